This design comes from an exercise in tuning for small area on the open sky130 flow, not from production work. RTL that was checked went through simulation tests only; none was proved equivalent to the original. Order is by start time. A run may have started before the one above it ended, and the first run may already hold edits. Some runs may be left out. An edit can pass the tests and still lose a function that they never use. For runs 2 and 3, only the layout was checked, not whether the RTL still works. The clock cells of runs 5 and 7 to 14 come from the design's own scripts or RTL, not from TritonCTS. The clock input has no modelled driver; a real chip could not lean on it and would need a root buffer or a full tree. No activity file was given, so power comes from the tool's default toggle rates.

File: constraint.sdc
create_clock -name core_clock -period 40.0 [get_ports {clk}]
set_input_delay 8.0000 -clock core_clock [delete_from_list [all_inputs] [get_ports {clk}]]
set_output_delay 8.0000 -clock core_clock [all_outputs]
set_load 0.01 [all_outputs]
File: config.mk
export PLATFORM = sky130hd
export DESIGN_NAME = calc_top
export DESIGN_NICKNAME = calc_top
export VERILOG_FILES = /design/flow/design.v
export SDC_FILE = /design/flow/constraint.sdc
export NUM_CORES = 4
export LEC_CHECK = 0
export CAP_MARGIN = 20
export CORE_MARGIN = 2
export CORE_UTILIZATION = 40
export SLEW_MARGIN = 20
File: design.v
package calc_pkg;
    localparam int DATA_W = 8;   
    typedef logic [DATA_W-1:0] ascii_t;
    localparam logic [1:0] OP_ADD = 2'b00;   
    localparam logic [1:0] OP_MUL = 2'b01;   
    localparam logic [1:0] OP_DIV = 2'b10;   
    localparam logic [1:0] OP_SUB = 2'b11;   
endpackage
module uart_rx (
    input  logic             clk,
    input  logic             rstn,
    input  logic             rxd,
    output logic             rx_valid,
    output calc_pkg::ascii_t rx_data
);
    logic [1:0]       rxd_sync;
    logic             rxd_s;
    logic [7:0]       k;
    logic             idle;
    logic             bit_end;
    calc_pkg::ascii_t shift_q;
    assign rxd_s    = rxd_sync[1];
    assign idle     = (k[7:4] == 4'h1);
    assign bit_end  = (k[3:0] == 4'hf);
    assign rx_valid = idle & k[0];
    assign rx_data  = shift_q;
    always_ff @(posedge clk or negedge rstn) begin
        if (!rstn) begin
            rxd_sync <= 2'b11;   
            k        <= 8'h10;
        end else begin
            rxd_sync <= {rxd_sync[0], rxd};
            if (idle)
                k <= rxd_s ? 8'h10 : 8'h78;
            else if (k == 8'h7f && rxd_s)
                k <= 8'h10;                  
            else if (k == 8'h0f)
                k <= {7'h08, rxd_s};         
            else
                k <= k + 8'd1;
        end
    end
    always_ff @(posedge clk) begin
        if (k[7] && bit_end)
            shift_q <= {rxd_s, shift_q[7:1]};   
    end
endmodule
module uart_tx (
    input  logic       clk,
    input  logic       rstn,
    input  logic       press,
    input  logic [3:0] sh_t,
    input  logic [3:0] sh_u,
    input  logic       sh_nb,
    output logic       txd
);
    logic       sec;     
    logic [7:0] k;
    logic [3:0] cap_t;
    logic [3:0] cap_u;
    logic       cap_nb;
    logic       idle;
    logic [3:0] cur;
    logic       dbit;
    assign idle = sec && (k[7:4] == 4'h1) && k[1];
    always_ff @(posedge clk or negedge rstn) begin
        if (!rstn) begin
            sec <= 1'b1;
            k   <= 8'h12;
        end else begin
            if (idle) begin
                if (press) begin
                    sec <= 1'b0;
                    k   <= 8'h6e;
                end
            end else if (k == 8'h0f && !sec) begin
                sec <= 1'b1;
                k   <= 8'h6f;
            end else begin
                k <= k + 8'd1;
            end
        end
    end
    always_ff @(posedge clk) begin
        if (k == 8'h6e && !sec) begin
            cap_t  <= sh_t;
            cap_u  <= sh_u;
            cap_nb <= sh_nb;
        end
    end
    assign cur = sec ? cap_u : cap_t;
    always_comb begin
        case (k[6:4])
            3'd0, 3'd1, 3'd2, 3'd3: dbit = cur[k[5:4]];
            3'd4, 3'd5:             dbit = sec ? cap_nb : 1'b1;
            default:                dbit = 1'b0;
        endcase
    end
    assign txd = k[7] ? dbit : (k[6:4] != 3'd7);
endmodule
module ascii_alu (
    input  logic [3:0] r_t,
    input  logic [3:0] r_u,
    input  logic [3:0] y_t,
    input  logic [3:0] y_u,
    input  logic       sub,
    output logic [3:0] s_t,
    output logic [3:0] s_u,
    output logic       cout
);
    logic [3:0] c_t, c_u;    
    logic [4:0] b_u, b_t;    
    logic       c1;
    function automatic logic [3:0] nines(input logic [3:0] d);
        nines = {~(d[3] | d[2] | d[1]), d[2] ^ d[1], d[1], ~d[0]};
    endfunction
    always_comb begin
        c_u  = sub ? nines(y_u) : y_u;
        c_t  = sub ? nines(y_t) : y_t;
        b_u  = {1'b0, r_u} + {1'b0, c_u} + {4'b0, sub};
        c1   = (b_u > 5'd9);
        s_u  = c1 ? (b_u[3:0] + 4'd6) : b_u[3:0];
        b_t  = {1'b0, r_t} + {1'b0, c_t} + {4'b0, c1};
        cout = (b_t > 5'd9);
        s_t  = cout ? (b_t[3:0] + 4'd6) : b_t[3:0];
    end
endmodule
module calc_fsm (
    input  logic             clk,
    input  logic             rstn,
    input  logic             rx_valid,
    input  calc_pkg::ascii_t rx_data,
    output logic [3:0]       sh_t,
    output logic [3:0]       sh_u,
    output logic             sh_nb
);
    localparam logic [2:0] S_TENS  = 3'd0;
    localparam logic [2:0] S_BUF   = 3'd1;
    localparam logic [2:0] S_UNITS = 3'd2;
    localparam logic [2:0] S_OPER  = 3'd3;
    localparam logic [2:0] S_CALC  = 3'd4;
    localparam logic [2:0] S_CALC2 = 3'd5;
    logic [2:0] s;
    logic [3:0] d;        
    logic [1:0] op_q;
    logic [3:0] r_t, r_u;
    logic [3:0] q_t, q_u;
    logic       is_digit, is_op, is_space, is_equal, is_clear;
    logic [1:0] key_op;
    logic [3:0] key_val;
    logic [3:0] b_t, b_u;      
    logic [3:0] y_t, y_u;
    logic       sub;
    logic [3:0] s_t, s_u;
    logic       cout;
    logic       sel10;
    logic [3:0] res_t, res_u;
    always_comb begin
        is_digit = (rx_data[7:4] == 4'h3) && (rx_data[3:0] <= 4'h9);
        is_space = (rx_data == 8'h20);
        is_equal = (rx_data == 8'h3d);
        is_clear = (rx_data == 8'h63);
        is_op    = (rx_data == 8'h2a) || (rx_data == 8'h2b) ||
                   (rx_data == 8'h2d) || (rx_data == 8'h2f);
        key_op   = {rx_data[2], rx_data[1] ^ rx_data[0]};
        key_val  = rx_data[3:0];
    end
    assign b_t = (s == S_BUF || s == S_UNITS) ? 4'd0 : sh_t;
    assign b_u = (s == S_BUF || s == S_UNITS) ? d    : sh_u;
    always_comb begin
        sel10 = 1'b0;
        sub   = 1'b0;
        y_t   = b_t;
        y_u   = b_u;
        if (op_q == calc_pkg::OP_DIV) begin
            sel10 = (b_t == 4'd0) && (b_u != 4'd0) && (r_t >= b_u);
            sub   = 1'b1;
            if (sel10) begin
                y_t = b_u;
                y_u = 4'd0;
            end
        end else if (q_u != 4'd0) begin
            sub = (op_q == calc_pkg::OP_SUB);
        end else if (op_q == calc_pkg::OP_SUB) begin
            y_t = 4'd8;
            y_u = 4'd4;
        end else begin
            y_t = b_u;
            y_u = 4'd0;
        end
    end
    ascii_alu i_alu (
        .r_t  (r_t),
        .r_u  (r_u),
        .y_t  (y_t),
        .y_u  (y_u),
        .sub  (sub),
        .s_t  (s_t),
        .s_u  (s_u),
        .cout (cout)
    );
    assign res_t = (op_q == calc_pkg::OP_DIV) ? q_t : r_t;
    assign res_u = (op_q == calc_pkg::OP_DIV) ? q_u : r_u;
    always_ff @(posedge clk or negedge rstn) begin
        if (!rstn) begin
            s     <= S_TENS;
            sh_nb <= 1'b0;
            sh_t  <= 4'd0;
            sh_u  <= 4'd0;
        end else if (rx_valid && is_clear) begin
            s     <= S_TENS;
            sh_nb <= 1'b0;
            sh_t  <= 4'd0;
            sh_u  <= 4'd0;
        end else if (s == S_CALC2) begin
            sh_t <= res_t;
            sh_u <= res_u;
            s    <= S_OPER;
        end else if (rx_valid) begin
            case (s)
                S_TENS: if (is_digit) s <= S_BUF;
                S_BUF:  if (is_space) s <= S_UNITS;
                S_UNITS: begin
                    if (is_digit) begin
                        sh_t  <= d;
                        sh_u  <= key_val;
                        s     <= sh_nb ? S_CALC : S_OPER;
                        sh_nb <= 1'b1;
                    end else if (sh_nb ? is_equal : is_op) begin
                        sh_t  <= 4'd0;
                        sh_u  <= d;
                        s     <= sh_nb ? S_CALC2 : S_TENS;
                        sh_nb <= 1'b1;
                    end
                end
                S_OPER: if (is_op) s <= S_TENS;
                S_CALC: if (is_equal) begin
                    sh_t <= res_t;
                    sh_u <= res_u;
                    s    <= S_OPER;
                end
                default: ;
            endcase
        end
    end
    always_ff @(posedge clk) begin
        if (rx_valid && is_digit && s == S_TENS)
            d <= key_val;
        if (rx_valid && is_op && (s == S_OPER || (s == S_UNITS && !sh_nb)))
            op_q <= key_op;
    end
    always_ff @(posedge clk) begin
        if (rx_valid && is_digit && !s[2]) begin
            r_t <= (op_q == calc_pkg::OP_MUL) ? 4'd0 : sh_t;
            r_u <= (op_q == calc_pkg::OP_MUL) ? 4'd0 : sh_u;
            q_t <= (op_q == calc_pkg::OP_MUL) ? sh_t : 4'd0;
            q_u <= (op_q == calc_pkg::OP_MUL) ? sh_u :
                   {3'd0, ~op_q[1] ^ op_q[0]};   
        end else if (op_q == calc_pkg::OP_DIV) begin
            if (cout && (b_t != 4'd0 || b_u != 4'd0)) begin
                r_t <= s_t;
                r_u <= s_u;
                if (sel10)
                    q_t <= q_t + 4'd1;
                else
                    q_u <= q_u + 4'd1;
            end
        end else if (q_u != 4'd0) begin
            r_t <= s_t;
            r_u <= s_u;
            q_u <= q_u - 4'd1;
            if (op_q == calc_pkg::OP_SUB)
                q_t <= {3'd0, ~cout};
        end else if (q_t != 4'd0) begin
            r_t <= s_t;
            r_u <= s_u;
            q_t <= q_t - 4'd1;
        end
    end
endmodule
module key_debounce (
    input  logic clk,
    input  logic rstn,
    input  logic key,
    output logic press    
);
    logic [1:0] key_sync;
    logic       key_s;
    logic       level;
    logic [2:0] cnt;
    logic       diff;
    assign key_s = key_sync[1];
    assign diff  = key_s ^ level;
    assign press = diff & key_s & (&cnt);
    always_ff @(posedge clk or negedge rstn) begin
        if (!rstn) begin
            key_sync <= 2'b00;
            level    <= 1'b0;
            cnt      <= '0;
        end else begin
            key_sync <= {key_sync[0], key};
            cnt      <= diff ? cnt + 3'd1 : 3'd0;   
            if (diff && (&cnt))
                level <= key_s;
        end
    end
endmodule
module calc_top #(
    parameter int CLKS_PER_BIT    = 16,
    parameter int DEBOUNCE_CYCLES = 8
) (
    input  logic             clk,
    input  logic             rstn,
    input  logic             rxd,
    input  logic             key,
    output logic             txd,
    output calc_pkg::ascii_t digit_tens,
    output calc_pkg::ascii_t digit_units
);
    logic             rx_valid;
    calc_pkg::ascii_t rx_data;
    logic [3:0]       sh_t;
    logic [3:0]       sh_u;
    logic             sh_nb;
    logic             press;
    uart_rx i_uart_rx (
        .clk      (clk),
        .rstn     (rstn),
        .rxd      (rxd),
        .rx_valid (rx_valid),
        .rx_data  (rx_data)
    );
    calc_fsm i_calc_fsm (
        .clk      (clk),
        .rstn     (rstn),
        .rx_valid (rx_valid),
        .rx_data  (rx_data),
        .sh_t     (sh_t),
        .sh_u     (sh_u),
        .sh_nb    (sh_nb)
    );
    key_debounce i_key_debounce (
        .clk   (clk),
        .rstn  (rstn),
        .key   (key),
        .press (press)
    );
    uart_tx i_uart_tx (
        .clk   (clk),
        .rstn  (rstn),
        .press (press),
        .sh_t  (sh_t),
        .sh_u  (sh_u),
        .sh_nb (sh_nb),
        .txd   (txd)
    );
    assign digit_tens  = {4'h3, sh_t};
    assign digit_units = {2'b00, sh_nb, sh_nb, sh_u};
endmodule
File: run.sh
#!/bin/bash
# synth_recipe.tcl (not shown) runs the flow's synth.tcl, then flattens the netlist and writes it again
# the make line also repeats each setting of config.mk as NAME=value (left out here)
make -C /OpenROAD-flow-scripts/flow DESIGN_CONFIG=/design/flow/config.mk WORK_HOME=/design/flow/orfs CLKGATE_MAP_FILE= SYNTH_SCRIPT=/design/flow/synth_recipe.tcl finish
==> results of run 1 <==
==> placed cells by master (no fill, tap or decap), types with 7 or more instances in the layout <==
master / instances
mux2i_1: 14
o21ai_0: 33
clkbuf_16: 10
nand2_1: 47
nor4_1: 8
edfxtp_1: 39
nand3b_1: 8
a211oi_1: 9
ha_1: 33
xnor2_1: 14
dfrtp_1: 31
inv_1: 26
a21oi_1: 23
a31oi_1: 9
nand3_1: 24
a21o_1: 10
nor3_1: 7
nor2b_1: 11
clkdlybuf4s50_1: 13
nor2_1: 36
==> power by group through the flow <==
stage          sequential [mW]  clock, mW  combinational, mW
2_1_floorplan            0.114          0              0.109
3_3_place_gp             0.120          0              0.127
3_5_place_dp             0.120          0              0.134
4_1_cts                  0.119     0.0813              0.135
5_1_grt                  0.121     0.0848              0.152
6_report                 0.119     0.0791              0.135
==> metal layers <==
layer  up-vias  routed length, um
li1       1912                  -
met1      1888               5290
met2        99               5460
met3        19                490
met4         0                273
met5         -                  0
==> kinds of logic after synthesis <==
| logic type | share of synthesized area, % |
|---|---|
| other | 0.148 |
| xor gates and xnor gates | 4.13 |
| muxes | 4.30 |
| DFF | 41.4 |
| AOI/OAI and AO/OA | 16.9 |
| buffers and inverters | 4.99 |
| and+or+nand+nor | 18.5 |
| adders and majority gates | 9.69 |
==> critical path, stage by stage (launching register included) <==
cell	delay (ps)
dfstp_2	640
mux4_2	550
mux2i_1	160
a31oi_1	110
clkdlybuf4s50_1	490
==> stage by stage <==
stage | power, mW | instance area [um2] | setup slack (ps)
floorplan | 0.223 | 5100 | 30400
global placement | 0.247 | 5330 | 30080
detailed placement | 0.254 | 5330 | 30070
CTS | 0.335 | 5620 | 29670
global route | 0.358 | 5630 | 29620
finish | 0.333 | 5630 | 29710
==> cell usage after synthesis, types with 7 or more instances <==
cell      number
nor2b_1       11
nor4_1         8
nor2_1        36
mux2i_1       14
nor3_1         7
a31oi_1        9
a21o_1        10
dfrtp_1       31
clkbuf_1      14
edfxtp_1      39
nand2_1       47
nand3b_1       8
xnor2_1       14
buf_4          8
ha_1          33
inv_1         26
a21oi_1       23
a211oi_1       9
o21ai_0       33
nand3_1       24
==> final timing paths <==
kind                                       startpoint                         end  slack (ps)  cells past startpoint
max                                    i_uart_tx.k[4]                         txd       29710                      4
min                        i_key_debounce.key_sync[0]  i_key_debounce.key_sync[1]         350                      0
max reg2reg                           i_calc_fsm.s[2]           i_calc_fsm.q_t[2]       31530                     30
min reg2reg                i_key_debounce.key_sync[0]  i_key_debounce.key_sync[1]         350                      0
max in group asynchronous                        rstn          i_calc_fsm.sh_u[0]       31690                      1
min in group asynchronous                        rstn              i_uart_rx.k[3]        7770                      1
==> area by class of cell <==
type,instances,area share [%]
Clock buffer,14,4.89
Clock inverter,2,0.289
Inverter,28,1.87
Multi-Input combinational cell,392,48.8
Sequential cell,76,37.4
Tap cell,172,3.82
Timing Repair Buffer,18,2.93
==> out/metrics.cfg, run 1 <==
[detailed_routing]
antenna_left=0
drt_iter0_markers=281
dr.pass1.iters=5
routedWlPerCell_um=16.4
vias_per_cell=5.58
drcViolationCount=0
vias=3918
totalWireLength_mm=11.5

[placement]
port_buffers=14
dp_cells=686
place.gp.congestion=0.874
dp_hpwl_mm=8.40

[clocking]
ctsHoldBuffers=0
h-tree-depth=3
clock_latency_ps=340
numClockSinks=76
cts_root_buffer=clkbuf_16
clk_pin_slew_ps=60
cts.path.max_buffers=2
cts_tree=built
numCtsBuffers=9
cts-resized-gates=0
postCtsSetupBuffers=0

[logic_synthesis]
synth-async-reset-ratio_pct=48.7
synth_edf_count=39
synth_cell_types=75
synth.cell_area_mm2=0.00509
synth.top_cell.area_share_pct=23.0
avgSynthCellArea_um2=9.80
synth_ff_type=edfxtp_1
synth_top_area_cell=edfxtp_1
synthTopCellsByArea=edfxtp_1 (23%), dfrtp_1 (15%), ha_1 (8.1%)
synth_cells=519
ys.warnings.count=5
ys_ff_latch=76
ys_seq_area_share_pct=41.4

[final_layout]
ff_latch_area_mm2=0.00210
multi_input_area_mm2=0.00275
final_util_pct=45.0
reg_top3=i_uart_rx.k (8), i_uart_rx.shift_q (8), i_uart_tx.k (8)
fillerInstances=1199
syn2layout_area_growth_pct=10.7
stdcell_count=702
fin_nets=566
post_route_cells_drive_above_1_share_pct=7.92
diodes=0

[power]
internal_power_uw=212
power.clock.fraction_pct=23.8
ir_drop_mv=0.0223
p_sw_uw=121
power_frac_comb_pct=40.5
seqPwrFrac_pct=35.7
p_leak_nw=2.25
power.density_mw_per_mm2=59.1
switching_share_pct=36.2

[floorplan]
dieArea_mm2=0.0136
initial_core_util_pct=40.6
rows=41
chipHeight_um=117
io_pins=21
coreArea_mm2=0.0125
die_x_um=117

[global_routing]
grt_busiest_layer=met2
antenna_found_initial=0
grt_usage_pct=17.9
met1_usage_pct=23.3
grt_overflow=0
grt.met3_usage_pct=3.63
grt_pass1_vias=3705
grt_max_degree=38
use_met2_pct=29.0
grt_first_pass_wirelength_mm=18.8

[sta]
fmax_mhz=97.2
fin_crit_sh_pct=25.7
finalMaxSlewViolations=0
slew_headroom_pct=41.3
rsz0062_at_grt=false
fin_crit_ps=10290
whs_ps=348
setup_tns_ps=0
setup-violations-final=0
hold_violations=0
fin_skew_ps=5.09
worst_slew_pin_slew_ps=869

[setup_path]
crit_required_ps=32000
path_class=reg -> out
cp-start-kind=register
arrival_ps=2290
path_max_fanout=10
endpoint_kind=output pin

[hold_path]
hold_class=reg -> reg

[job]
drv_cap=0

[run_status]
run_status=finished clean

==> run 2: changes to the inputs <==
--- a/design.v
+++ b/design.v
@@ -153,7 +153,10 @@
     logic       sub;
     logic [3:0] s_t, s_u;
     logic       cout;
-    logic       sel10;
+    logic       b_nz, q_nz;
+    logic       is_div, is_sub, is_mul;
+    logic       step;
+    logic [3:0] qd_t, qd_u;    
     logic [3:0] res_t, res_u;
     always_comb begin
         is_digit = (rx_data[7:4] == 4'h3) && (rx_data[3:0] <= 4'h9);
@@ -165,30 +168,16 @@
         key_op   = {rx_data[2], rx_data[1] ^ rx_data[0]};
         key_val  = rx_data[3:0];
     end
-    assign b_t = (s == S_BUF || s == S_UNITS) ? 4'd0 : sh_t;
-    assign b_u = (s == S_BUF || s == S_UNITS) ? d    : sh_u;
-    always_comb begin
-        sel10 = 1'b0;
-        sub   = 1'b0;
-        y_t   = b_t;
-        y_u   = b_u;
-        if (op_q == calc_pkg::OP_DIV) begin
-            sel10 = (b_t == 4'd0) && (b_u != 4'd0) && (r_t >= b_u);
-            sub   = 1'b1;
-            if (sel10) begin
-                y_t = b_u;
-                y_u = 4'd0;
-            end
-        end else if (q_u != 4'd0) begin
-            sub = (op_q == calc_pkg::OP_SUB);
-        end else if (op_q == calc_pkg::OP_SUB) begin
-            y_t = 4'd8;
-            y_u = 4'd4;
-        end else begin
-            y_t = b_u;
-            y_u = 4'd0;
-        end
-    end
+    assign is_div = (op_q == calc_pkg::OP_DIV);
+    assign is_sub = (op_q == calc_pkg::OP_SUB);
+    assign is_mul = (op_q == calc_pkg::OP_MUL);
+    assign b_t  = (s == S_BUF || s == S_UNITS) ? 4'd0 : sh_t;
+    assign b_u  = (s == S_BUF || s == S_UNITS) ? d    : sh_u;
+    assign b_nz = (b_t != 4'd0) || (b_u != 4'd0);
+    assign q_nz = (q_t != 4'd0) || (q_u != 4'd0);
+    assign y_t = (is_sub && q_u == 4'd0) ? 4'd8 : b_t;
+    assign y_u = (is_sub && q_u == 4'd0) ? 4'd4 : b_u;
+    assign sub = is_div || (is_sub && q_u != 4'd0);
     ascii_alu i_alu (
         .r_t  (r_t),
         .r_u  (r_u),
@@ -199,8 +188,17 @@
         .s_u  (s_u),
         .cout (cout)
     );
-    assign res_t = (op_q == calc_pkg::OP_DIV) ? q_t : r_t;
-    assign res_u = (op_q == calc_pkg::OP_DIV) ? q_u : r_u;
+    assign step = is_div ? (cout && b_nz) : q_nz;
+    always_comb begin
+        qd_u = q_u - 4'd1;
+        qd_t = q_t;
+        if (q_u == 4'd0) begin
+            qd_u = 4'd9;
+            qd_t = q_t - 4'd1;
+        end
+    end
+    assign res_t = is_div ? {~(q_t[3] | q_t[2] | q_t[1]), q_t[2] ^ q_t[1], q_t[1], ~q_t[0]} : r_t;
+    assign res_u = is_div ? {~(q_u[3] | q_u[2] | q_u[1]), q_u[2] ^ q_u[1], q_u[1], ~q_u[0]} : r_u;
     always_ff @(posedge clk or negedge rstn) begin
         if (!rstn) begin
             s     <= S_TENS;
@@ -251,30 +249,20 @@
     end
     always_ff @(posedge clk) begin
         if (rx_valid && is_digit && !s[2]) begin
-            r_t <= (op_q == calc_pkg::OP_MUL) ? 4'd0 : sh_t;
-            r_u <= (op_q == calc_pkg::OP_MUL) ? 4'd0 : sh_u;
-            q_t <= (op_q == calc_pkg::OP_MUL) ? sh_t : 4'd0;
-            q_u <= (op_q == calc_pkg::OP_MUL) ? sh_u :
-                   {3'd0, ~op_q[1] ^ op_q[0]};   
-        end else if (op_q == calc_pkg::OP_DIV) begin
-            if (cout && (b_t != 4'd0 || b_u != 4'd0)) begin
-                r_t <= s_t;
-                r_u <= s_u;
-                if (sel10)
-                    q_t <= q_t + 4'd1;
-                else
-                    q_u <= q_u + 4'd1;
-            end
-        end else if (q_u != 4'd0) begin
+            r_t <= is_mul ? 4'd0 : sh_t;
+            r_u <= is_mul ? 4'd0 : sh_u;
+            q_t <= is_mul ? sh_t : (is_div ? 4'd9 : 4'd0);
+            q_u <= is_mul ? sh_u : (is_div ? 4'd9 : 4'd1);
+        end else if (step) begin
             r_t <= s_t;
             r_u <= s_u;
-            q_u <= q_u - 4'd1;
-            if (op_q == calc_pkg::OP_SUB)
-                q_t <= {3'd0, ~cout};
-        end else if (q_t != 4'd0) begin
-            r_t <= s_t;
-            r_u <= s_u;
-            q_t <= q_t - 4'd1;
+            if (is_sub) begin
+                q_t <= {3'd0, ~cout & (q_u != 4'd0)};
+                q_u <= 4'd0;
+            end else begin
+                q_t <= qd_t;
+                q_u <= qd_u;
+            end
         end
     end
 endmodule
--- a/config.mk
+++ b/config.mk
@@ -5,7 +5,11 @@
 export SDC_FILE = /design/flow/constraint.sdc
 export NUM_CORES = 4
 export LEC_CHECK = 0
+export ABC_AREA = 1
 export CAP_MARGIN = 20
 export CORE_MARGIN = 2
-export CORE_UTILIZATION = 40
+export CORE_UTILIZATION = 70
+export CTS_BUF_LIST = sky130_fd_sc_hd__clkbuf_8
+export CTS_CLUSTER_DIAMETER = 100
+export CTS_CLUSTER_SIZE = 40
 export SLEW_MARGIN = 20
==> run 2 against run 1 <==
  * Still clean
  * Hold slack got worse by 0.65 ps
  * Setup slack improved by 150 ps
  * Global-route usage increased by 13 points
  * Total power increased by 7.1%
  * Design area decreased by 7.7%
  * Largest power group unchanged
  * Highest routed layer unchanged
==> out/metrics.cfg, run 2 <==
[run_status]
run_status=finished clean

[floorplan]
io_pins=21  ; unchanged
initial_core_util_pct=71.5  ; +31 points
rows=30  ; -27%
coreArea_mm2=0.00672  ; -46%
chipHeight_um=86.8  ; -26%
dieArea_mm2=0.00754  ; -45%
die_x_um=86.8  ; -26%

[sta]
finalMaxSlewViolations=0  ; unchanged
fin_skew_ps=10.1  ; +5.00 ps
fin_crit_sh_pct=25.3  ; -0.38 points
setup_tns_ps=0  ; unchanged
hold_violations=0  ; unchanged
rsz0062_at_grt=false
fin_ws_ps=29860  ; +153 ps
fmax_mhz=98.7  ; +1.5%
slew_headroom_pct=37.1  ; -4.2 points
fin_crit_ps=10140  ; -153 ps
worst_slew_pin_slew_ps=920  ; +51.1 ps
setup-violations-final=0  ; unchanged

[clocking]
cts_root_buffer=clkbuf_8
cts_tree=built
cts-resized-gates=0  ; unchanged
cts.path.max_buffers=2  ; unchanged
numCtsBuffers=9  ; unchanged
numClockSinks=76  ; unchanged
clock_latency_ps=350  ; about the same
postCtsSetupBuffers=0  ; unchanged
h-tree-depth=3  ; unchanged
ctsHoldBuffers=0  ; unchanged
clk_pin_slew_ps=80  ; +20 ps

[detailed_routing]
vias_per_cell=5.97  ; +7.0%
routedWlPerCell_um=16.6  ; +0.93%
drcViolationCount=0  ; unchanged
dr.pass1.iters=5  ; unchanged
drt_iter0_markers=448  ; +59%
antenna_left=0  ; unchanged
vias=4002  ; +2.1%
totalWireLength_mm=11.1  ; -3.7%

[logic_synthesis]
synth_top_area_cell=edfxtp_1
synth_ff_type=edfxtp_1
yosysMostFrequentCell=nand2_1
synth-adder-area-share_pct=8.55  ; -1.1 points
synth_cells=567  ; +9.2%
avgSynthCellArea_um2=8.47  ; -14%
synth.cell_area_mm2=0.00480  ; -5.6%
synth_compound_gate_area_share_pct=12.0  ; -4.9 points
synth-async-reset-ratio_pct=48.7  ; unchanged
ys_seq_area_share_pct=43.8  ; +2.4 points
ys_ff_latch=76  ; unchanged
synth_cell_types=51  ; -32%
synth.top_cell.area_share_pct=24.4  ; +1.4 points
synthSimpleGateAreaFrac_pct=24.0  ; +5.5 points
ys.warnings.count=5  ; unchanged
synth_comb_area_leader=simple AND/OR/NAND/NOR gates
synth_common_cells=nand2_1 (97), inv_1 (86), nand3_1 (47), nor2_1 (47)
synthTopCellsByArea=edfxtp_1 (24%), dfrtp_1 (16%), nand2_1 (7.6%)
synth_mux_area_share_pct=0  ; -4.3 points
synth-xor-area-share_pct=2.01  ; -2.1 points
synth_edf_count=39  ; unchanged

[placement]
place_ws_ps=30270  ; +204 ps
place.gp.congestion=0.958  ; +9.6%
dp_hpwl_mm=8.49  ; +1.0%
port_buffers=14  ; unchanged

[setup_path]
crit_path_end=txd
endpoint_kind=output pin
path_max_fanout=5  ; -5
cp-start-kind=register
reg2reg_from=i_calc_fsm.s[2]
r2r_setup_slack_ps=34110  ; +2580 ps
startpoint=i_uart_tx.sec
arrival_ps=2140  ; -150 ps
reg2reg_depth=26  ; -13%
path_class=reg -> out
worstReg2RegEnd=i_calc_fsm.r_t[0]
crit_required_ps=32000  ; about the same

[final_layout]
fin_nets=620  ; +9.5%
ff_latch_area_mm2=0.00210  ; unchanged
final_util_pct=77.3  ; +32 points
diodes=0  ; unchanged
reg_top3=i_uart_rx.k (8), i_uart_rx.shift_q (8), i_uart_tx.k (8)
final_common_cell=nand2_1
fillerInstances=490  ; -59%
post_route_cells_drive_above_1_share_pct=11.4  ; +3.4 points
final_cell_mix=nand2_1 (97), inv_1 (87), nand3_1 (47), nor2_1 (47)
syn2layout_area_growth_pct=8.21
multi_input_area_mm2=0.00226  ; -18%

[job]
drv_cap=0  ; unchanged

[global_routing]
antenna_found_initial=0  ; unchanged
grt_max_degree=38  ; unchanged
grt_overflow=0  ; unchanged
grt_first_pass_wirelength_mm=17.8  ; -5.1%
grt_pass1_vias=3747  ; +1.1%
grt_usage_pct=30.9  ; +13 points

[power]
ir_drop_mv=0.0561  ; +150%
power.density_mw_per_mm2=68.6  ; +16%
p_leak_nw=2.44  ; +8.5%

[hold_path]
hold_class=reg -> reg

-- run 2: cell types whose count changed after synthesis, moves of 8 or more --
cell,delta
inv_1,+60
nand2_1,+50
nand3_1,+23
mux2i_1,-14
clkbuf_1,-13
nand2_2,+13
nor2_1,+11
nor2b_1,-11
a21o_1,-10
inv_2,+8
nand3b_1,-8
xnor2_1,-8
-- run 2: worst min-delay path by stage --
stage                                from                          to  slack (ps)  cells after the start
6_report       i_key_debounce.key_sync[0]  i_key_debounce.key_sync[1]         350                      0
5_1_grt        i_key_debounce.key_sync[0]  i_key_debounce.key_sync[1]         360                      0
4_1_cts        i_key_debounce.key_sync[0]  i_key_debounce.key_sync[1]         350                      0
3_5_place_dp   i_key_debounce.key_sync[0]  i_key_debounce.key_sync[1]         330                      0
3_3_place_gp   i_key_debounce.key_sync[0]  i_key_debounce.key_sync[1]         330                      0
2_1_floorplan  i_key_debounce.key_sync[0]  i_key_debounce.key_sync[1]         330                      0
-- run 2: stage by stage --
step / instance area [um2] / cells / hold WS, ps / power (mW)
after floorplan: 4820 / 571 / 331 / 0.252
after global placement: 4970 / 654 / 332 / 0.279
after detailed placement: 4970 / 654 / 335 / 0.291
after CTS: 5190 / 670 / 349 / 0.356
after global routing: 5200 / 670 / 362 / 0.383
final: 5200 / 670 / 347 / 0.356
-- run 2: per-layer routing --
| metal | up-vias | share of wire, % | global-route usage, % |
|---|---|---|---|
| met3 | 32 | 8.8 | 7.14 |
| met5 | - | 0 | 0 |
| met1 | 1845 | 42 | 43.6 |
| li1 | 1918 | - | - |
| met4 | 0 | 2.9 | 11.4 |
| met2 | 207 | 46 | 46.7 |
-- run 2: where the power goes --
part	leakage [nW]	switching [mW]	internal (mW)
registers	0.859	0.0119	0.105
clock network	0.118	0.0292	0.0369
logic	1.46	0.108	0.0652
-- run 2: layout make-up --
cell class / count / share of cell area (%)
timing repair buffer: 14 / 2.60
inverter: 97 / 7.08
clock inverter: 6 / 1.69
clock buffer: 10 / 2.65
tap: 80 / 1.93
multi-input combinational: 387 / 43.6
sequential: 76 / 40.5
-- run 2: cells by family (layout without fill, tap and decap cells) --
family          count (synthesis)  count (layout)
simple gates                  240             240
other cells                     2               6
compound gates                 99              99
xor+xnor                       11              11
buf+inv                       108             127
flops                          76              76
fa+ha+maj                      31              31
-- run 2: worst max-delay path: stages, from the launching register on --
cell,delay (ps)
dfstp_2,580
nor2_1,70
o311ai_0,300
o21ai_0,130
a22oi_1,150
clkdlybuf4s50_1,560
==> run 3: changes to the inputs <==
==> flow/run.sh (new file) <==
#!/bin/bash
bash standard.sh finish "BUFFER_PORTS_ARGS=-buffer_cell sky130_fd_sc_hd__buf_1" "CTS_ARGS=-sink_clustering_enable -sink_clustering_size 100 -sink_clustering_max_diameter 300 -buf_list sky130_fd_sc_hd__clkbuf_16 -dont_use_dummy_load -repair_clock_nets" > standard_run.log 2>&1
==> standard.sh (new file) <==
#!/bin/bash
# synth_recipe.tcl (not shown) runs the flow's synth.tcl, then flattens the netlist and writes it again
# the make line also repeats each setting of config.mk as NAME=value (left out here)
make -C /OpenROAD-flow-scripts/flow DESIGN_CONFIG=/design/flow/config.mk WORK_HOME=/design/flow/orfs CLKGATE_MAP_FILE= SYNTH_SCRIPT=/design/flow/synth_recipe.tcl "${@:-finish}"
removed: run.sh
==> run 3 against run 2 <==
  * Still clean on timing, DRC and antenna
  * Via count decreased by 1.0%
  * Clock-buffer cell count decreased by 1
  * Total power decreased by 0.28%
  * Setup slack improved by 350 ps
  * Wire length decreased by 4.9%
  * Fmax increased by 3.6%
  * Global-route usage decreased by 1.4 points
  * Critical endpoint unchanged
==> out/metrics.cfg, run 3 <==
[setup_path]
path_max_fanout=9  ; +4
worst-path-buf-inv=2  ; +1
r2r_setup_slack_ps=34260  ; +150 ps
arrival_ps=1790  ; -350 ps
path_class=reg -> out
crit_chain=inv_1 -> o21ai_0 -> o311ai_0 -> o21ai_0 -> a22oi_1 -> buf_1
crit_path_end=txd
worstReg2RegEnd=i_calc_fsm.r_t[0]
endpoint_kind=output pin
cpMaxStageDelayCell=dfstp_2
reg2reg_from=i_calc_fsm.s[0]
cp-start-kind=register
reg2reg_depth=26  ; unchanged
critPathTopFamily=compound AO/OA/AOI/OAI gates
max_stage_delay_ps=560  ; -20 ps
critPathMostFrequentCell=o21ai_0
startpoint=i_uart_tx.sec
crit_required_ps=32000  ; about the same
cp.depth=6  ; +1

[logic_synthesis]
ys_seq_area_share_pct=43.8  ; unchanged
synth_cell_types=51  ; unchanged
synth_cells=567  ; unchanged
yosysMostFrequentCell=nand2_1
synth_edf_count=39  ; unchanged
synth_ff_type=edfxtp_1
ys.warnings.count=5  ; unchanged
synth.top_cell.area_share_pct=24.4  ; unchanged
synthTopCellsByArea=edfxtp_1 (24%), dfrtp_1 (16%), nand2_1 (7.6%)
synth.cell_area_mm2=0.00480  ; unchanged
avgSynthCellArea_um2=8.47  ; unchanged
synth_common_cells=nand2_1 (97), inv_1 (86), nand3_1 (47), nor2_1 (47)
ys_ff_latch=76  ; unchanged
synth-async-reset-ratio_pct=48.7  ; unchanged
synth_top_area_cell=edfxtp_1

[clocking]
cts.path.max_buffers=2  ; unchanged
postCtsSetupBuffers=0  ; unchanged
cts-resized-gates=0  ; unchanged
clk_pin_slew_ps=60  ; -20 ps
numCtsBuffers=9  ; unchanged
clock_latency_ps=330  ; -20 ps
cts_tree=built
h-tree-depth=3  ; unchanged
numClockSinks=76  ; unchanged
ctsHoldBuffers=0  ; unchanged
cts_root_buffer=clkbuf_16

[sta]
worst_slew_pin_slew_ps=872  ; -48.1 ps
hold_violations=0  ; unchanged
fmax_mhz=102  ; +3.6%
slew_headroom_pct=41.9  ; +4.8 points
setup-violations-final=0  ; unchanged
fin_crit_sh_pct=24.5  ; -0.87 points
fin_crit_ps=9790  ; -348 ps
rsz0062_at_grt=false
finalMaxSlewViolations=0  ; unchanged
fin_skew_ps=19.5  ; +9.46 ps
setup_tns_ps=0  ; unchanged

[global_routing]
grt_pass1_vias=3575  ; -4.6%
grt_max_degree=38  ; unchanged
grt_usage_pct=29.5  ; -1.4 points
met1_usage_pct=41.8  ; -1.7 points
antenna_found_initial=0  ; unchanged
grt_busiest_layer=met2
grt_first_pass_wirelength_mm=17.0  ; -4.4%
use_met2_pct=46.1  ; -0.62 points
grt_overflow=0  ; unchanged
grt.met3_usage_pct=4.76  ; -2.4 points

[power]
p_sw_uw=146  ; -2.3%
internal_power_uw=210  ; +1.2%
total_power_uw=355  ; -0.28%
power.density_mw_per_mm2=69.5  ; +1.3%
power.clock.fraction_pct=18.6  ; about the same
ir_drop_mv=0.0346  ; -38%
switching_share_pct=41.0  ; -0.85 points
power_frac_comb_pct=48.3  ; -0.3 points
seqPwrFrac_pct=33.2  ; +0.3 points
p_leak_nw=2.40  ; -1.5%

[detailed_routing]
drcViolationCount=0  ; unchanged
dr.pass1.iters=5  ; unchanged
antenna_left=0  ; unchanged
vias=3962  ; -1.0%
drt_iter0_markers=446  ; -0.45%
routedWlPerCell_um=15.9  ; -3.8%
vias_per_cell=5.98  ; about the same
totalWireLength_mm=10.6  ; -4.9%

[final_layout]
diodes=0  ; unchanged
fin_nets=620  ; unchanged
syn2layout_area_growth_pct=6.51
post_route_cells_drive_above_1_share_pct=10.5  ; -0.89 points
final_cell_mix=nand2_1 (97), inv_1 (86), nand3_1 (47), nor2_1 (47)
stdcell_count=663  ; -1.0%
final_common_cell=nand2_1
reg_top3=i_uart_rx.k (8), i_uart_rx.shift_q (8), i_uart_tx.k (8)

[floorplan]
rows=30  ; unchanged
chipHeight_um=86.8  ; unchanged
coreArea_mm2=0.00672  ; unchanged
io_pins=21  ; unchanged
dieArea_mm2=0.00754  ; unchanged
die_x_um=86.8  ; unchanged
initial_core_util_pct=71.5  ; unchanged

[placement]
dp_hpwl_mm=8.01  ; -5.6%
dp_cells=654  ; unchanged
port_buffers=14  ; unchanged
place.gp.congestion=0.997  ; +4.1%

[job]
drv_cap=0  ; unchanged

[hold_path]
hold_class=reg -> reg

[run_status]
run_status=finished clean

[run 3: cell counts after synthesis]
No cell type changed its count.
[run 3: cells by family after synthesis]
group | Yosys count | synth area share [%]
AND/OR/NAND/NOR | 240 | 24.0
buffers and inverters | 108 | 9.46
AO/OA/AOI/OAI | 99 | 12.0
flip-flops | 76 | 43.8
adder cells (fa/ha/maj) | 31 | 8.55
XOR/XNOR | 11 | 2.01
other | 2 | 0.156
[run 3: layout make-up]
| class | instances | area [um2] |
|---|---|---|
| Clock buffer | 9 | 225 |
| Fill cell | 513 | 1600 |
| Inverter | 97 | 368 |
| Timing Repair Buffer | 14 | 53.8 |
| Sequential cell | 76 | 2100 |
| Tap cell | 80 | 100 |
| Multi-Input combinational cell | 387 | 2260 |
[run 3: metrics by stage]
step / setup WS [ps] / cell area [um2] / util, % / hold slack [ps]
3_3_place_gp: 30660 / 4880 / 72.7 / 332
5_1_grt: 30040 / 5110 / 76.1 / 353
6_report: 30210 / 5110 / 76.1 / 349
4_1_cts: 30220 / 5110 / 76.1 / 351
3_5_place_dp: 30570 / 4880 / 72.7 / 339
2_1_floorplan: 30810 / 4820 / - / 331
[run 3: power by group through the flow]
stage                     Sequential (mW)  Clock [mW]  Combinational, mW
after global placement              0.119           0              0.161
after CTS                           0.118      0.0663              0.171
after detailed placement            0.119           0              0.168
after global routing                0.119      0.0696              0.195
after floorplan                     0.115           0              0.137
final                               0.118      0.0659              0.172
[run 3: how the worst min path moves through the flow]
stage / to / from / slack [ps] / cells past startpoint
2_1_floorplan: i_key_debounce.key_sync[1] / i_key_debounce.key_sync[0] / 330 / 0
3_3_place_gp: i_key_debounce.key_sync[1] / i_key_debounce.key_sync[0] / 330 / 0
3_5_place_dp: i_key_debounce.key_sync[1] / i_key_debounce.key_sync[0] / 340 / 0
4_1_cts: i_key_debounce.key_sync[1] / i_key_debounce.key_sync[0] / 350 / 0
5_1_grt: i_key_debounce.key_sync[1] / i_key_debounce.key_sync[0] / 350 / 0
6_report: i_key_debounce.key_sync[1] / i_key_debounce.key_sync[0] / 350 / 0
[run 3: routing by layer]
metal / vias up / part of all wire, % / wire length, um
li1: 1911 / - / -
met1: 1827 / 43 / 4550
met2: 193 / 47 / 4940
met3: 31 / 7.6 / 801
met4: 0 / 2.5 / 259
met5: - / 0 / 0
==> run 4: changes to the inputs <==
--- a/design.v
+++ b/design.v
@@ -284,14 +284,15 @@
         if (!rstn) begin
             key_sync <= 2'b00;
             level    <= 1'b0;
-            cnt      <= '0;
         end else begin
             key_sync <= {key_sync[0], key};
-            cnt      <= diff ? cnt + 3'd1 : 3'd0;   
             if (diff && (&cnt))
                 level <= key_s;
         end
     end
+    always_ff @(posedge clk) begin
+        cnt <= diff ? cnt + 3'd1 : 3'd0;   
+    end
 endmodule
 module calc_top #(
     parameter int CLKS_PER_BIT    = 16,
==> flow/run.sh (replaced) <==
#!/bin/bash
# The standard flow's layout, with: synthesis logic mapped by an area-only abc script and
# no adder extraction (same flip-flops), unit-size port buffers, and a clock
# tree of small buffers without dummy loads.
set -eo pipefail
F=$(pwd)/flow
bash standard.sh finish \
  "SYNTH_SCRIPT=$F/synth.tcl" \
  "ADDER_MAP_FILE=" \
  "BUFFER_PORTS_ARGS=-buffer_cell sky130_fd_sc_hd__buf_1" \
  "CTS_ARGS=-sink_clustering_enable -sink_clustering_size 30 -sink_clustering_max_diameter 100 -root_buf sky130_fd_sc_hd__clkbuf_8 -buf_list sky130_fd_sc_hd__clkbuf_4 -dont_use_dummy_load -repair_clock_nets" \
  > standard_run.log 2>&1
==> flow/area.abc (new file) <==
strash
dch -f
amap
strash
dch -f
amap
topo
==> flow/synth.tcl (new file) <==
# The standard flow's synthesis script, with an area-only abc script for the logic
# (flip-flop mapping and everything else unchanged)
proc synth {args} { yosys synth -nofsm -noshare {*}$args }
set ::area_abc_script [file join [file dirname [file normalize [info script]]] area.abc]
proc abc {args} {
  set i [lsearch -exact $args -script]
  if { $i >= 0 } {
    set args [lreplace $args [expr {$i + 1}] [expr {$i + 1}] $::area_abc_script]
  }
  yosys abc {*}$args
}
source $::env(SCRIPTS_DIR)/synth.tcl
# left out here: clear keep_hierarchy, flatten, clean up, hide names made inside functions, write 1_2_yosys.v
==> run 4 against run 3 <==
  * Still clean
  * Combinational power fell by 49%
  * Synthesized cell count fell by 20%
  * First-iteration DRC count fell by 9.4%
  * Global-route usage rose by 1.0 points
  * Sequential share of layout area rose by 7.9 points
  * Wire length fell by 15%
  * Via count fell by 12%
  * Clock power fell by 33%
  * Cell count fell by 18%
  * Area after synthesis fell by 17%
  * Clock skew fell by 0.61 ps
  * Critical path depth rose by 4
==> out/metrics.cfg, run 4 <==
[global_routing]
grt_pass1_vias=3225  ; -9.8%
grt_overflow=0  ; unchanged
grt_usage_pct=30.5  ; +1.0 points
antenna_found_initial=0  ; unchanged
grt_max_degree=35  ; -7.9%
grt_first_pass_wirelength_mm=14.7  ; -14%

[logic_synthesis]
synth_edf_count=39  ; unchanged
synth_common_cells=nor2_1 (81), clkinv_1 (60), edfxtp_1 (39)
ys_ff_latch=76  ; unchanged
synth.cell_area_mm2=0.00401  ; -17%
synthTopCellsByArea=edfxtp_1 (29%), dfrtp_1 (17%), nor2_1 (7.6%)
synth_cells=452  ; -20%
avgSynthCellArea_um2=8.86  ; +4.6%
yosysMostFrequentCell=nor2_1
synth_top_area_cell=edfxtp_1
ys.warnings.count=5  ; unchanged
synth_cell_types=40  ; -22%
synth.top_cell.area_share_pct=29.2  ; +4.9 points
synth-async-reset-ratio_pct=44.7  ; -3.9 points
synth_ff_type=edfxtp_1
ys_seq_area_share_pct=52.2  ; +8.3 points

[setup_path]
critPathMostFrequentCell=nor2_1
r2r_setup_slack_ps=33520  ; -740 ps
crit_required_ps=32000  ; about the same
worstReg2RegEnd=i_calc_fsm.q_u[1]
crit_chain=clkinv_1 -> nor2_1 -> nor2_1 -> o21ai_0 -> o311ai_0 -> nor2_1 -> nor2_1 -> nor3_1 -> a31oi_1 -> buf_1
cpMaxStageDelayCell=dfstp_2
reg2reg_from=i_calc_fsm.op_q[1]
reg2reg_depth=24  ; -7.7%
cp-start-kind=register
endpoint_kind=output pin
startpoint=i_uart_tx.sec
arrival_ps=2170  ; +380 ps
crit_path_end=txd
path_max_fanout=7  ; -2
path_class=reg -> out
max_stage_delay_ps=600  ; +40 ps

[power]
p_leak_nw=1.54  ; -36%
total_power_uw=241  ; -32%
power.density_mw_per_mm2=56.5  ; -19%
ir_drop_mv=0.0490  ; +42%

[detailed_routing]
vias_per_cell=6.42  ; +7.4%
highest_layer=met4
drcViolationCount=0  ; unchanged
totalWireLength_mm=8.97  ; -15%
wl_met3_um=713  ; -11%
vias=3503  ; -12%
antenna_left=0  ; unchanged
dr.pass1.iters=7  ; +2
wl_met1_mm=3.83  ; -16%
drt_iter0_markers=404  ; -9.4%
routedWlPerCell_um=16.4  ; +3.2%
wl_met2_mm=4.16  ; -16%

[sta]
fin_ws_ps=29830  ; -386 ps
setup-violations-final=0  ; unchanged
rsz0062_at_grt=false
fin_crit_sh_pct=25.4  ; +0.96 points
finalMaxSlewViolations=0  ; unchanged
hold_violations=0  ; unchanged
setup_tns_ps=0  ; unchanged
fin_crit_ps=10170  ; +386 ps
fmax_mhz=98.3  ; -3.8%
slew_headroom_pct=43.3  ; +1.5 points
fin_skew_ps=18.9  ; -0.612 ps
worst_slew_pin_slew_ps=843  ; -29.4 ps

[clocking]
cts.path.max_buffers=2  ; unchanged
clk_pin_slew_ps=80  ; +20 ps
numCtsBuffers=9  ; unchanged
postCtsSetupBuffers=0  ; unchanged
ctsHoldBuffers=0  ; unchanged
cts_root_buffer=clkbuf_8
h-tree-depth=3  ; unchanged
cts_tree=built
numClockSinks=76  ; unchanged
clock_latency_ps=350  ; +20 ps
cts-resized-gates=0  ; unchanged

[floorplan]
initial_core_util_pct=72.7  ; +1.3 points
dieArea_mm2=0.00634  ; -16%
rows=27  ; -10%
coreArea_mm2=0.00551  ; -18%
chipHeight_um=79.6  ; -8.3%
die_x_um=79.6  ; -8.3%
io_pins=21  ; unchanged

[job]
drv_cap=0  ; unchanged

[placement]
dp_hpwl_mm=6.65  ; -17%
place_ws_ps=30200  ; -364 ps
place.gp.congestion=0.955  ; -4.2%
port_buffers=14  ; unchanged

[final_layout]
diodes=0  ; unchanged
final_common_cell=nor2_1
final_cell_mix=nor2_1 (81), clkinv_1 (60), edfxtp_1 (39), nand2_1 (35), o22ai_1 (34)
post_route_cells_drive_above_1_share_pct=4.22  ; -6.2 points
syn2layout_area_growth_pct=6.28
reg_top3=i_uart_rx.k (8), i_uart_rx.shift_q (8), i_uart_tx.k (8)
fin_nets=480  ; -23%

[hold_path]
hold_depth=0  ; unchanged
hold_class=reg -> reg

[run_status]
run_status=finished clean

run 4: layout make-up:
class                      instances  area, um2
clock buffer                       9        124
fill                             402       1250
inverter                          60        225
multi-input combinational        312       1650
sequential                        76       2090
tap                               72       90.1
timing repair buffer              17       76.3
run 4: cells by family after synthesis:
logic type | synth area share, %
AOI/OAI and AO/OA | 22.6
buffers and inverters | 7.12
DFF | 52.2
other | 0.188
and+or+nand+nor | 17.9
run 4: worst max-delay path: cells and delay by family, from the launching register on:
kind | cells | cell delay, ps
AO/OA/AOI/OAI | 3 | 320
buffers and inverters | 2 | 340
flip-flops | 1 | 600
AND/OR/NAND/NOR | 5 | 560
run 4: where the power goes:
group | internal [mW] | switching, mW | total (mW)
logic | 0.0334 | 0.0536 | 0.0870
registers | 0.0997 | 0.00965 | 0.109
clock network | 0.0201 | 0.0241 | 0.0442
total | 0.153 | 0.0874 | 0.241
run 4: stage by stage:
stage / hold WS [ps] / area, um2 / cells / utilization [%]
after floorplan: 331 / 4020 / 456 / -
after global placement: 334 / 4130 / 537 / 75.1
after detailed placement: 336 / 4130 / 537 / 75.1
after CTS: 356 / 4260 / 546 / 77.3
after global routing: 356 / 4260 / 546 / 77.3
final: 353 / 4260 / 546 / 77.3
run 4: routing by layer:
metal	up-vias	global-route usage, %
met5	-	0
met4	0	14.1
met3	32	4.98
met2	190	48.3
met1	1595	41.4
li1	1686	-
run 4: worst min-delay path by stage:
stage | startpoint | end | slack [ps]
2_1_floorplan | i_key_debounce.key_sync[0] | i_key_debounce.key_sync[1] | 330
6_report | i_key_debounce.key_sync[0] | i_key_debounce.key_sync[1] | 350
5_1_grt | i_key_debounce.key_sync[0] | i_key_debounce.key_sync[1] | 360
3_3_place_gp | i_key_debounce.key_sync[0] | i_key_debounce.key_sync[1] | 330
4_1_cts | i_key_debounce.key_sync[0] | i_key_debounce.key_sync[1] | 360
3_5_place_dp | i_key_debounce.key_sync[0] | i_key_debounce.key_sync[1] | 340
==> run 5: changes to the inputs <==
==> flow/run.sh (replaced) <==
#!/bin/bash
# The standard flow's layout, with: synthesis logic mapped by an area-oriented abc script
# (area.abc) and no adder extraction (same flip-flops), unit-size port
# buffers, and a small clock tree built by cts_hook.tcl instead of an H-tree.
set -eo pipefail
F=$(pwd)/flow
bash standard.sh finish \
  "SYNTH_SCRIPT=$F/synth.tcl" \
  "ADDER_MAP_FILE=" \
  "BUFFER_PORTS_ARGS=-buffer_cell sky130_fd_sc_hd__buf_1" \
  "PRE_CTS_TCL=$F/cts_hook.tcl" \
  > standard_run.log 2>&1
==> flow/area.abc (replaced) <==
strash
&get -n
&deepsyn -T 60
&put
dch -f
amap
topo
==> flow/cts_hook.tcl (new file) <==
# Sourced by ORFS's cts.tcl just before it builds the clock tree.  The design
# is small, so instead of an H-tree the clock sinks are split into a few
# clusters by location (k-means), each driven by one clock buffer at its
# centre, and a root buffer drives those; cts.tcl then legalizes the buffers
# and repairs timing as usual.
set ::cts_clusters 7
set ::cts_leaf_buf sky130_fd_sc_hd__clkbuf_8
set ::cts_root_buf sky130_fd_sc_hd__clkbuf_4

proc clock_tree_synthesis { args } {
  set block [ord::get_db_block]
  set dbu [$block getDbUnitsPerMicron]
  set pins [get_pins -of_objects [get_nets clk]]
  set xs {}
  set ys {}
  foreach p $pins {
    set bbox [[[sta::sta_to_db_pin $p] getInst] getBBox]
    lappend xs [expr {([$bbox xMin] + [$bbox xMax]) / 2.0 / $dbu}]
    lappend ys [expr {([$bbox yMin] + [$bbox yMax]) / 2.0 / $dbu}]
  }
  set n [llength $pins]
  set k $::cts_clusters
  # k-means, seeded with sinks spread along the list sorted by x + y
  set order [lsort -real -indices [lmap x $xs y $ys {expr {$x + $y}}]]
  set cx {}
  set cy {}
  for {set c 0} {$c < $k} {incr c} {
    set i [lindex $order [expr {int(($c + 0.5) * $n / $k)}]]
    lappend cx [lindex $xs $i]
    lappend cy [lindex $ys $i]
  }
  for {set iter 0} {$iter < 50} {incr iter} {
    set assign {}
    for {set i 0} {$i < $n} {incr i} {
      set best 0
      set bd 1e30
      for {set c 0} {$c < $k} {incr c} {
        set d [expr {abs([lindex $xs $i] - [lindex $cx $c]) + abs([lindex $ys $i] - [lindex $cy $c])}]
        if {$d < $bd} { set bd $d; set best $c }
      }
      lappend assign $best
    }
    set ncx {}
    set ncy {}
    for {set c 0} {$c < $k} {incr c} {
      set sx 0.0; set sy 0.0; set m 0
      for {set i 0} {$i < $n} {incr i} {
        if {[lindex $assign $i] == $c} {
          set sx [expr {$sx + [lindex $xs $i]}]
          set sy [expr {$sy + [lindex $ys $i]}]
          incr m
        }
      }
      if {$m > 0} {
        lappend ncx [expr {$sx / $m}]
        lappend ncy [expr {$sy / $m}]
      } else {
        lappend ncx [lindex $cx $c]
        lappend ncy [lindex $cy $c]
      }
    }
    set cx $ncx
    set cy $ncy
  }
  # one buffer per cluster on the clock net, then a root buffer between the
  # clock port and those buffers, at the centre of the cluster centres
  for {set c 0} {$c < $k} {incr c} {
    set load {}
    for {set i 0} {$i < $n} {incr i} {
      if {[lindex $assign $i] == $c} { lappend load [lindex $pins $i] }
    }
    if {[llength $load] == 0} { continue }
    puts "clock cluster $c: [llength $load] sinks at [lindex $cx $c] [lindex $cy $c]"
    insert_buffer -buffer_cell $::cts_leaf_buf -net clk -load_pins $load \
      -location [list [lindex $cx $c] [lindex $cy $c]] \
      -buffer_name clkbuf_leaf_$c -net_name clk_leaf_$c
  }
  set rx [expr {([tcl::mathop::+ {*}$cx]) / $k}]
  set ry [expr {([tcl::mathop::+ {*}$cy]) / $k}]
  insert_buffer -buffer_cell $::cts_root_buf -net clk -location [list $rx $ry] \
    -buffer_name clkbuf_root -net_name clk_root
}
--- a/config.mk
+++ b/config.mk
@@ -9,7 +9,4 @@
 export CAP_MARGIN = 20
 export CORE_MARGIN = 2
 export CORE_UTILIZATION = 70
-export CTS_BUF_LIST = sky130_fd_sc_hd__clkbuf_8
-export CTS_CLUSTER_DIAMETER = 100
-export CTS_CLUSTER_SIZE = 40
 export SLEW_MARGIN = 20
==> run 5 against run 4 <==
  * Design area is 2.1% lower
  * Total power is 22% lower
  * Die area is 1.6% lower
  * Wire length is 3.3% lower
  * Hold slack worse by 11 ps
  * Flip-flop and latch count stayed put
  * Largest power group unchanged
==> out/metrics.cfg, run 5 <==
[floorplan]
initial_core_util_pct=72.0  ; -0.76 points
coreArea_mm2=0.00547  ; -0.61%
chipHeight_um=79.0  ; -0.79%
io_pins=21  ; unchanged
rows=27  ; unchanged
die_x_um=79.0  ; -0.79%
dieArea_mm2=0.00624  ; -1.6%

[logic_synthesis]
synthTopCellsByArea=edfxtp_1 (30%), dfrtp_1 (18%), nor2_1 (7.9%)
synth-async-reset-ratio_pct=44.7  ; unchanged
synth_common_cells=nor2_1 (83), clkinv_1 (65), edfxtp_1 (39)
ys_ff_latch=76  ; unchanged
synth_ff_type=edfxtp_1
synth.cell_area_mm2=0.00394  ; -1.7%
synth_cells=438  ; -3.1%
synth_cell_types=39  ; -2.5%
synth_top_area_cell=edfxtp_1
synth_edf_count=39  ; unchanged
ys_seq_area_share_pct=53.0  ; +0.88 points
yosysMostFrequentCell=nor2_1
ys.warnings.count=5  ; unchanged
synth.top_cell.area_share_pct=29.7  ; +0.49 points
avgSynthCellArea_um2=8.99  ; +1.5%

[final_layout]
diodes=0  ; unchanged
post_route_cells_drive_above_1_share_pct=4.15  ; -0.071 points
multi_input_area_mm2=0.00157  ; -4.8%
fillerInstances=404  ; +0.50%
final_common_cell=nor2_1
reg_top3=i_uart_rx.k (8), i_uart_rx.shift_q (8), i_uart_tx.k (8)
fin_nets=464  ; -3.3%
syn2layout_area_growth_pct=5.85
final_cell_mix=nor2_1 (83), clkinv_1 (65), edfxtp_1 (39), nand2_1 (29)
ff_latch_area_mm2=0.00209  ; unchanged

[setup_path]
arrival_ps=2090  ; -80 ps
path_max_fanout=7  ; unchanged
crit_required_ps=32000  ; about the same
path_class=reg -> out
startpoint=i_uart_tx.k[4]
cp-start-kind=register
reg2reg_from=i_calc_fsm.s[1]
endpoint_kind=output pin

[sta]
fin_crit_sh_pct=25.2  ; -0.20 points
hold_violations=0  ; unchanged
slew_headroom_pct=45.5  ; +2.2 points
setup-violations-final=0  ; unchanged
fin_crit_ps=10090  ; -80.9 ps
setup_tns_ps=0  ; unchanged
fin_skew_ps=65.2  ; +46.3 ps
fin_ws_ps=29910  ; +80.9 ps
rsz0062_at_grt=false
finalMaxSlewViolations=0  ; unchanged
worst_slew_pin_slew_ps=817  ; -25.7 ps
fmax_mhz=99.1  ; +0.80%

[power]
power.clock.fraction_pct=21.1  ; +2.7 points
seqPwrFrac_pct=55.5  ; +10 points
power_frac_comb_pct=23.4  ; -13 points
p_sw_uw=58.0  ; -34%
internal_power_uw=131  ; -15%
total_power_uw=189  ; -22%
power.density_mw_per_mm2=45.2  ; -20%
p_leak_nw=1.50  ; -3.1%
ir_drop_mv=0.0387  ; -21%
switching_share_pct=30.8  ; -5.6 points

[detailed_routing]
vias_per_cell=6.32  ; -1.4%
routedWlPerCell_um=16.4  ; -0.36%
antenna_left=0  ; unchanged
dr.pass1.iters=5  ; -2
totalWireLength_mm=8.67  ; -3.3%
vias=3352  ; -4.3%
drcViolationCount=0  ; unchanged
drt_iter0_markers=484  ; +20%

[clocking]
ctsHoldBuffers=0  ; unchanged
postCtsSetupBuffers=0  ; unchanged
clk_pin_slew_ps=120  ; +40 ps
clock_latency_ps=460  ; +110 ps
cts-resized-gates=0  ; unchanged

[global_routing]
grt_pass1_vias=3055  ; -5.3%
grt_overflow=0  ; unchanged
grt_max_degree=35  ; unchanged
use_met2_pct=46.0  ; -2.3 points
met1_usage_pct=42.7  ; +1.3 points
grt_busiest_layer=met2
grt.met3_usage_pct=4.09  ; -0.89 points
grt_usage_pct=28.8  ; -1.7 points
antenna_found_initial=0  ; unchanged
grt_first_pass_wirelength_mm=14.4  ; -2.4%

[hold_path]
worstHoldStart=i_uart_rx.rxd_sync[0]
hold_class=reg -> reg

[placement]
place_ws_ps=30460  ; +256 ps
port_buffers=14  ; unchanged
place.gp.congestion=0.954  ; -0.12%
dp_hpwl_mm=6.52  ; -2.0%

[run_status]
run_status=finished clean

[job]
drv_cap=0  ; unchanged

-- run 5: changes by cell type in the layout (fill, tap and decap cells not counted), moves of 5 or more --
cell / before / now
o22ai_1: 34 / 12
nor3_1: 22 / 15
nand3_1: 8 / 3
o221ai_1: 2 / 8
clkinv_1: 60 / 65
nand2_1: 35 / 29
-- run 5: final timing paths --
kind / to / slack [ps] / cells after the start
max: txd / 29910 / 6
min: i_uart_rx.rxd_sync[1] / 340 / 0
max reg2reg: i_calc_fsm.r_t[2] / 34470 / 25
min reg2reg: i_uart_rx.rxd_sync[1] / 340 / 0
max in group asynchronous: i_uart_rx.k[7] / 31810 / 1
min in group asynchronous: i_uart_tx.k[7] / 7610 / 1
-- run 5: final cells by class, without the clock buffers --
cell class,instances,area share (%)
sequential,76,50.1
multi-input combinational,293,37.7
inverter,65,5.85
tap,72,2.16
timing repair buffer,16,1.65
-- run 5: per-layer routing --
layer / wire [um] / vias to the layer above / part of all wire (%)
li1: - / 1608 / -
met1: 3830 / 1549 / 44
met2: 3840 / 172 / 44
met3: 832 / 23 / 9.6
met4: 176 / 0 / 2.0
met5: 0 / - / 0
-- run 5: cells by family (layout without fill, tap and decap cells) --
kind of cell,Yosys count,in the layout,synth area share (%)
and+or+nand+nor,165,165,18.5
AOI/OAI and AO/OA,122,122,20.6
DFF,76,76,53.0
buffers and inverters,73,89,7.72
other,2,6,0.191
-- run 5: critical path, cell delays in order, from the launching register on --
cell and delay, ps:
dfstp_2 610, clkinv_1 130, nand3_1 120, nor2_1 50, nor4_1 360, o32a_1 220
buf_1 150
-- run 5: power groups by stage --
stage	sequential (mW)	clock, mW	combinational, mW
finish	0.105	0.0398	0.0442
global route	0.106	0.0430	0.0513
CTS	0.106	0.0306	0.0440
detailed placement	0.106	0	0.0440
global placement	0.106	0	0.0419
floorplan	0.103	0	0.0364
-- run 5: per-stage QoR --
| step | cell area [um2] | hold slack (ps) | util [%] | cells |
|---|---|---|---|---|
| after floorplan | 3950 | 331 | - | 442 |
| after global placement | 4060 | 335 | 74.2 | 522 |
| after detailed placement | 4060 | 339 | 74.2 | 522 |
| after CTS | 4160 | 339 | 76.1 | 530 |
| after global routing | 4170 | 346 | 76.2 | 530 |
| final | 4170 | 342 | 76.2 | 530 |
==> run 6: changes to the inputs <==
--- a/config.mk
+++ b/config.mk
@@ -8,5 +8,6 @@
 export ABC_AREA = 1
 export CAP_MARGIN = 20
 export CORE_MARGIN = 2
-export CORE_UTILIZATION = 70
+export CORE_UTILIZATION = 85
+export PLACE_DENSITY = 0.9
 export SLEW_MARGIN = 20
==> run 6 against run 5 <==
  * The run now fails in global placement without I/O (3_1_place_gp_skip_io)
  * Area after synthesis is the same
  * Synthesized cell count unchanged
==> out/metrics.cfg, run 6 <==
[logic_synthesis]
synth_common_cells=nor2_1 (83), clkinv_1 (65), edfxtp_1 (39)
avgSynthCellArea_um2=8.99  ; unchanged
synth_cell_types=39  ; unchanged
ys_ff_latch=76  ; unchanged
synth-async-reset-ratio_pct=44.7  ; unchanged
yosysMostFrequentCell=nor2_1
synth_cells=438  ; unchanged
synth_top_area_cell=edfxtp_1
synthTopCellsByArea=edfxtp_1 (30%), dfrtp_1 (18%), nor2_1 (7.9%)
synth_edf_count=39  ; unchanged
ys_seq_area_share_pct=53.0  ; unchanged
synth_ff_type=edfxtp_1
synth.top_cell.area_share_pct=29.7  ; unchanged
ys.warnings.count=5  ; unchanged
synth.cell_area_mm2=0.00394  ; unchanged

[floorplan]
die_x_um=72.1  ; -8.8%
initial_core_util_pct=89.2  ; +17 points
rows=24  ; -11%
chipHeight_um=72.1  ; -8.8%

[run_status]
run_status=stopped before the end
error=[ERROR GPL-0301] Utilization 100.960 % exceeds 100%.
failing_step=global placement without I/O (3_1_place_gp_skip_io)

==> run 6: cells by family after synthesis <==
group	after synthesis	share of synthesized area, %
compound gates	122	20.6
buf+inv	73	7.72
flops	76	53.0
other cells	2	0.191
simple gates	165	18.5
==> run 7: changes to the inputs <==
--- a/design.v
+++ b/design.v
@@ -59,30 +59,25 @@
     logic [3:0] cap_t;
     logic [3:0] cap_u;
     logic       cap_nb;
-    logic       idle;
+    logic       wait_q;   
+    logic       jump;
     logic [3:0] cur;
     logic       dbit;
-    assign idle = sec && (k[7:4] == 4'h1) && k[1];
+    assign wait_q = sec && (k[7:4] == 4'h1) && k[1];
+    assign jump   = (wait_q && k[0]) || (!sec && k == 8'h0f);
     always_ff @(posedge clk or negedge rstn) begin
         if (!rstn) begin
             sec <= 1'b1;
             k   <= 8'h12;
-        end else begin
-            if (idle) begin
-                if (press) begin
-                    sec <= 1'b0;
-                    k   <= 8'h6e;
-                end
-            end else if (k == 8'h0f && !sec) begin
-                sec <= 1'b1;
-                k   <= 8'h6f;
-            end else begin
-                k <= k + 8'd1;
-            end
+        end else if (jump) begin
+            sec <= ~sec;
+            k   <= 8'h6f;
+        end else if (!(wait_q && !press)) begin
+            k <= k + 8'd1;
         end
     end
     always_ff @(posedge clk) begin
-        if (k == 8'h6e && !sec) begin
+        if (wait_q) begin
             cap_t  <= sh_t;
             cap_u  <= sh_u;
             cap_nb <= sh_nb;
@@ -242,9 +237,9 @@
         end
     end
     always_ff @(posedge clk) begin
-        if (rx_valid && is_digit && s == S_TENS)
+        if (rx_valid && s == S_TENS)
             d <= key_val;
-        if (rx_valid && is_op && (s == S_OPER || (s == S_UNITS && !sh_nb)))
+        if (rx_valid && (s == S_OPER || (s == S_UNITS && !sh_nb)))
             op_q <= key_op;
     end
     always_ff @(posedge clk) begin
--- a/config.mk
+++ b/config.mk
@@ -8,6 +8,5 @@
 export ABC_AREA = 1
 export CAP_MARGIN = 20
 export CORE_MARGIN = 2
-export CORE_UTILIZATION = 85
-export PLACE_DENSITY = 0.9
+export CORE_UTILIZATION = 70
 export SLEW_MARGIN = 20
==> run 7 against run 6 <==
  * Now clean on timing, DRC and antenna
  * Area after synthesis grew 0.67%
  * Synthesized cell count is the same
==> out/metrics.cfg, run 7 <==
[run_status]
run_status=finished clean

[setup_path]
arrival_ps=2070
path_class=reg -> out
r2r_setup_slack_ps=33310
crit_required_ps=32000
reg2reg_depth=26
endpoint_kind=output pin
worstReg2RegEnd=i_calc_fsm.r_t[3]
path_max_fanout=8
cp-start-kind=register
reg2reg_from=i_calc_fsm.s[2]

[floorplan]
io_pins=21
chipHeight_um=79.3  ; +10%
initial_core_util_pct=72.5  ; -17 points
coreArea_mm2=0.00547
rows=27  ; +13%
dieArea_mm2=0.00628
die_x_um=79.3  ; +10%

[final_layout]
ff_latch_area_mm2=0.00209
multi_input_area_mm2=0.00161
final_common_cell=nor2_1
final_util_pct=76.6
diodes=0
fin_nets=464
fillerInstances=396
final_cell_mix=nor2_1 (67), clkinv_1 (62), nand2_1 (40), edfxtp_1 (39), o21ai_0 (31)
syn2layout_area_growth_pct=5.68
reg_top3=i_uart_rx.k (8), i_uart_rx.shift_q (8), i_uart_tx.k (8)
post_route_cells_drive_above_1_share_pct=3.93

[logic_synthesis]
synthTopCellsByArea=edfxtp_1 (30%), dfrtp_1 (18%), nor2_1 (6.3%)
ys.warnings.count=5  ; unchanged
synth-async-reset-ratio_pct=44.7  ; unchanged
synth_edf_count=39  ; unchanged
avgSynthCellArea_um2=9.05  ; +0.67%
ys_seq_area_share_pct=52.7  ; -0.35 points
synth_ff_type=edfxtp_1
synth_cells=438  ; unchanged
synth_cell_types=47  ; +21%
synth_top_area_cell=edfxtp_1
synth_common_cells=nor2_1 (67), clkinv_1 (62), nand2_1 (40)
ys_ff_latch=76  ; unchanged
yosysMostFrequentCell=nor2_1
synth.cell_area_mm2=0.00397  ; +0.67%
synth.top_cell.area_share_pct=29.5  ; -0.20 points

[hold_path]
worstHoldStart=i_uart_rx.rxd_sync[0]
worstHoldEndpoint=i_uart_rx.rxd_sync[1]
hold_depth=0
hold_class=reg -> reg

[detailed_routing]
vias_per_cell=6.35
vias=3366
drcViolationCount=0
routedWlPerCell_um=16.7
dr.pass1.iters=6
antenna_left=0
drt_iter0_markers=377
totalWireLength_mm=8.88

[sta]
fin_skew_ps=22.6
setup_tns_ps=0
finalMaxSlewViolations=0
fin_ws_ps=29930
fin_crit_sh_pct=25.2
setup-violations-final=0
slew_headroom_pct=28.6
fin_crit_ps=10070
hold_violations=0
rsz0062_at_grt=false
worst_slew_pin_slew_ps=1060
fmax_mhz=99.3

[clocking]
ctsHoldBuffers=0
clk_pin_slew_ps=90
clock_latency_ps=420
postCtsSetupBuffers=0
cts-resized-gates=0

[job]
drv_cap=0

[global_routing]
grt_first_pass_wirelength_mm=14.4
grt_usage_pct=28.9
grt_max_degree=35
grt_pass1_vias=3097
antenna_found_initial=0
grt_overflow=0

[power]
ir_drop_mv=0.0541
power.density_mw_per_mm2=52.7
p_leak_nw=1.50

[placement]
dp_hpwl_mm=6.74
place_ws_ps=30390
port_buffers=14
place.gp.congestion=0.975

==> run 7: cell count changes after synthesis, moves of 4 or more <==
cell	previous run	this run
o221ai_1	8	3
nand3_1	3	12
o21ai_0	25	31
nor2b_1	6	2
a31o_1	1	8
nand2_1	29	40
nor2_1	83	67
a211oi_1	6	2
or3_1	0	4
o32ai_1	13	9
a21oi_1	28	21
==> run 7: layer usage <==
layer  share of wire, %  vias to the layer above  GRT usage (%)
li1                   -                     1620              -
met5                  0                        -              0
met4                1.6                        0           5.34
met2                 47                      169           46.9
met1                 43                     1557           42.2
met3                9.2                       20           4.32
==> run 7: worst max-delay path: stages, from the launching register on <==
cell and delay, ps:
dfstp_2 570, clkinv_1 200, a221o_1 360, a311oi_1 290
a31oi_1 90, buf_1 140
==> run 7: how the worst max path moves through the flow <==
stage	to	slack (ps)	startpoint
floorplan	txd	30640	i_uart_tx.k[6]
global placement	txd	30470	i_uart_tx.k[6]
detailed placement	txd	30390	i_uart_tx.k[5]
CTS	txd	30380	i_uart_tx.k[6]
global route	txd	29850	i_uart_tx.k[4]
finish	txd	29930	i_uart_tx.k[4]
==> run 7: where the power goes <==
part	switching (mW)	internal (mW)	total [mW]
registers	0.00992	0.0993	0.109
logic	0.0444	0.0274	0.0718
clock network	0.0232	0.0167	0.0399
==> run 7: metrics by stage <==
stage / hold slack [ps] / total power [mW] / cells / area (um2)
2_1_floorplan: 331 / 0.166 / 442 / 3980
3_3_place_gp: 333 / 0.177 / 522 / 4090
3_5_place_dp: 349 / 0.181 / 522 / 4090
4_1_cts: 349 / 0.213 / 530 / 4190
5_1_grt: 364 / 0.235 / 530 / 4190
6_report: 358 / 0.221 / 530 / 4190
==> run 7: cells by family after synthesis <==
logic type             share of synthesized area, %
AND/OR/NAND/NOR                                18.4
other                                         0.189
flip-flops                                     52.7
AO/OA/AOI/OAI                                  21.4
buffers and inverters                          7.38
==> run 7: final cells by class, without the clock buffers <==
type / instances / share of cell area [%]
inverters: 62 / 5.55
flip-flops and latches: 76 / 49.9
well taps: 72 / 2.15
repair buffers: 16 / 1.64
multi-input cells: 296 / 38.3
==> run 8: changes to the inputs <==
--- a/config.mk
+++ b/config.mk
@@ -8,5 +8,6 @@
 export ABC_AREA = 1
 export CAP_MARGIN = 20
 export CORE_MARGIN = 2
-export CORE_UTILIZATION = 70
+export CORE_UTILIZATION = 76
+export PLACE_DENSITY = 0.85
 export SLEW_MARGIN = 20
==> run 8 against run 7 <==
  * Area after synthesis stayed put
  * Setup slack worse by 56 ps
  * Critical path type unchanged
  * Flip-flop and latch count stayed put
  * Clock skew is 7.7 ps higher
  * Highest routed layer unchanged
  * Still clean on timing, DRC and antenna
  * Register-to-register slack worse by 90 ps
  * Hold slack better by 1.4 ps
  * Global-route usage is 2.6 points higher
  * Largest cell class unchanged
==> out/metrics.cfg, run 8 <==
[clocking]
clock_latency_ps=430  ; about the same
clk_pin_slew_ps=90  ; about the same
cts-resized-gates=0  ; unchanged
ctsHoldBuffers=0  ; unchanged
postCtsSetupBuffers=0  ; unchanged

[logic_synthesis]
synth.cell_area_mm2=0.00397  ; unchanged
synth_cells=438  ; unchanged
synth_edf_count=39  ; unchanged
ys_ff_latch=76  ; unchanged
avgSynthCellArea_um2=9.05  ; unchanged
synthTopCellsByArea=edfxtp_1 (30%), dfrtp_1 (18%), nor2_1 (6.3%)
ys_seq_area_share_pct=52.7  ; unchanged
synth_common_cells=nor2_1 (67), clkinv_1 (62), nand2_1 (40)
synth_cell_types=47  ; unchanged
synth_top_area_cell=edfxtp_1
synth-async-reset-ratio_pct=44.7  ; unchanged
yosysMostFrequentCell=nor2_1
synth_ff_type=edfxtp_1
synth.top_cell.area_share_pct=29.5  ; unchanged
ys.warnings.count=5  ; unchanged

[detailed_routing]
dr.pass1.iters=7  ; +1
vias_per_cell=6.59  ; +3.8%
vias=3481  ; +3.4%
highest_layer=met4
drcViolationCount=0  ; unchanged
wl_met2_mm=4.22  ; +2.3%
routedWlPerCell_um=17.2  ; +2.8%
drt_iter0_markers=433  ; +15%
totalWireLength_mm=9.09  ; +2.4%
wl_met3_mm=1.02  ; +25%
antenna_left=0  ; unchanged
wl_met1_mm=3.60  ; -4.9%

[global_routing]
grt_first_pass_wirelength_mm=15.0  ; +3.7%
grt_usage_pct=31.5  ; +2.6 points
grt_pass1_vias=3187  ; +2.9%
antenna_found_initial=0  ; unchanged
grt_overflow=0  ; unchanged
grt_max_degree=35  ; unchanged

[final_layout]
post_route_cells_drive_above_1_share_pct=4.15  ; +0.22 points
diodes=0  ; unchanged
final_cell_mix=nor2_1 (67), clkinv_1 (62), nand2_1 (40), edfxtp_1 (39), o21ai_0 (30)
syn2layout_area_growth_pct=5.77  ; about the same
reg_top3=i_uart_rx.k (8), i_uart_rx.shift_q (8), i_uart_tx.k (8)
final_common_cell=nor2_1
fin_nets=464  ; unchanged

[placement]
port_buffers=14  ; unchanged
place.gp.congestion=0.989  ; +1.5%
dp_hpwl_mm=6.72  ; -0.31%

[sta]
rsz0062_at_grt=false
finalMaxSlewViolations=0  ; unchanged
fin_skew_ps=30.3  ; +7.70 ps
worst_slew_pin_slew_ps=1000  ; -56.7 ps
fin_crit_sh_pct=25.3  ; +0.14 points
fin_crit_ps=10130  ; +56.2 ps
slew_headroom_pct=32.5  ; +3.9 points
setup_tns_ps=0  ; unchanged
whs_ps=360  ; +1.45 ps
fmax_mhz=98.7  ; -0.55%
hold_violations=0  ; unchanged
setup-violations-final=0  ; unchanged

[setup_path]
crit_path_end=txd
r2r_setup_slack_ps=33220  ; -90 ps
reg2reg_depth=26  ; unchanged
path_class=reg -> out
arrival_ps=2130  ; +60 ps
endpoint_kind=output pin
startpoint=i_uart_tx.k[6]
reg2reg_from=i_calc_fsm.s[2]
path_max_fanout=6  ; -2
worstReg2RegEnd=i_calc_fsm.r_t[3]
cp-start-kind=register
crit_required_ps=32000  ; about the same

[power]
p_sw_uw=78.5  ; +1.2%
power_frac_comb_pct=32.6  ; about the same
switching_share_pct=35.4  ; +0.28 points
p_leak_nw=1.50  ; about the same
internal_power_uw=143  ; about the same
ir_drop_mv=0.0600  ; +11%
seqPwrFrac_pct=49.6  ; about the same
power.clock.fraction_pct=17.9  ; about the same
power.density_mw_per_mm2=52.9  ; +0.36%

[floorplan]
rows=26  ; -3.7%
coreArea_mm2=0.00507  ; -7.3%
initial_core_util_pct=78.1  ; +5.7 points
io_pins=21  ; unchanged
chipHeight_um=76.2  ; -3.8%
dieArea_mm2=0.00581  ; -7.5%
die_x_um=76.2  ; -3.8%

[job]
drv_cap=0  ; unchanged

[run_status]
run_status=finished clean

[hold_path]
hold_class=reg -> reg

-- run 8: worst min-delay path by stage --
| stage | cells past startpoint | to | slack, ps | start |
|---|---|---|---|---|
| 5_1_grt | 0 | i_uart_rx.rxd_sync[1] | 360 | i_uart_rx.rxd_sync[0] |
| 3_3_place_gp | 0 | i_key_debounce.key_sync[1] | 330 | i_key_debounce.key_sync[0] |
| 2_1_floorplan | 0 | i_key_debounce.key_sync[1] | 330 | i_key_debounce.key_sync[0] |
| 6_report | 0 | i_uart_rx.rxd_sync[1] | 360 | i_uart_rx.rxd_sync[0] |
| 4_1_cts | 0 | i_uart_rx.rxd_sync[1] | 350 | i_uart_rx.rxd_sync[0] |
| 3_5_place_dp | 0 | i_uart_rx.rxd_sync[1] | 350 | i_uart_rx.rxd_sync[0] |
-- run 8: area by class of cell, without the clock buffers --
type,count,area [um2]
Sequential cell,76,2090
Multi-Input combinational cell,296,1610
Fill cell,315,881
Inverter,62,233
Tap cell,70,87.6
Timing Repair Buffer,16,68.8
-- run 8: cell families after synthesis --
family | share of synthesized area (%)
AO/OA/AOI/OAI | 21.4
AND/OR/NAND/NOR | 18.4
buffers and inverters | 7.38
other | 0.189
flip-flops | 52.7
-- run 8: metrics by stage --
stage                     instances  setup WS, ps  power (mW)  utilization [%]  area (um2)
after floorplan                 442         30640       0.166                -        3980
after global placement          520         30470       0.177             80.5        4080
after detailed placement        520         30340       0.182             80.5        4080
after CTS                       528         30350       0.213             82.5        4190
after global routing            528         29800       0.237             82.6        4190
final                           528         29870       0.222             82.6        4190
-- run 8: worst max-delay path: stages (launching register included) --
cell and delay, ps:
dfrtp_1 460, or2_0 300, o22a_1 220, o221a_1 230, a311oi_1 250, a31oi_1 90
buf_1 140
-- run 8: power groups by stage --
stage	Clock, mW	Sequential, mW	Combinational (mW)
after global placement	0	0.110	0.0667
after global routing	0.0427	0.111	0.0831
final	0.0397	0.110	0.0723
after floorplan	0	0.108	0.0581
after CTS	0.0306	0.111	0.0711
after detailed placement	0	0.111	0.0706
-- run 8: routing by layer --
layer	GRT usage (%)	up-vias
met2	52.0	231
met4	8.18	0
met5	0	-
met3	6.28	31
met1	43.2	1606
li1	-	1613
==> run 9: changes to the inputs <==
==> flow/abc_0.script (new file) <==
strash
dch -f
amap
strash
dch -f
amap
topo
==> flow/abc_1.script (new file) <==
strash
&get -n
&deepsyn -T 30 -S 1
&put
dch -f
amap
topo
==> flow/abc_2.script (new file) <==
strash
&get -n
&deepsyn -T 30 -S 2
&put
dch -f
amap
topo
==> flow/abc_3.script (new file) <==
strash
&get -n
&deepsyn -T 30 -S 3
&put
dch -f
amap
topo
==> flow/abc_4.script (new file) <==
strash
&get -n
&deepsyn -T 30 -S 4
&put
dch -f
amap
topo
==> flow/synth.tcl (replaced) <==
# The standard flow's synthesis script, except that the logic is mapped for area: abc is
# run with several area-oriented scripts (abc_*.script here) and the
# smallest result is kept.  Flip-flop mapping and all other steps are
# unchanged.
proc synth {args} { yosys synth -nofsm -noshare {*}$args }
set ::area_abc_dir [file dirname [file normalize [info script]]]
proc abc {args} {
  set i [lsearch -exact $args -script]
  set stat_args {}
  foreach lib $::env(LIB_FILES) { lappend stat_args -liberty $lib }
  set tmp $::env(OBJECTS_DIR)/abc_area_stat.txt
  set best ""
  set best_area 1e30
  yosys design -save abc_pre
  foreach script [lsort [glob $::area_abc_dir/abc_*.script]] {
    yosys design -load abc_pre
    yosys abc {*}[lreplace $args [expr {$i + 1}] [expr {$i + 1}] $script]
    yosys tee -q -o $tmp stat {*}$stat_args
    set f [open $tmp r]
    set txt [read $f]
    close $f
    if { [regexp {Chip area for module '[^']*': ([0-9.]+)} $txt -> area] } {
      puts "abc script [file tail $script]: area $area"
      if { $area < $best_area } {
        set best_area $area
        set best $script
        yosys design -save abc_best
      }
    }
  }
  puts "abc: kept [file tail $best], area $best_area"
  yosys design -load abc_best
}
source $::env(SCRIPTS_DIR)/synth.tcl
# left out here: clear keep_hierarchy, flatten, clean up, hide names made inside functions, write 1_2_yosys.v
--- a/config.mk
+++ b/config.mk
@@ -8,6 +8,5 @@
 export ABC_AREA = 1
 export CAP_MARGIN = 20
 export CORE_MARGIN = 2
-export CORE_UTILIZATION = 76
-export PLACE_DENSITY = 0.85
+export CORE_UTILIZATION = 70
 export SLEW_MARGIN = 20
removed: flow/area.abc
==> run 9 against run 8 <==
  * Synthesized cell count increased by 1.1%
  * Hold slack improved by 0.67 ps
  * Still clean
  * Highest routed layer unchanged
  * Critical path depth increased by 2
  * Area after synthesis decreased by 0.76%
  * Fmax increased by 1.1%
  * Largest power group unchanged
  * Flip-flop and latch count unchanged
  * Setup slack improved by 110 ps
  * Cell count increased by 1.3%
  * Wire length decreased by 1.9%
  * Global-route usage decreased by 2.3 points
  * Design area decreased by 0.81%
  * Critical endpoint unchanged
  * First-iteration DRC count decreased by 24%
==> out/metrics.cfg, run 9 <==
[logic_synthesis]
ys.warnings.count=5  ; unchanged
synth_cell_types=47  ; unchanged
synth_edf_count=39  ; unchanged
synth_cells=443  ; +1.1%
yosysMostFrequentCell=nor2_1
synth_common_cells=nor2_1 (85), clkinv_1 (61), nand2_1 (46)
synth.top_cell.area_share_pct=29.8  ; +0.23 points
synthTopCellsByArea=edfxtp_1 (30%), dfrtp_1 (18%), nor2_1 (8.1%)
ys_seq_area_share_pct=53.1  ; +0.40 points
synth.cell_area_mm2=0.00394  ; -0.76%
synth_top_area_cell=edfxtp_1
avgSynthCellArea_um2=8.88  ; -1.9%
synth_ff_type=edfxtp_1
synth-async-reset-ratio_pct=44.7  ; unchanged
ys_ff_latch=76  ; unchanged

[setup_path]
path_max_fanout=5  ; -1
crit_required_ps=32000  ; about the same
endpoint_kind=output pin
worst-path-buf-inv=2  ; +1
cp-start-kind=register
reg2reg_from=i_calc_fsm.s[2]
critPathTopFamily=compound AO/OA/AOI/OAI gates
arrival_ps=2020  ; -110 ps
max_stage_delay_ps=570  ; +110 ps
startpoint=i_uart_tx.k[4]
cpMaxStageDelayCell=dfstp_2
crit_chain=clkinv_1 -> nor2_1 -> a222oi_1 -> o2111ai_1 -> o21ai_0 -> o21a_1 -> a31oi_1 -> buf_1
path_class=reg -> out

[placement]
port_buffers=14  ; unchanged
dp_hpwl_mm=6.59  ; -1.9%
dp_cells=527  ; +1.3%
place.gp.congestion=0.930  ; -6.0%
place_ws_ps=30460  ; +123 ps
placed_cell_area_mm2=0.00406  ; -0.67%

[floorplan]
dieArea_mm2=0.00624  ; +7.3%
initial_core_util_pct=71.9  ; -6.2 points
coreArea_mm2=0.00547  ; +7.8%
chipHeight_um=79.0  ; +3.6%
die_x_um=79.0  ; +3.6%
rows=27  ; +3.8%
io_pins=21  ; unchanged

[clocking]
clk_pin_slew_ps=70  ; -20 ps
cts-resized-gates=0  ; unchanged
postCtsSetupBuffers=0  ; unchanged
clock_latency_ps=430  ; about the same
ctsHoldBuffers=0  ; unchanged

[sta]
fin_ws_ps=29980  ; +110 ps
fin_crit_sh_pct=25.0  ; -0.27 points
finalMaxSlewViolations=0  ; unchanged
fmax_mhz=99.8  ; +1.1%
fin_skew_ps=18.2  ; -12.1 ps
slew_headroom_pct=41.1  ; +8.6 points
rsz0062_at_grt=false
worst_slew_pin_slew_ps=876  ; -127 ps
hold_violations=0  ; unchanged
fin_crit_ps=10020  ; -110 ps
setup_tns_ps=0  ; unchanged
setup-violations-final=0  ; unchanged

[power]
seqPwrFrac_pct=44.0  ; -5.6 points
power_frac_comb_pct=41.5  ; +8.9 points
ir_drop_mv=0.0743  ; +24%
power.clock.fraction_pct=14.5  ; -3.4 points
p_sw_uw=111  ; +41%
p_leak_nw=1.53  ; +2.0%
power.density_mw_per_mm2=65.9  ; +25%
switching_share_pct=40.4  ; +5.0 points
internal_power_uw=163  ; +14%

[final_layout]
post_route_cells_drive_above_1_share_pct=3.89  ; -0.26 points
stdcell_count=535  ; +1.3%
final_cell_area_mm2=0.00416  ; -0.81%
reg_top3=i_uart_rx.k (8), i_uart_rx.shift_q (8), i_uart_tx.k (8)
diodes=0  ; unchanged
final_common_cell=nor2_1
fin_nets=469  ; +1.1%
final_cell_mix=nor2_1 (85), clkinv_1 (61), nand2_1 (46), edfxtp_1 (39), o21ai_0 (32)
syn2layout_area_growth_pct=5.72  ; about the same

[detailed_routing]
routedWlPerCell_um=16.7  ; -3.2%
drcViolationCount=0  ; unchanged
dr.pass1.iters=5  ; -2
vias_per_cell=6.32  ; -4.1%
antenna_left=0  ; unchanged
vias=3382  ; -2.8%
drt_iter0_markers=327  ; -24%
totalWireLength_mm=8.92  ; -1.9%

[hold_path]
worstHoldStart=i_key_debounce.key_sync[0]
hold_class=reg -> reg

[global_routing]
antenna_found_initial=0  ; unchanged
use_met2_pct=47.4  ; -4.7 points
met1_usage_pct=42.2  ; -0.97 points
grt_overflow=0  ; unchanged
grt_pass1_vias=3136  ; -1.6%
grt_first_pass_wirelength_mm=14.5  ; -3.0%
grt.met3_usage_pct=3.86  ; -2.4 points
grt_usage_pct=29.2  ; -2.3 points
grt_max_degree=35  ; unchanged
grt_busiest_layer=met2

[run_status]
run_status=finished clean

[job]
drv_cap=0  ; unchanged

[run 9: stage by stage]
stage	total power [mW]	utilization [%]	hold slack [ps]
after floorplan	0.205	-	331
after global placement	0.226	74.1	334
after detailed placement	0.232	74.1	348
after CTS	0.263	76.0	348
after global routing	0.294	76.0	371
final	0.274	76.0	360
[run 9: path summary, 6_finish.rpt]
check                      cells after the start                          to  slack, ps
max                                            8                         txd      29980
min                                            0  i_key_debounce.key_sync[1]        360
max reg2reg                                   23           i_calc_fsm.q_t[3]      34040
min reg2reg                                    0  i_key_debounce.key_sync[1]        360
max in group asynchronous                      1              i_uart_rx.k[0]      31820
min in group asynchronous                      1              i_uart_tx.k[3]       7660
[run 9: power by group through the flow]
stage | Sequential [mW] | Combinational, mW | Clock, mW
2_1_floorplan | 0.117 | 0.0877 | 0
3_3_place_gp | 0.121 | 0.105 | 0
3_5_place_dp | 0.121 | 0.111 | 0
4_1_cts | 0.122 | 0.111 | 0.0306
5_1_grt | 0.122 | 0.128 | 0.0429
6_report | 0.121 | 0.114 | 0.0397
[run 9: cell families after synthesis]
logic type             Yosys count  synth area share, %
other                            2                0.191
flip-flops                      76                 53.1
AND/OR/NAND/NOR                177                 19.1
AO/OA/AOI/OAI                  119                 20.3
buffers and inverters           69                 7.35
[run 9: routing by layer]
layer / part of all wire [%] / wire length [um] / vias to the layer above
met3: 9.6 / 860 / 14
li1: - / - / 1614
met5: 0 / 0 / -
met2: 46 / 4100 / 185
met4: 1.5 / 136 / 0
met1: 43 / 3820 / 1569
[run 9: layout make-up, without the clock buffers]
type / count / area (um2)
flip-flops and latches: 76 / 2090
multi-input cells: 302 / 1580
fillers: 403 / 1310
inverters: 61 / 229
well taps: 72 / 90.1
repair buffers: 16 / 68.8
==> run 10: changes to the inputs <==
==> flow/abc_5.script (new file) <==
strash
&get -n
&deepsyn -T 30 -S 5
&put
dch -f
amap
topo
==> flow/abc_6.script (new file) <==
strash
&get -n
&deepsyn -T 30 -S 6
&put
dch -f
amap
topo
==> flow/abc_7.script (new file) <==
strash
&get -n
&deepsyn -T 30 -S 7
&put
dch -f
amap
topo
==> flow/abc_8.script (new file) <==
strash
&get -n
&deepsyn -T 30 -S 8
&put
dch -f
amap
topo
==> run 10 against run 9 <==
  * Die area is 0.78% lower
  * Combinational power decreased by 52%
  * Synthesized cell count shrank 3.6%
  * Wire length is 5.4% lower
  * Sequential power fell by 11%
  * Critical endpoint unchanged
  * Still clean on timing, DRC and antenna
  * Flip-flop and latch count unchanged
  * Clock power is essentially flat
  * Hold slack got worse by 12 ps
  * Total power fell by 26%
==> out/metrics.cfg, run 10 <==
[global_routing]
grt_pass1_vias=2982  ; -4.9%
grt_first_pass_wirelength_mm=14.0  ; -3.5%
grt_usage_pct=28.2  ; -0.95 points
antenna_found_initial=0  ; unchanged
grt_max_degree=35  ; unchanged
grt_overflow=0  ; unchanged

[final_layout]
final_common_cell=nor2_1
reg_top3=i_uart_rx.k (8), i_uart_rx.shift_q (8), i_uart_tx.k (8)
diodes=0  ; unchanged
syn2layout_area_growth_pct=6.00
post_route_cells_drive_above_1_share_pct=4.03  ; +0.14 points
fin_nets=453  ; -3.4%
final_cell_mix=nor2_1 (75), clkinv_1 (62), edfxtp_1 (39), nand2_1 (32), o21ai_0 (29)

[floorplan]
dieArea_mm2=0.00619  ; -0.78%
rows=27  ; unchanged
coreArea_mm2=0.00544  ; -0.62%
die_x_um=78.7  ; -0.39%
chipHeight_um=78.7  ; -0.39%
initial_core_util_pct=71.8  ; -0.15 points
io_pins=21  ; unchanged

[power]
switching_share_pct=32.6  ; -7.7 points
power.clock.fraction_pct=19.5  ; +5.0 points
p_sw_uw=66.0  ; -40%
power.density_mw_per_mm2=48.9  ; -26%
ir_drop_mv=0.0523  ; -30%
seqPwrFrac_pct=53.2  ; +9.2 points
power_frac_comb_pct=27.3  ; -14 points
internal_power_uw=136  ; -17%
p_leak_nw=1.45  ; -5.4%

[clocking]
clk_pin_slew_ps=80  ; about the same
clock_latency_ps=420  ; about the same
cts-resized-gates=0  ; unchanged
postCtsSetupBuffers=0  ; unchanged
ctsHoldBuffers=0  ; unchanged

[logic_synthesis]
synth_ff_type=edfxtp_1
yosysMostFrequentCell=nor2_1
ys_ff_latch=76  ; unchanged
ys.warnings.count=5  ; unchanged
avgSynthCellArea_um2=9.14  ; +2.9%
synth_cells=427  ; -3.6%
synth-async-reset-ratio_pct=44.7  ; unchanged
synth.top_cell.area_share_pct=30.0  ; +0.25 points
synth.cell_area_mm2=0.00390  ; -0.83%
synth_edf_count=39  ; unchanged
ys_seq_area_share_pct=53.5  ; +0.44 points
synth_top_area_cell=edfxtp_1
synth_common_cells=nor2_1 (75), clkinv_1 (62), edfxtp_1 (39)
synth_cell_types=44  ; -6.4%
synthTopCellsByArea=edfxtp_1 (30%), dfrtp_1 (18%), nor2_1 (7.2%)

[placement]
port_buffers=14  ; unchanged
dp_hpwl_mm=6.37  ; -3.4%
place.gp.congestion=0.916  ; -1.5%

[hold_path]
hold_class=reg -> reg
worstHoldStart=i_key_debounce.key_sync[0]

[setup_path]
arrival_ps=2030  ; about the same
startpoint=i_uart_tx.k[4]
path_class=reg -> out
path_max_fanout=7  ; +2
crit_required_ps=32000  ; about the same
reg2reg_from=i_calc_fsm.s[1]
cp-start-kind=register
endpoint_kind=output pin

[detailed_routing]
dr.pass1.iters=5  ; unchanged
drcViolationCount=0  ; unchanged
vias=3266  ; -3.4%
antenna_left=0  ; unchanged
routedWlPerCell_um=16.3  ; -2.5%
vias_per_cell=6.29  ; -0.45%
totalWireLength_mm=8.44  ; -5.4%
drt_iter0_markers=330  ; +0.92%

[sta]
fin_skew_ps=20.6  ; +2.33 ps
slew_headroom_pct=43.1  ; +2.0 points
fin_crit_sh_pct=25.1  ; about the same
rsz0062_at_grt=false
fmax_mhz=99.7  ; about the same
worst_slew_pin_slew_ps=851  ; -25.0 ps
setup_tns_ps=0  ; unchanged
whs_ps=349  ; -11.8 ps
finalMaxSlewViolations=0  ; unchanged
hold_violations=0  ; unchanged
fin_crit_ps=10030  ; +7.50 ps
setup-violations-final=0  ; unchanged

[run_status]
run_status=finished clean

[job]
drv_cap=0  ; unchanged

==> run 10: layout make-up, without the clock buffers <==
| cell class | count | area [um2] |
|---|---|---|
| fill | 382 | 1300 |
| inverter | 62 | 233 |
| multi-input combinational | 285 | 1550 |
| timing repair buffer | 16 | 66.3 |
| sequential | 76 | 2090 |
| tap | 72 | 90.1 |
==> run 10: routing by layer <==
metal	share of wire [%]	GRT usage, %
met1	45	44.4
met4	1.5	4.74
met5	0	0
met2	45	43.6
met3	8.4	2.87
==> run 10: cell families (layout without fill, tap and decap cells) <==
logic type	Yosys count	after routing	synth area share (%)
AND/OR/NAND/NOR	152	152	17.0
flip-flops	76	76	53.5
other	2	6	0.192
AO/OA/AOI/OAI	127	127	21.8
buffers and inverters	70	86	7.50
==> run 10: power groups by stage <==
stage / Combinational [mW] / Clock [mW] / Sequential, mW
2_1_floorplan: 0.0450 / 0 / 0.106
3_3_place_gp: 0.0515 / 0 / 0.108
3_5_place_dp: 0.0543 / 0 / 0.109
4_1_cts: 0.0544 / 0.0306 / 0.109
5_1_grt: 0.0624 / 0.0430 / 0.109
6_report: 0.0552 / 0.0394 / 0.108
==> run 10: final timing paths <==
kind | endpoint | slack, ps | depth (start not counted)
min | i_key_debounce.key_sync[1] | 350 | 0
max reg2reg | i_calc_fsm.q_t[2] | 33670 | 26
min in group asynchronous | i_uart_tx.k[2] | 7670 | 1
min reg2reg | i_key_debounce.key_sync[1] | 350 | 0
max | txd | 29970 | 6
max in group asynchronous | i_calc_fsm.sh_t[0] | 31780 | 1
==> run 10: stage by stage <==
| step | setup WS, ps | cell area (um2) | util (%) | power, mW | cells |
|---|---|---|---|---|---|
| after floorplan | 30630 | 3920 | - | 0.151 | 431 |
| final | 29970 | 4140 | 76.1 | 0.202 | 519 |
| after global placement | 30460 | 4020 | 73.8 | 0.160 | 510 |
| after CTS | 30440 | 4120 | 75.8 | 0.194 | 518 |
| after detailed placement | 30440 | 4020 | 73.8 | 0.163 | 510 |
| after global routing | 29800 | 4140 | 76.1 | 0.214 | 519 |
==> run 10: critical path, stage by stage (launching register included) <==
cell and delay [ps]:
dfstp_2 570, clkinv_1 170, a221o_1 360, a31oi_1 160, a311o_1 140, a21oi_1 70, buf_1 130
==> run 11: changes to the inputs <==
--- a/flow/cts_hook.tcl
+++ b/flow/cts_hook.tcl
@@ -3,7 +3,7 @@
 # clusters by location (k-means), each driven by one clock buffer at its
 # centre, and a root buffer drives those; cts.tcl then legalizes the buffers
 # and repairs timing as usual.
-set ::cts_clusters 7
+set ::cts_clusters 6
 set ::cts_leaf_buf sky130_fd_sc_hd__clkbuf_8
 set ::cts_root_buf sky130_fd_sc_hd__clkbuf_4
 
--- a/config.mk
+++ b/config.mk
@@ -9,4 +9,5 @@
 export CAP_MARGIN = 20
 export CORE_MARGIN = 2
 export CORE_UTILIZATION = 70
+export PLACE_DENSITY = 0.9
 export SLEW_MARGIN = 20
==> run 11 against run 10 <==
  * Global-route usage up 0.68 points
  * Cell count down 0.39%
  * Area after synthesis unchanged
  * Fmax down 0.35%
  * Highest routed layer unchanged
==> out/metrics.cfg, run 11 <==
[setup_path]
endpoint_kind=output pin
cp-start-kind=register
worstReg2RegEnd=i_calc_fsm.q_t[2]
crit_required_ps=32000  ; about the same
max_stage_delay_ps=590  ; +20 ps
reg2reg_from=i_calc_fsm.s[1]
r2r_setup_slack_ps=33730  ; +60 ps
reg2reg_depth=26  ; unchanged
critPathTopFamily=compound AO/OA/AOI/OAI gates
arrival_ps=2060  ; +30 ps
path_class=reg -> out
worst-path-buf-inv=2  ; unchanged
path_max_fanout=7  ; unchanged
crit_chain=clkinv_1 -> a221o_1 -> a31oi_1 -> a311o_1 -> a21oi_1 -> buf_1
cpMaxStageDelayCell=dfstp_2

[logic_synthesis]
synth_edf_count=39  ; unchanged
avgSynthCellArea_um2=9.14  ; unchanged
synth_top_area_cell=edfxtp_1
synth_common_cells=nor2_1 (75), clkinv_1 (62), edfxtp_1 (39)
ys_ff_latch=76  ; unchanged
synth_cell_types=44  ; unchanged
synth.top_cell.area_share_pct=30.0  ; unchanged
synthTopCellsByArea=edfxtp_1 (30%), dfrtp_1 (18%), nor2_1 (7.2%)
synth.cell_area_mm2=0.00390  ; unchanged
ys.warnings.count=5  ; unchanged
synth_ff_type=edfxtp_1
synth-async-reset-ratio_pct=44.7  ; unchanged
ys_seq_area_share_pct=53.5  ; unchanged
yosysMostFrequentCell=nor2_1
synth_cells=427  ; unchanged

[placement]
placed_cell_area_mm2=0.00402  ; unchanged
place_ws_ps=30430  ; -14.7 ps
port_buffers=14  ; unchanged
place.gp.congestion=0.968  ; +5.7%
dp_cells=510  ; unchanged
dp_hpwl_mm=6.47  ; +1.6%

[sta]
slew_headroom_pct=23.0  ; -20 points
fin_skew_ps=45.8  ; +25.2 ps
fin_crit_ps=10060  ; +35.1 ps
fin_ws_ps=29940  ; -35.1 ps
fin_crit_sh_pct=25.2  ; +0.088 points
hold_violations=0  ; unchanged
setup_tns_ps=0  ; unchanged
worst_slew_pin_slew_ps=1140  ; +292 ps
rsz0062_at_grt=false
finalMaxSlewViolations=0  ; unchanged
setup-violations-final=0  ; unchanged
whs_ps=365  ; +15.9 ps
fmax_mhz=99.4  ; -0.35%

[global_routing]
grt_first_pass_wirelength_mm=14.4  ; +2.7%
grt_max_degree=35  ; unchanged
grt_pass1_vias=3048  ; +2.2%
antenna_found_initial=0  ; unchanged
grt_usage_pct=28.9  ; +0.68 points
grt_overflow=0  ; unchanged

[final_layout]
reg_top3=i_uart_rx.k (8), i_uart_rx.shift_q (8), i_uart_tx.k (8)
final_util_pct=75.7  ; -0.34 points
syn2layout_area_growth_pct=5.51
final_common_cell=nor2_1
diodes=0  ; unchanged
stdcell_count=517  ; -0.39%
final_cell_area_mm2=0.00412  ; -0.45%
final_cell_mix=nor2_1 (75), clkinv_1 (62), edfxtp_1 (39), nand2_1 (32), o21ai_0 (29)
fin_nets=451  ; -0.44%
post_route_cells_drive_above_1_share_pct=3.60  ; -0.43 points

[floorplan]
dieArea_mm2=0.00619  ; unchanged
initial_core_util_pct=71.8  ; unchanged
die_x_um=78.7  ; unchanged
io_pins=21  ; unchanged
rows=27  ; unchanged
chipHeight_um=78.7  ; unchanged
coreArea_mm2=0.00544  ; unchanged

[hold_path]
hold_depth=0  ; unchanged
worstHoldStart=i_key_debounce.key_sync[0]
hold_class=reg -> reg
worstHoldEndpoint=i_key_debounce.key_sync[1]

[clocking]
postCtsSetupBuffers=0  ; unchanged
clk_pin_slew_ps=110  ; +30 ps
cts-resized-gates=0  ; unchanged
ctsHoldBuffers=0  ; unchanged
clock_latency_ps=430  ; about the same

[detailed_routing]
vias_per_cell=6.50  ; +3.2%
routedWlPerCell_um=17.0  ; +4.4%
antenna_left=0  ; unchanged
totalWireLength_mm=8.77  ; +4.0%
vias=3359  ; +2.8%
drt_iter0_markers=336  ; +1.8%
dr.pass1.iters=5  ; unchanged
drcViolationCount=0  ; unchanged

[power]
power.density_mw_per_mm2=48.9  ; about the same
p_leak_nw=1.44  ; -0.65%
ir_drop_mv=0.0422  ; -19%
total_power_uw=201  ; -0.49%

[run_status]
run_status=finished clean

[job]
drv_cap=0  ; unchanged

## run 11: cell types whose count changed in the layout (fill, tap and decap cells not counted)
cell / previous run / this run
buf_2: 1 / 0
clkbuf_8: 7 / 6
## run 11: worst register-to-register path, stage by stage (launching register included)
cell	delay (ps)
dfrtp_1	450
clkinv_1	150
o211ai_1	610
clkinv_1	320
o22ai_1	270
or2_0	190
a21oi_1	80
o21ai_0	130
nand2_1	110
o21a_1	120
nand2_1	70
o21ai_0	110
nor2_1	250
o21ai_0	160
clkinv_1	90
nor2b_1	50
nor2_1	130
clkinv_1	120
nor3_1	260
clkinv_1	190
a22oi_1	240
o21a_1	200
nor2_1	60
o21ai_0	310
clkinv_1	250
o311ai_4	720
o21a_1	320
## run 11: power by group
part           internal (mW)  switching (mW)  total, mW
clock network         0.0145          0.0225     0.0370
registers             0.0977          0.0104      0.108
logic                 0.0219          0.0342     0.0561
total                  0.134          0.0671      0.201
## run 11: cell type report, without the clock buffers
cell class | instances | area [um2]
sequential | 76 | 2090
multi-input combinational | 285 | 1550
fill | 369 | 1320
inverter | 62 | 233
tap | 72 | 90.1
timing repair buffer | 15 | 61.3
## run 11: kinds of logic (layout without fill, tap and decap cells)
logic type             after synthesis  in the layout  share of synthesized area [%]
and+or+nand+nor                    152            152                           17.0
DFF                                 76             76                           53.5
AOI/OAI and AO/OA                  127            127                           21.8
buffers and inverters               70             84                           7.50
other                                2              6                          0.192
## run 11: per-layer routing
layer	vias up	GRT usage [%]	part of all wire, %
met4	0	5.79	2.7
met1	1567	40.1	41
met2	181	49.5	48
met5	-	0	0
li1	1570	-	-
met3	41	3.68	8.8
## run 11: how the worst max path moves through the flow
stage               end           start  cells after the start
floorplan           txd  i_uart_tx.k[4]                      5
detailed placement  txd  i_uart_tx.k[4]                      6
finish              txd  i_uart_tx.k[4]                      6
global placement    txd  i_uart_tx.k[4]                      6
global route        txd  i_uart_tx.k[4]                      6
CTS                 txd  i_uart_tx.k[4]                      6
==> run 12: changes to the inputs <==
--- a/flow/cts_hook.tcl
+++ b/flow/cts_hook.tcl
@@ -3,7 +3,7 @@
 # clusters by location (k-means), each driven by one clock buffer at its
 # centre, and a root buffer drives those; cts.tcl then legalizes the buffers
 # and repairs timing as usual.
-set ::cts_clusters 6
+set ::cts_clusters 5
 set ::cts_leaf_buf sky130_fd_sc_hd__clkbuf_8
 set ::cts_root_buf sky130_fd_sc_hd__clkbuf_4
 
==> run 12 against run 11 <==
  * Sequential power hardly changed
  * Via count rose by 0.33%
  * Utilization is 0.25 points lower
  * Largest power group unchanged
  * Flip-flop and latch count did not move
  * Area after synthesis is the same
  * Sequential share of layout area up 0.17 points
  * First-iteration DRC count up 30%
  * Critical path type unchanged
  * Clock power fell by 7.6%
  * Design area down 0.33%
==> out/metrics.cfg, run 12 <==
[sta]
whs_ps=347  ; -17.3 ps
rsz0062_at_grt=false
fin_skew_ps=39.3  ; -6.51 ps
setup-violations-final=0  ; unchanged
fin_crit_sh_pct=25.1  ; -0.032 points
setup_tns_ps=0  ; unchanged
slew_headroom_pct=29.5  ; +6.6 points
finalMaxSlewViolations=0  ; unchanged
fmax_mhz=99.5  ; +0.13%
fin_ws_ps=29950  ; +12.7 ps
worst_slew_pin_slew_ps=1050  ; -97.6 ps
fin_crit_ps=10050  ; -12.7 ps
hold_violations=0  ; unchanged

[hold_path]
worstHoldEndpoint=i_key_debounce.key_sync[1]
worstHoldStart=i_key_debounce.key_sync[0]
hold_depth=0  ; unchanged
hold_class=reg -> reg

[setup_path]
crit_chain=clkinv_1 -> a221o_1 -> a31oi_1 -> a311o_1 -> a21oi_1 -> buf_1
worst-path-buf-inv=2  ; unchanged
reg2reg_depth=26  ; unchanged
r2r_setup_slack_ps=33850  ; +120 ps
cp.depth=6  ; unchanged
arrival_ps=2050  ; about the same
worstReg2RegEnd=i_calc_fsm.q_t[0]
critPathTopFamily=compound AO/OA/AOI/OAI gates
cp-start-kind=register
max_stage_delay_ps=590  ; about the same
endpoint_kind=output pin
crit_required_ps=32000  ; about the same
path_class=reg -> out
reg2reg_from=i_calc_fsm.s[1]
path_max_fanout=7  ; unchanged
cpMaxStageDelayCell=dfstp_2

[job]
drv_cap=0  ; unchanged

[logic_synthesis]
synth_edf_count=39  ; unchanged
synth-async-reset-ratio_pct=44.7  ; unchanged
avgSynthCellArea_um2=9.14  ; unchanged
ys.warnings.count=5  ; unchanged
synth_common_cells=nor2_1 (75), clkinv_1 (62), edfxtp_1 (39)
ys_seq_area_share_pct=53.5  ; unchanged
synth.cell_area_mm2=0.00390  ; unchanged
synth_cell_types=44  ; unchanged
synth_cells=427  ; unchanged
synth.top_cell.area_share_pct=30.0  ; unchanged
synthTopCellsByArea=edfxtp_1 (30%), dfrtp_1 (18%), nor2_1 (7.2%)
synth_top_area_cell=edfxtp_1
yosysMostFrequentCell=nor2_1
synth_ff_type=edfxtp_1
ys_ff_latch=76  ; unchanged

[floorplan]
dieArea_mm2=0.00619  ; unchanged
rows=27  ; unchanged
die_x_um=78.7  ; unchanged
chipHeight_um=78.7  ; unchanged
coreArea_mm2=0.00544  ; unchanged
initial_core_util_pct=71.8  ; unchanged
io_pins=21  ; unchanged

[final_layout]
reg_top3=i_uart_rx.k (8), i_uart_rx.shift_q (8), i_uart_tx.k (8)
ff_latch_area_mm2=0.00209  ; unchanged
fin_nets=450  ; -0.22%
final_cell_mix=nor2_1 (75), clkinv_1 (62), edfxtp_1 (39), nand2_1 (32), o21ai_0 (29)
diodes=0  ; unchanged
fillerInstances=368  ; -0.27%
syn2layout_area_growth_pct=5.16
post_route_cells_drive_above_1_share_pct=3.38  ; -0.22 points
final_common_cell=nor2_1
multi_input_area_mm2=0.00155  ; unchanged
final_cell_area_mm2=0.00410  ; -0.33%

[global_routing]
grt_first_pass_wirelength_mm=14.4  ; +0.53%
grt_pass1_vias=3090  ; +1.4%
antenna_found_initial=0  ; unchanged
grt_overflow=0  ; unchanged
grt_usage_pct=29.1  ; +0.21 points
grt_max_degree=35  ; unchanged

[placement]
port_buffers=14  ; unchanged
dp_hpwl_mm=6.47  ; unchanged
place.gp.congestion=0.968  ; unchanged
placed_cell_area_mm2=0.00402  ; unchanged
place_ws_ps=30430  ; unchanged

[clocking]
cts-resized-gates=0  ; unchanged
ctsHoldBuffers=0  ; unchanged
postCtsSetupBuffers=0  ; unchanged
clk_pin_slew_ps=110  ; about the same
clock_latency_ps=410  ; -20 ps

[detailed_routing]
antenna_left=0  ; unchanged
vias=3370  ; +0.33%
drcViolationCount=0  ; unchanged
drt_iter0_markers=437  ; +30%
totalWireLength_mm=8.73  ; -0.46%
vias_per_cell=6.53  ; +0.52%
routedWlPerCell_um=16.9  ; -0.26%
dr.pass1.iters=6  ; +1

[power]
switching_share_pct=33.4  ; +0.087 points
internal_power_uw=132  ; -1.6%
power.density_mw_per_mm2=48.3  ; -1.1%
power.clock.fraction_pct=17.2  ; -1.2 points
p_sw_uw=66.3  ; -1.2%
power_frac_comb_pct=28.3  ; +0.4 points
seqPwrFrac_pct=54.5  ; +0.8 points
ir_drop_mv=0.0496  ; +17%
p_leak_nw=1.43  ; -0.50%

[run_status]
run_status=finished clean

run 12: how the worst max path moves through the flow:
stage	startpoint	endpoint	slack, ps
2_1_floorplan	i_uart_tx.k[4]	txd	30630
3_3_place_gp	i_uart_tx.k[4]	txd	30470
3_5_place_dp	i_uart_tx.k[4]	txd	30430
4_1_cts	i_uart_tx.k[4]	txd	30420
5_1_grt	i_uart_tx.k[4]	txd	29810
6_report	i_uart_tx.k[4]	txd	29950
run 12: layout make-up, without the clock buffers:
type	count	area share, %
Sequential cell	76	50.9
Multi-Input combinational cell	285	37.9
Inverter	62	5.67
Tap cell	72	2.20
Timing Repair Buffer	15	1.49
run 12: logic make-up (layout without fill, tap and decap cells):
| logic type | Yosys count | in the layout | share of synthesized area [%] |
|---|---|---|---|
| flip-flops | 76 | 76 | 53.5 |
| other | 2 | 6 | 0.192 |
| AND/OR/NAND/NOR | 152 | 152 | 17.0 |
| AO/OA/AOI/OAI | 127 | 127 | 21.8 |
| buffers and inverters | 70 | 83 | 7.50 |
run 12: per-stage QoR:
step / total power [mW] / std cells / util [%]
final: 0.198 / 516 / 75.5
after global routing: 0.210 / 516 / 75.5
after CTS: 0.190 / 516 / 75.2
after detailed placement: 0.164 / 510 / 73.8
after global placement: 0.160 / 510 / 73.8
after floorplan: 0.151 / 431 / -
run 12: metal layers:
metal	wire [um]	GRT usage [%]	part of all wire, %
met5	0	0	0
met4	188	6.14	2.2
met3	818	3.91	9.4
met2	4260	49.7	49
met1	3460	40.2	40
run 12: power groups by stage:
stage          Combinational, mW  Sequential, mW  Clock [mW]
2_1_floorplan             0.0450           0.106           0
3_3_place_gp              0.0514           0.108           0
3_5_place_dp              0.0544           0.109           0
4_1_cts                   0.0551           0.109      0.0256
5_1_grt                   0.0637           0.109      0.0372
6_report                  0.0560           0.108      0.0342
==> run 13: changes to the inputs <==
--- a/flow/cts_hook.tcl
+++ b/flow/cts_hook.tcl
@@ -5,7 +5,7 @@
 # and repairs timing as usual.
 set ::cts_clusters 5
 set ::cts_leaf_buf sky130_fd_sc_hd__clkbuf_8
-set ::cts_root_buf sky130_fd_sc_hd__clkbuf_4
+set ::cts_root_buf sky130_fd_sc_hd__clkbuf_2
 
 proc clock_tree_synthesis { args } {
   set block [ord::get_db_block]
--- a/config.mk
+++ b/config.mk
@@ -8,6 +8,6 @@
 export ABC_AREA = 1
 export CAP_MARGIN = 20
 export CORE_MARGIN = 2
-export CORE_UTILIZATION = 70
-export PLACE_DENSITY = 0.9
+export CORE_UTILIZATION = 76
+export PLACE_DENSITY = 0.95
 export SLEW_MARGIN = 20
==> run 13 against run 12 <==
  * Clock power is 3% lower
  * Combinational power hardly changed
  * Via count is 0.65% lower
  * Utilization up 5.8 points
  * Clock skew up 13 ps
  * Total power decreased by 0.84%
  * Largest cell class unchanged
  * Wire length down 1.3%
  * Setup slack worse by 89 ps
  * Register-to-register slack improved by 30 ps
==> out/metrics.cfg, run 13 <==
[sta]
rsz0062_at_grt=false
fin_crit_sh_pct=25.3  ; +0.22 points
setup_tns_ps=0  ; unchanged
fin_crit_ps=10140  ; +88.6 ps
worst_slew_pin_slew_ps=1190  ; +148 ps
finalMaxSlewViolations=0  ; unchanged
fin_skew_ps=52.1  ; +12.8 ps
fmax_mhz=98.6  ; -0.87%
slew_headroom_pct=18.3  ; -11 points
hold_violations=0  ; unchanged
setup-violations-final=0  ; unchanged

[setup_path]
crit_required_ps=32000  ; about the same
endpoint_kind=output pin
reg2reg_depth=28  ; +7.7%
worstReg2RegEnd=i_calc_fsm.r_t[3]
arrival_ps=2140  ; +90 ps
r2r_setup_slack_ps=33880  ; +30 ps
cp-start-kind=register
crit_chain=clkinv_1 -> a221o_1 -> a31oi_1 -> a311o_1 -> a21oi_1 -> buf_1
reg2reg_from=i_calc_fsm.s[2]
path_max_fanout=7  ; unchanged
max_stage_delay_ps=590  ; about the same
path_class=reg -> out
cpMaxStageDelayCell=dfstp_2

[hold_path]
worstHoldEndpoint=i_uart_rx.rxd_sync[1]
hold_depth=0  ; unchanged
worstHoldStart=i_uart_rx.rxd_sync[0]
hold_class=reg -> reg

[global_routing]
grt_overflow=0  ; unchanged
grt_max_degree=35  ; unchanged
grt_usage_pct=31.3  ; +2.2 points
antenna_found_initial=0  ; unchanged
grt_first_pass_wirelength_mm=13.7  ; -5.1%
grt_pass1_vias=2950  ; -4.5%

[final_layout]
final_common_cell=nor2_1
fillerInstances=320  ; -13%
stdcell_count=515  ; -0.19%
fin_nets=451  ; +0.22%
final_cell_area_mm2=0.00410  ; -0.21%
post_route_cells_drive_above_1_share_pct=3.60  ; +0.22 points
reg_top3=i_uart_rx.k (8), i_uart_rx.shift_q (8), i_uart_tx.k (8)
final_cell_mix=nor2_1 (75), clkinv_1 (62), edfxtp_1 (39), nand2_1 (32), o21ai_0 (29)
diodes=0  ; unchanged
syn2layout_area_growth_pct=4.94

[logic_synthesis]
synth.top_cell.area_share_pct=30.0  ; unchanged
synth_ff_type=edfxtp_1
synth_top_area_cell=edfxtp_1
synth_common_cells=nor2_1 (75), clkinv_1 (62), edfxtp_1 (39)
synth_cells=427  ; unchanged
synth_cell_types=44  ; unchanged
synth-async-reset-ratio_pct=44.7  ; unchanged
synth_edf_count=39  ; unchanged
synthTopCellsByArea=edfxtp_1 (30%), dfrtp_1 (18%), nor2_1 (7.2%)
synth.cell_area_mm2=0.00390  ; unchanged
avgSynthCellArea_um2=9.14  ; unchanged
ys.warnings.count=5  ; unchanged
ys_seq_area_share_pct=53.5  ; unchanged
yosysMostFrequentCell=nor2_1
ys_ff_latch=76  ; unchanged

[job]
drv_cap=0  ; unchanged

[floorplan]
dieArea_mm2=0.00572  ; -7.5%
initial_core_util_pct=77.4  ; +5.6 points
die_x_um=75.7  ; -3.8%
rows=26  ; -3.7%
coreArea_mm2=0.00504  ; -7.3%
chipHeight_um=75.7  ; -3.8%
io_pins=21  ; unchanged

[placement]
port_buffers=14  ; unchanged
place.gp.congestion=0.949  ; -2.0%
dp_hpwl_mm=6.51  ; +0.57%
dp_cells=509  ; -0.20%
placed_cell_area_mm2=0.00402  ; +0.12%

[run_status]
run_status=finished clean

[clocking]
clock_latency_ps=490  ; +80 ps
postCtsSetupBuffers=0  ; unchanged
cts-resized-gates=0  ; unchanged
ctsHoldBuffers=0  ; unchanged
clk_pin_slew_ps=120  ; about the same

[power]
p_leak_nw=1.44  ; +0.14%
ir_drop_mv=0.0476  ; -4.1%
power.density_mw_per_mm2=48.0  ; -0.63%

[detailed_routing]
totalWireLength_mm=8.61  ; -1.3%
highest_layer=met4
wl_met1_mm=3.37  ; -2.5%
antenna_left=0  ; unchanged
wl_met3_um=818  ; unchanged
dr.pass1.iters=5  ; -1
routedWlPerCell_um=16.7  ; -1.1%
drt_iter0_markers=425  ; -2.7%
wl_met2_mm=4.19  ; -1.7%
vias_per_cell=6.50  ; -0.46%
drcViolationCount=0  ; unchanged
vias=3348  ; -0.65%

## run 13: cell count changes in the layout (fill, tap and decap cells not counted), sizes merged
| cell | previous run | this run |
|---|---|---|
| buf | 14 | 15 |
## run 13: worst max path at each step
stage | start | to | slack, ps | depth (start not counted)
CTS | i_uart_tx.k[4] | txd | 30420 | 6
floorplan | i_uart_tx.k[4] | txd | 30630 | 5
global placement | i_uart_tx.k[4] | txd | 30470 | 6
global route | i_uart_tx.k[4] | txd | 29720 | 6
finish | i_uart_tx.k[4] | txd | 29860 | 6
detailed placement | i_uart_tx.k[4] | txd | 30420 | 6
## run 13: cells by family (layout without fill, tap and decap cells)
| logic type | Yosys count | after routing | synth area share (%) |
|---|---|---|---|
| other | 2 | 6 | 0.192 |
| AND/OR/NAND/NOR | 152 | 152 | 17.0 |
| flip-flops | 76 | 76 | 53.5 |
| AO/OA/AOI/OAI | 127 | 127 | 21.8 |
| buffers and inverters | 70 | 84 | 7.50 |
## run 13: worst max-delay path, delay by kind of cell, from the launching register on
kind | cells | cell delay (ps)
AO/OA/AOI/OAI | 4 | 740
buffers and inverters | 2 | 320
flip-flops | 1 | 590
## run 13: through the flow
step | setup WS [ps] | power [mW] | hold slack (ps) | utilization (%)
3_3_place_gp | 30470 | 0.159 | 332 | 79.8
5_1_grt | 29720 | 0.209 | 367 | 81.2
4_1_cts | 30420 | 0.189 | 354 | 81.2
6_report | 29860 | 0.197 | 365 | 81.2
3_5_place_dp | 30420 | 0.164 | 354 | 79.8
2_1_floorplan | 30630 | 0.151 | 331 | -
## run 13: area by class of cell, without the clock buffers
cell class | instances | area, um2 | share of cell area, %
Inverter | 62 | 233 | 5.68
Multi-Input combinational cell | 285 | 1540 | 37.7
Sequential cell | 76 | 2090 | 51.0
Tap cell | 70 | 87.6 | 2.14
Timing Repair Buffer | 16 | 68.8 | 1.68
## run 13: routing by layer
| metal | global-route usage (%) | vias up |
|---|---|---|
| met3 | 3.84 | 30 |
| met5 | 0 | - |
| met2 | 52.8 | 204 |
| li1 | - | 1573 |
| met4 | 6.82 | 0 |
| met1 | 44.6 | 1541 |
## run 13: report_power, final
part,internal [mW],switching [mW]
Sequential,0.0977,0.00972
Clock,0.0117,0.0216
Combinational,0.0219,0.0340
==> run 14: changes to the inputs <==
--- a/design.v
+++ b/design.v
@@ -24,23 +24,33 @@
     assign bit_end  = (k[3:0] == 4'hf);
     assign rx_valid = idle & k[0];
     assign rx_data  = shift_q;
+    logic [7:0] k_next;
+    logic [4:0] k_r;     
+    logic [2:0] k_m;     
+    assign k = {k_r[4:1], k_m, k_r[0]};
+    always_comb begin
+        if (idle)
+            k_next = rxd_s ? 8'h10 : 8'h78;
+        else if (k == 8'h7f && rxd_s)
+            k_next = 8'h10;                  
+        else if (k == 8'h0f)
+            k_next = {7'h08, rxd_s};         
+        else
+            k_next = k + 8'd1;
+    end
     always_ff @(posedge clk or negedge rstn) begin
         if (!rstn) begin
             rxd_sync <= 2'b11;   
-            k        <= 8'h10;
+            k_r      <= 5'b00010;
         end else begin
             rxd_sync <= {rxd_sync[0], rxd};
-            if (idle)
-                k <= rxd_s ? 8'h10 : 8'h78;
-            else if (k == 8'h7f && rxd_s)
-                k <= 8'h10;                  
-            else if (k == 8'h0f)
-                k <= {7'h08, rxd_s};         
-            else
-                k <= k + 8'd1;
+            k_r      <= {k_next[7:4], k_next[0]};
         end
     end
     always_ff @(posedge clk) begin
+        k_m <= k_next[3:1];
+    end
+    always_ff @(posedge clk) begin
         if (k[7] && bit_end)
             shift_q <= {rxd_s, shift_q[7:1]};   
     end
@@ -65,18 +75,34 @@
     logic       dbit;
     assign wait_q = sec && (k[7:4] == 4'h1) && k[1];
     assign jump   = (wait_q && k[0]) || (!sec && k == 8'h0f);
+    logic [7:0] k_next;
+    logic       sec_next;
+    logic [5:0] k_r;     
+    logic [1:0] k_m;     
+    assign k = {k_r[5:2], k_m, k_r[1:0]};
+    always_comb begin
+        sec_next = sec;
+        k_next   = k;
+        if (jump) begin
+            sec_next = ~sec;
+            k_next   = 8'h6f;
+        end else if (!(wait_q && !press)) begin
+            k_next = k + 8'd1;
+        end
+    end
     always_ff @(posedge clk or negedge rstn) begin
         if (!rstn) begin
             sec <= 1'b1;
-            k   <= 8'h12;
-        end else if (jump) begin
-            sec <= ~sec;
-            k   <= 8'h6f;
-        end else if (!(wait_q && !press)) begin
-            k <= k + 8'd1;
+            k_r <= 6'b0001_10;
+        end else begin
+            sec <= sec_next;
+            k_r <= {k_next[7:4], k_next[1:0]};
         end
     end
     always_ff @(posedge clk) begin
+        k_m <= k_next[3:2];
+    end
+    always_ff @(posedge clk) begin
         if (wait_q) begin
             cap_t  <= sh_t;
             cap_u  <= sh_u;
--- a/flow/cts_hook.tcl
+++ b/flow/cts_hook.tcl
@@ -5,7 +5,7 @@
 # and repairs timing as usual.
 set ::cts_clusters 5
 set ::cts_leaf_buf sky130_fd_sc_hd__clkbuf_8
-set ::cts_root_buf sky130_fd_sc_hd__clkbuf_2
+set ::cts_root_buf sky130_fd_sc_hd__clkbuf_4
 
 proc clock_tree_synthesis { args } {
   set block [ord::get_db_block]
--- a/config.mk
+++ b/config.mk
@@ -8,6 +8,6 @@
 export ABC_AREA = 1
 export CAP_MARGIN = 20
 export CORE_MARGIN = 2
-export CORE_UTILIZATION = 76
-export PLACE_DENSITY = 0.95
+export CORE_UTILIZATION = 70
+export PLACE_DENSITY = 0.9
 export SLEW_MARGIN = 20
==> run 14 against run 13 <==
  * Sequential share of layout area is 0.47 points lower
  * Setup slack better by 180 ps
  * Global-route usage is 4.1 points lower
  * First-iteration DRC count stayed put
  * Sequential power is 13% higher
  * Cell count is 1.6% higher
  * Wire length is 3.9% lower
  * Total power is 37% higher
  * Via count is 0.12% lower
  * Clock skew is 32 ps lower
  * Register-to-register slack worse by 630 ps
  * Flip-flop and latch count stayed put
  * Largest cell class unchanged
==> out/metrics.cfg, run 14 <==
[power]
ir_drop_mv=0.0452  ; -5.0%
power.density_mw_per_mm2=66.1  ; +38%
p_leak_nw=1.43  ; -0.47%
total_power_uw=270  ; +37%

[logic_synthesis]
synth_edf_count=39  ; unchanged
synthTopCellsByArea=edfxtp_1 (30%), dfrtp_1 (15%), nor2_1 (7.3%)
synth.cell_area_mm2=0.00388  ; -0.61%
ys.warnings.count=5  ; unchanged
ys_seq_area_share_pct=53.2  ; -0.32 points
synth_ff_type=edfxtp_1
synth_cells=432  ; +1.2%
synth.top_cell.area_share_pct=30.2  ; +0.18 points
ys_ff_latch=76  ; unchanged
avgSynthCellArea_um2=8.98  ; -1.8%
synth-async-reset-ratio_pct=38.2  ; -6.6 points
yosysMostFrequentCell=nor2_1
synth_top_area_cell=edfxtp_1
synth_cell_types=44  ; unchanged
synth_common_cells=nor2_1 (75), clkinv_1 (65), edfxtp_1 (39)

[floorplan]
dieArea_mm2=0.00615  ; +7.5%
die_x_um=78.4  ; +3.7%
rows=27  ; +3.8%
initial_core_util_pct=71.3  ; -6.1 points
io_pins=21  ; unchanged
chipHeight_um=78.4  ; +3.7%
coreArea_mm2=0.00544  ; +7.9%

[job]
drv_cap=0  ; unchanged

[sta]
whs_ps=354  ; -11.2 ps
finalMaxSlewViolations=0  ; unchanged
setup-violations-final=0  ; unchanged
fmax_mhz=100  ; +1.8%
worst_slew_pin_slew_ps=833  ; -361 ps
fin_skew_ps=19.9  ; -32.2 ps
slew_headroom_pct=43.0  ; +25 points
rsz0062_at_grt=false
fin_crit_sh_pct=24.9  ; -0.44 points
setup_tns_ps=0  ; unchanged
hold_violations=0  ; unchanged
fin_crit_ps=9960  ; -177 ps

[detailed_routing]
antenna_left=0  ; unchanged
vias=3344  ; -0.12%
vias_per_cell=6.39  ; -1.6%
dr.pass1.iters=5  ; unchanged
drt_iter0_markers=425  ; unchanged
routedWlPerCell_um=15.8  ; -5.4%
drcViolationCount=0  ; unchanged
totalWireLength_mm=8.28  ; -3.9%

[setup_path]
crit_required_ps=32000  ; about the same
path_max_fanout=7  ; unchanged
arrival_ps=1960  ; -180 ps
path_class=reg -> out
endpoint_kind=output pin
cp-start-kind=register

[clocking]
cts-resized-gates=0  ; unchanged
ctsHoldBuffers=0  ; unchanged
clk_pin_slew_ps=100  ; -20 ps
clock_latency_ps=400  ; -90 ps
postCtsSetupBuffers=0  ; unchanged

[global_routing]
grt_overflow=0  ; unchanged
grt_pass1_vias=2994  ; +1.5%
antenna_found_initial=0  ; unchanged
grt_max_degree=30  ; -14%
grt_first_pass_wirelength_mm=13.6  ; -0.81%
grt_usage_pct=27.2  ; -4.1 points

[final_layout]
syn2layout_area_growth_pct=5.29
largest_register_ffs=8
top_register=i_uart_rx.shift_q
fillerInstances=394  ; +23%
diodes=0  ; unchanged
reg_top3=i_uart_rx.shift_q (8), i_uart_tx.k_r (6), i_uart_rx.k_r (5)
final_util_pct=75.1  ; -6.1 points
fin_nets=457  ; +1.3%
final_cell_mix=nor2_1 (75), clkinv_1 (65), edfxtp_1 (39), nand2_1 (34), o21ai_0 (28)
stdcell_count=523  ; +1.6%
final_common_cell=nor2_1
post_route_cells_drive_above_1_share_pct=3.77  ; +0.17 points

[run_status]
run_status=finished clean

[placement]
dp_cells=517  ; +1.6%
dp_hpwl_mm=6.30  ; -3.2%
port_buffers=14  ; unchanged
place.gp.congestion=0.933  ; -1.7%

[hold_path]
hold_class=reg -> reg

run 14: where the power goes:
part	switching (mW)	internal, mW	leakage (nW)
clock network	0.0211	0.0124	0.0406
registers	0.0150	0.106	0.789
logic	0.0714	0.0445	0.600
run 14: kinds of logic (layout without fill, tap and decap cells):
family | after synthesis | in the layout | share of synthesized area, %
AND/OR/NAND/NOR | 154 | 154 | 17.2
buffers and inverters | 73 | 88 | 7.84
flip-flops | 76 | 76 | 53.2
other | 2 | 6 | 0.194
AO/OA/AOI/OAI | 127 | 127 | 21.6
run 14: path summary, 6_finish.rpt:
check | from | end | slack, ps | depth (start not counted)
max in group asynchronous | rstn | i_uart_tx.k_r[3] | 31880 | 1
setup reg to reg | i_calc_fsm.s[2] | i_calc_fsm.r_t[3] | 33250 | 35
min in group asynchronous | rstn | i_uart_rx.k_r[3] | 7640 | 1
hold / removal | i_key_debounce.key_sync[0] | i_key_debounce.key_sync[1] | 350 | 0
hold reg to reg | i_key_debounce.key_sync[0] | i_key_debounce.key_sync[1] | 350 | 0
setup / recovery | i_uart_tx.k_r[2] | txd | 30040 | 6
run 14: cell type report, without the clock buffers:
type / count / area [um2] / area share, %
Timing Repair Buffer: 17 / 76.3 / 1.87
Sequential cell: 76 / 2060 / 50.6
Multi-Input combinational cell: 287 / 1530 / 37.5
Tap cell: 72 / 90.1 / 2.21
Inverter: 65 / 244 / 5.97
run 14: routing by layer:
metal	vias up	routed length (um)	global-route usage (%)
met5	-	0	0
met4	0	273	9.82
met3	31	560	1.84
met2	158	3800	43.4
met1	1560	3650	39.9
li1	1595	-	-
run 14: worst max-delay path, stage by stage (launching register included):
cell and delay [ps]:
dfstp_2 580, clkinv_1 180, o22ai_1 180, a31oi_1 100, o22a_1 210, o22a_1 200
buf_1 120
run 14: metrics by stage:
step           area [um2]  setup slack, ps
2_1_floorplan        3890            30690
3_3_place_gp         4010            30530
3_5_place_dp         4010            30500
4_1_cts              4080            30480
5_1_grt              4080            29960
6_report             4080            30040

-- separate check: timing with driven ports --
How much do the figures lean on ideal ports? The routed layouts below were timed once more, with nothing changed but the port constraints. Step 1 assumes that a clkbuf_16 drives the clock port and a buf_2 every other input. Step 2, shift: input delay + t, output delay - t, t = (earliest + latest rising clock arrival at the registers) / 2. This alone moves slack from input paths to output paths. a / b / c = no drivers / after step 1 / after step 2; a / b = the first two.
| run | shift t [ns] | setup WS [ns] | worst register clock-pin slew, ns | worst data-port slew with drivers (ns) |
|---|---|---|---|---|
| run 1 | 0.373 | 29.711 / 29.673 / 30.047 | 0.06 / 0.06 | 0.03 |
| run 2 | 0.382 | 29.864 / 29.832 / 30.214 | 0.09 / 0.09 | 0.03 |
| run 3 | 0.353 | 30.212 / 30.179 / 30.532 | 0.06 / 0.06 | 0.03 |
| run 4 | 0.369 | 29.826 / 29.796 / 30.165 | 0.08 / 0.08 | 0.03 |
| run 5 | 0.453 | 29.907 / 29.882 / 30.334 | 0.12 / 0.12 | 0.03 |
| run 7 | 0.435 | 29.928 / 29.902 / 30.337 | 0.09 / 0.09 | 0.03 |
| run 8 | 0.438 | 29.872 / 29.844 / 30.282 | 0.09 / 0.09 | 0.03 |
| run 9 | 0.450 | 29.981 / 29.953 / 30.403 | 0.08 / 0.08 | 0.03 |
| run 10 | 0.446 | 29.974 / 29.942 / 30.388 | 0.08 / 0.08 | 0.03 |
| run 11 | 0.433 | 29.939 / 29.911 / 30.344 | 0.11 / 0.11 | 0.03 |
| run 12 | 0.420 | 29.951 / 29.924 / 30.345 | 0.11 / 0.11 | 0.03 |
| run 13 | 0.489 | 29.863 / 29.838 / 30.327 | 0.12 / 0.12 | 0.03 |
| run 14 | 0.416 | 30.040 / 30.011 / 30.427 | 0.10 / 0.10 | 0.03 |
After both steps every run listed still meets setup and hold.
